This design comes from an exercise in tuning for small area on the open sky130 flow, not from production work.
At most, simulation tests tie the RTL to the original design; equivalence was not proved.
Order is by start time. A run may have started before the one above it ended, and the first run may already hold edits.
Some runs may be left out. An edit can pass the tests and still lose a function that they never use.
The RTL of runs 3 to 5 and 7 to 9 was laid out without a check of its function.

**flow/config.mk**
```make
export PLATFORM = sky130hd
export DESIGN_NAME = pwd_processor
export DESIGN_NICKNAME = pwd_processor
export VERILOG_FILES = /design/flow/design.v
export SDC_FILE = /design/flow/constraint.sdc
export NUM_CORES = 4
export LEC_CHECK = 0
export CAP_MARGIN = 20
export CORE_MARGIN = 2
export CORE_UTILIZATION = 40
export SLEW_MARGIN = 20
```
**flow/constraint.sdc**
```tcl
create_clock -name core_clock -period 18.0 [get_ports {clk}]
set_input_delay 3.6000 -clock core_clock [delete_from_list [all_inputs] [get_ports {clk}]]
set_output_delay 3.6000 -clock core_clock [all_outputs]
set_load 0.01 [all_outputs]
```
**flow/design.v**
```verilog
`default_nettype none
module pwd_processor (
    input  logic       clk,
    input  logic       rst_n,
    input  logic       in_valid,
    input  logic [8:0] in_data,
    output logic       busy,
    output logic       out_valid,
    output logic [8:0] out_data
);
    logic [8:0] r0, r1, r2, r3;
    logic [9:0] c;
    logic [5:0] t;
    logic [1:0] nreg;      
    logic       flag;
    logic       run;
    logic [3:0] pass;
    logic [1:0] slot, nlen;
    logic       real_w, even;
    logic       padfill, sortph, rot;
    logic       p_dec, p_min, p_flag, p_u, p_max, p_shift, p_ctr, p_smo;
    assign run    = busy || (t != 6'd1 && !in_valid);
    assign pass   = t[5:2];
    assign slot   = t[1:0];
    assign nlen   = nreg - 2'd1;
    assign real_w = (nlen == 2'd0) || (slot < nlen);
    assign even   = nreg[0];
    assign padfill = t <= 6'd5;
    assign sortph  = t >= 6'd6 && t <= 6'd19;
    assign rot     = t == 6'd10 || t == 6'd15;
    assign p_dec   = pass == 4'd5;
    assign p_min   = pass == 4'd6;
    assign p_flag  = pass == 4'd7;
    assign p_u     = pass == 4'd8;
    assign p_max   = pass == 4'd9;
    assign p_shift = pass == 4'd10;
    assign p_ctr   = pass == 4'd11;
    assign p_smo   = pass == 4'd12;
    logic        sub, cin, neg, lt;
    logic [6:0]  y6;
    logic [10:0] a, b, s;
    logic [11:0] cy;
    assign neg = p_dec && r0[8];
    assign y6  = 7'(r0[7:4]) * 7'd6 + 7'd33;
    assign sub = !(p_flag || p_smo);
    assign a   = {p_max ? 2'b00 : {2{r0[8]}}, r0[8], r0[7:0] ^ {8{neg}}};
    assign b   = p_dec ? ({4'b0, y6} ^ {11{!r0[8]}}) : ({c[9], c} ^ {11{sub}});
    assign cin = p_dec || (sub && !(p_ctr && flag));
    always_comb begin
        cy[0] = cin;
        for (int i = 0; i < 11; i++) begin
            s[i]    = a[i] ^ b[i] ^ cy[i];
            cy[i+1] = (a[i] & b[i]) | (cy[i] & (a[i] ^ b[i]));
        end
    end
    assign lt = s[10];
    logic [10:0] y;
    logic        r1b, r0b, nr1, nr0, corr;
    logic [8:0]  qf, q;
    logic [9:0]  ic;
    always_comb begin
        y   = {s[10:8] + 3'd3, s[7:0]};
        r1b = 1'b0;
        r0b = 1'b0;
        qf  = 9'd0;
        for (int i = 10; i >= 0; i--) begin
            if (i < 9)
                qf[i] = r1b | (r0b & y[i]);
            nr1 = y[i] ? r1b : r0b;
            nr0 = y[i] ? !(r1b | r0b) : r1b;
            r1b = nr1;
            r0b = nr0;
        end
        corr  = s[10] & (r1b | r0b);
        ic[0] = corr;
        for (int i = 0; i < 9; i++) begin
            q[i]    = (i == 8 ? !qf[i] : qf[i]) ^ ic[i];
            ic[i+1] = (i == 8 ? !qf[i] : qf[i]) & ic[i];
        end
    end
    logic swap;
    assign swap = run && (padfill || (sortph && (rot || lt)));
    logic [8:0] tail;
    always_comb begin
        if (!run)
            tail = in_data;
        else if (padfill)
            tail = 9'h100;
        else if (swap)
            tail = c[8:0];
        else if ((p_dec && even) || p_u || p_ctr)
            tail = s[8:0];
        else if (p_smo && slot != 2'd0)
            tail = q;
        else
            tail = r0;
    end
    assign out_data  = tail;
    assign out_valid = busy && p_smo && real_w;
    always_ff @(posedge clk) begin
        r0 <= r1;
        r1 <= r2;
        r2 <= r3;
        r3 <= tail;
        if (!busy)
            nreg <= t[1:0];
        if (swap || (p_min && (slot == 2'd0 || (real_w && lt))))
            c <= {r0[8], r0};
        else if (p_max && (slot == 2'd0 || (real_w && !lt)))
            c <= {1'b0, r0};
        else if (p_shift && slot == 2'd0)
            c <= {1'b0, c[9:1]};
        else if (p_smo)
            c <= {tail, 1'b0};
        if (p_flag) begin
            if (slot == 2'd0)
                flag <= lt;
            else if (real_w)
                flag <= flag & lt;
        end else if (p_shift && slot == 2'd0) begin
            flag <= flag & c[0];
        end
    end
    always_ff @(posedge clk or negedge rst_n) begin
        if (!rst_n) begin
            busy <= 1'b0;
            t    <= 6'd1;
        end else if (run) begin
            busy <= (t != 6'd51);
            t    <= (t == 6'd51) ? 6'd1 : t + 6'd1;
        end else if (in_valid) begin
            t    <= t + 6'd1;
        end
    end
endmodule
`default_nettype wire
```
**flow/run.sh**
```bash
#!/bin/bash
# synth_recipe.tcl (not shown) runs the flow's synth.tcl, then flattens the netlist and writes it again
# the make line also repeats each setting of config.mk as NAME=value (left out here)
make -C /OpenROAD-flow-scripts/flow DESIGN_CONFIG=/design/flow/config.mk WORK_HOME=/design/flow/orfs CLKGATE_MAP_FILE= SYNTH_SCRIPT=/design/flow/synth_recipe.tcl finish
```
==> flow_summary.yaml, run 1 <==
timing:
  setup_tns_ns: 0
  max_freq_ghz: 0.0612
  min_period_over_period_pct: 90.8
  clock_skew_ns: 0.00775
  relSlewSlack_pct: 31.8
  finalSetupViolations: 0
  finalHoldViolCount: 0
  fin_crit_ns: 16.35
  rsz0062_at_grt: "false"
  tightest_slew_ns: 0.994
  drv_slew: 0
logic_synthesis:
  synthArstFlopShare_pct: 12.5
  ys_seq_area_share_pct: 31.8
  synth_edf_count: 13
  ys_warn_count: 1
  syn-num-nets: 484
  syn-instance-count: 440
  yosysUniqueCellTypes: 75
  syn_area_um2: 4050
  synth-seq-cells: 56
  avgSynthCellArea_um2: 9.21
  synth_flop_cell: "dfxtp_1"
final_layout:
  syn_to_final_growth_pct: 8.74
  fillers: 984
  final_cell_mix: "nand2_1, dfxtp_1, nor2_1"
  n_antenna_cell: 0
  post_route_cells_drive_above_1_share_pct: 9.95
  layout_commonest_cell: "nand2_1"
  nets: 485
critical_path:
  crit_required_ns: 14.40
  startpoint_type: "flop"
  max_stage_delay_ns: 0.81
  slowest_stage: "nor2b_1"
  timing.critical_path.mode_cell: "fa_1"
  end_kind: "output pin"
  setup.worst_path.class: "reg -> out"
  worst-path-max-fanout: 18
  crit_arrival_ns: 12.75
run:
  max_cap_violations: 0
floorplan:
  die_y_um: 105
  dieWidth_um: 105
  core_um2: 9820
  start_util_pct: 41.3
  dieArea_um2: 10900
  ios: 23
  rows: 36
cts:
  post-cts-setup-buffer-count: 0
  clockBufferDepth: 2
  cts_tree: "built"
  root_buffer: "clkbuf_8"
  clkLatencyLatePin_ns: 0.32
  clk_pin_slew_ns: 0.10
  htree_levels: 2
  cts.sinks: 56
  numCtsBuffers: 5
  postCtsResizedCells: 0
  cts_hold_buf: 0
place:
  numPortBuffers: 22
  gp_congestion: 0.880
  hpwl_mm: 6.78
routing:
  ant_nets: 0
  firstDrtPassIters: 8
  drt_wl_total_mm: 8.95
  route.detailed.drc: 0
  drt_iter0_markers: 164
  routed-via-count: 3189
  routedWlPerCell_um: 15.6
  vias_per_cell: 5.55
global_routing:
  grt_overflow: 0
  antenna_found_initial: 0
  grt_max_degree: 20
  grt_pass1_wl_mm: 15.4
  grt_pass1_vias: 3050
  gr-usage-all-layers_pct: 17.0
worst_hold_path:
  min_path_type: "reg -> reg"
outcome:
  outcome: "timing/DRC/antenna clean"
layer usage:
| metal | track usage, % | vias up | wire (um) |
|---|---|---|---|
| met5 | 0 | - | 0 |
| met4 | 5.52 | 0 | 111 |
| met3 | 2.50 | 8 | 354 |
| met2 | 26.5 | 86 | 4130 |
| met1 | 24.3 | 1516 | 4350 |
| li1 | - | 1579 | - |
synthesized netlist by cell type, types with 7 or more instances:
master    count  area [um^2]
ha_1         21          263
nor2_1       33          124
nand2_1      42          158
xnor2_1      22          193
nor3_1        9         45.0
dfxtp_1      36          721
xor2_1       10         87.6
nor2b_1       7         43.8
edfxtp_1     13          390
o211ai_1     10         75.1
mux2_2       15          169
inv_1        15         56.3
a21oi_1      26          130
fa_1         11          220
a311oi_1      7         61.3
o21ai_0      32          160
clkbuf_1     18         67.6
path summary, 6_finish.rpt:
check	start	endpoint	slack [ns]	depth (start not counted)
setup / recovery	t[2]	out_data[7]	1.65	38
hold / removal	r3[0]	r2[0]	0.34	0
setup reg to reg	t[2]	c[9]	5.73	40
hold reg to reg	r3[0]	r2[0]	0.34	0
max in group asynchronous	rst_n	t[0]	14.16	1
min in group asynchronous	rst_n	busy	3.54	1
critical path: cells and delay by family (launching register included):
| family | cells | cell delay (ns) |
|---|---|---|
| muxes | 1 | 0.75 |
| and+or+nand+nor | 5 | 2.10 |
| DFF | 1 | 0.52 |
| buffers and inverters | 3 | 0.78 |
| adders and majority gates | 20 | 6.02 |
| AOI/OAI and AO/OA | 7 | 1.75 |
| xor gates and xnor gates | 2 | 0.50 |
logic make-up after synthesis:
family          after synthesis  share of synthesized area, %
flops                        56                          31.8
compound gates              127                          22.7
xor+xnor                     33                          7.60
mux                          22                          6.21
simple gates                122                          14.3
fa+ha+maj                    33                          12.2
buf+inv                      47                          5.25
cell type report:
class	instances	area, um^2	area share, %
multi-input cells	337	2560	58.0
flip-flops and latches	56	1290	29.2
repair buffers	24	235	5.34
well taps	133	166	3.78
clock buffers	5	68.8	1.56
inverters	17	66.3	1.51
clock inverters	3	25.0	0.568
sequential cells by signal, summed over array words and instances, names as in the netlist:
name,count
r3,9
flag,1
r2,9
t,6
r1,9
c,10
r0,9
nreg,2
busy,1
through the flow:
step	utilization (%)	hold slack, ns	instances	setup WS [ns]	instance area (um^2)
2_1_floorplan	-	0.310	440	4.50	4050
3_3_place_gp	43.9	0.310	567	2.38	4310
3_5_place_dp	43.9	0.312	567	2.08	4310
4_1_cts	44.9	0.336	575	1.67	4410
5_1_grt	44.9	0.339	575	0.720	4410
6_report	44.9	0.335	575	1.65	4410
Power of run 1 is left out: the tool's default activity adds up to more than one toggle a clock period on the data nets, which glitch-free logic cannot reach.
==> inputs of run 2 (changes only) <==
==> flow/flow/run.sh (new file) <==
#!/bin/bash
# Standard ORFS layout, except that synthesis maps the logic with an
# area-oriented ABC script (flow/abc.script) instead of ORFS's speed script.
# Every other script, and every step before and after ABC, is ORFS's own, so
# the registers and their names are those of the standard synthesis.
set -euo pipefail
W=$(pwd)
rm -rf "$W/scripts"
cp -r "$FLOW_HOME/scripts" "$W/scripts"
cp "$W/flow/abc.script" "$W/scripts/abc_speed.script"
bash "$W/standard.sh" SCRIPTS_DIR="$W/scripts" finish > "$W/orfs_make.log" 2>&1
==> flow/flow/abc.script (new file) <==
strash
dch
amap
==> flow/standard.sh (new file) <==
#!/bin/bash
# synth_recipe.tcl (not shown) runs the flow's synth.tcl, then flattens the netlist and writes it again
# the make line also repeats each setting of config.mk as NAME=value (left out here)
make -C /OpenROAD-flow-scripts/flow DESIGN_CONFIG=/design/flow/config.mk WORK_HOME=/design/flow/orfs CLKGATE_MAP_FILE= SYNTH_SCRIPT=/design/flow/synth_recipe.tcl "${@:-finish}"
removed: flow/run.sh
==> run 2 against run 1 <==
Die area is 20% lower. Largest cell class unchanged. Register-to-register slack better by 0.37 ns. First-iteration DRC count is 88% higher. Sequential cell count stayed put. Final cell count is 10% lower. Count of clock-buffer cells in the layout is 1 higher. Utilization is 2.8 points higher. Clock skew hardly changed. Fmax is 2.7% higher. Synthesized area is 21% lower.
==> flow_summary.yaml, run 2 <==
outcome:
  outcome: "timing/DRC/antenna clean"
final_layout:
  multiInputGateArea_um2: 1750
  syn_to_final_growth_pct: 15.2
  fillers: 761
  seq_area_um2: 1290
  n_antenna_cell: 0
  nets: 457
  largest_reg_flops: 10
  top_register: "c"
  post_route_cells_drive_above_1_share_pct: 3.14
  layout_commonest_cell: "nor2_1"
  final_cell_mix: "nor2_1, o21ai_0, clkinv_1"
global_routing:
  grt_pass1_wl_mm: 13.5
  grt_overflow: 0
  grt_pass1_vias: 2692
  gr-usage-all-layers_pct: 19.8
  grt_max_degree: 20
  antenna_found_initial: 0
logic_synthesis:
  synth-seq-cells: 56
  syn-instance-count: 381
  synth_edf_count: 13
  syn-num-nets: 425
  ys_top_cells_by_area: "dfxtp_1, edfxtp_1, ha_1, o21ai_0, fa_1"
  ys_seq_area_share_pct: 40.1
  avgSynthCellArea_um2: 8.43
  yosysMostFrequentCell: "nor2_1"
  synth_area_leader_cell: "dfxtp_1"
  synth_common_cells: "nor2_1, o21ai_0, clkinv_1"
  syn_area_um2: 3210
  synth_flop_cell: "dfxtp_1"
  synthArstFlopShare_pct: 12.5
  ys_warn_count: 1
  yosysUniqueCellTypes: 29
  yosysTopAreaCellShare_pct: 22.4
timing:
  rsz0062_at_grt: "false"
  finalSetupViolations: 0
  setup_tns_ns: 0
  drv_slew: 0
  relSlewSlack_pct: 36.0
  tightest_slew_ns: 0.957
  max_freq_ghz: 0.0628
  finalHoldViolCount: 0
  clock_skew_ns: 0.00776
  fin_crit_ns: 15.92
  min_period_over_period_pct: 88.4
routing:
  drt_wl_total_mm: 8.05
  ant_nets: 0
  route.detailed.drc: 0
  routedWlPerCell_um: 15.6
  routed-via-count: 2837
  vias_per_cell: 5.50
  drt_iter0_markers: 308
  firstDrtPassIters: 5
worst_hold_path:
  min_path_type: "reg -> reg"
floorplan:
  core_um2: 7770
  ios: 23
  rows: 32
  die_y_um: 93.6
  dieWidth_um: 93.6
  dieArea_um2: 8760
  start_util_pct: 41.3
critical_path:
  max_stage_delay_ns: 0.82
  path_delay_family: "adder cells"
  crit_required_ns: 14.40
  slowest_stage: "nor2_1"
  crit_arrival_ns: 12.32
  timing.critical_path.mode_cell: "ha_1"
  worst-path-max-fanout: 14
  setup.worst_path.class: "reg -> out"
  startpoint_type: "flop"
  critPathBufInv: 7
  end_kind: "output pin"
cts:
  clk_pin_slew_ns: 0.10
  htree_levels: 2
  post-cts-setup-buffer-count: 0
  clockBufferDepth: 2
  cts_tree: "built"
  cts_hold_buf: 0
  numCtsBuffers: 5
  postCtsResizedCells: 0
  cts.sinks: 56
  root_buffer: "clkbuf_8"
  clkLatencyLatePin_ns: 0.32
run:
  max_cap_violations: 0
place:
  gp_congestion: 0.920
  numPortBuffers: 22
  hpwl_mm: 6.17
==> run 2: cell types whose count changed in the layout (fill, tap and decap cells not counted), sizes merged, moves of 9 or more <==
cell | before | now
xor2 | 10 | 0
inv | 18 | 0
o211ai | 11 | 2
mux2 | 15 | 0
clkinv | 1 | 49
xnor2 | 23 | 0
nor2 | 33 | 57
o21ai | 33 | 52
o22ai | 1 | 23
==> run 2: layer usage <==
layer  up-vias  GRT usage [%]  share of wire (%)
li1       1424              -                  -
met1      1297           29.1                 48
met2       110           30.5                 46
met3         6           2.50                5.8
met4         0           5.92               0.65
met5         -              0                  0
==> run 2: area by class of cell <==
type,count,share of cell area [%]
Clock buffer,6,2.54
Clock inverter,2,0.474
Inverter,47,4.77
Multi-Input combinational cell,278,47.4
Sequential cell,56,34.8
Tap cell,102,3.45
Timing Repair Buffer,25,6.56
==> run 2: path summary, 6_finish.rpt <==
| check | startpoint | to | slack [ns] | cells after the start |
|---|---|---|---|---|
| setup reg to reg | t[5] | c[9] | 6.10 | 53 |
| setup / recovery | t[5] | out_data[8] | 2.08 | 53 |
| max in group asynchronous | rst_n | t[0] | 14.17 | 1 |
| min in group asynchronous | rst_n | t[1] | 3.54 | 1 |
| hold reg to reg | r1[3] | r0[3] | 0.33 | 0 |
| hold / removal | r1[3] | r0[3] | 0.33 | 0 |
==> run 2: cells by family (layout without fill, tap and decap cells) <==
group	count (synthesis)	count (layout)	synth area share (%)
AOI/OAI and AO/OA	132	132	24.7
and+or+nand+nor	114	114	14.6
DFF	56	56	40.1
buffers and inverters	47	80	5.49
adders and majority gates	32	32	15.0
==> run 2: worst register-to-register path, delay by kind of cell, from the launching register on <==
| kind | cells | cell delay (ns) |
|---|---|---|
| flip-flops | 1 | 0.44 |
| AND/OR/NAND/NOR | 13 | 2.31 |
| AO/OA/AOI/OAI | 17 | 2.92 |
| buffers and inverters | 6 | 1.32 |
| adder cells (fa/ha/maj) | 17 | 4.67 |
==> run 2: metrics by stage <==
| stage | instances | worst slack [ns] | instance area (um^2) | hold WS, ns | utilization, % |
|---|---|---|---|---|---|
| detailed placement | 507 | 2.57 | 3580 | 0.312 | 46.1 |
| CTS | 515 | 2.16 | 3690 | 0.336 | 47.5 |
| global placement | 507 | 2.91 | 3580 | 0.311 | 46.1 |
| global route | 516 | 0.931 | 3700 | 0.342 | 47.6 |
| floorplan | 381 | 4.43 | 3210 | 0.310 | - |
| finish | 516 | 2.08 | 3700 | 0.334 | 47.6 |
Power of run 2 is not shown: the default activity estimate is doubtful for this run.
==> inputs of run 3 (changes only) <==
--- a/flow/design.v
+++ b/flow/design.v
@@ -16,34 +16,57 @@
     logic       run;
     logic [3:0] pass;
-    logic [1:0] slot, nlen;
+    logic [1:0] slot;
     logic       real_w, even;
     logic       padfill, sortph, rot;
-    logic       p_dec, p_min, p_flag, p_u, p_max, p_shift, p_ctr, p_smo;
+    logic       p_pre, p_dec, p_min, p_flag, p_u, p_max, p_shift, p_ctr, p_smo;
+    logic [5:0] tinc;
+    assign tinc   = t ^ {&t[4:0], &t[3:0], &t[2:0], &t[1:0], t[0], 1'b1};
     assign run    = busy || (t != 6'd1 && !in_valid);
     assign pass   = t[5:2];
     assign slot   = t[1:0];
-    assign nlen   = nreg - 2'd1;
-    assign real_w = (nlen == 2'd0) || (slot < nlen);
     assign even   = nreg[0];
-    assign padfill = t <= 6'd5;
-    assign sortph  = t >= 6'd6 && t <= 6'd19;
+    always_comb begin
+        case ({nreg, slot})
+            4'b10_00, 4'b11_00, 4'b11_01, 4'b01_00, 4'b01_01, 4'b01_10, 4'b01_11,
+            4'b00_00, 4'b00_01, 4'b00_10: real_w = 1'b1;
+            default: real_w = 1'b0;
+        endcase
+    end
+    assign padfill = t[5:3] == 3'd0 && !(t[2] && t[1]);
+    assign sortph  = !padfill && (t[5:4] == 2'd0 || t[5:2] == 4'd4);
     assign rot     = t == 6'd10 || t == 6'd15;
-    assign p_dec   = pass == 4'd5;
-    assign p_min   = pass == 4'd6;
-    assign p_flag  = pass == 4'd7;
-    assign p_u     = pass == 4'd8;
-    assign p_max   = pass == 4'd9;
-    assign p_shift = pass == 4'd10;
-    assign p_ctr   = pass == 4'd11;
-    assign p_smo   = pass == 4'd12;
+    assign p_pre   = pass == 4'd5 || (pass == 4'd6 && slot != 2'd3);
+    assign p_dec   = pass == 4'd6;
+    assign p_min   = pass == 4'd7;
+    assign p_flag  = pass == 4'd8;
+    assign p_u     = pass == 4'd9;
+    assign p_max   = pass == 4'd10;
+    assign p_shift = pass == 4'd11;
+    assign p_ctr   = pass == 4'd12;
+    assign p_smo   = pass == 4'd13;
+    logic [6:0] y6;
+    logic [3:0] h;
+    logic [4:0] m3;        
+    logic       k2, k3, k4, k5;
+    always_comb begin
+        h     = r1[7:4];
+        m3[0] = h[0];
+        m3[1] = h[1] ^ h[0];
+        k2    = h[1] & h[0];
+        m3[2] = h[2] ^ h[1] ^ k2;
+        k3    = (h[2] & h[1]) | (k2 & (h[2] ^ h[1]));
+        m3[3] = h[3] ^ h[2] ^ k3;
+        k4    = (h[3] & h[2]) | (k3 & (h[3] ^ h[2]));
+        m3[4] = h[3] ^ k4;
+        k5    = h[3] & k4;
+        y6    = {k5 ^ m3[4], ~m3[4], m3[3:0], 1'b1};
+    end
     logic        sub, cin, neg, lt;
-    logic [6:0]  y6;
     logic [10:0] a, b, s;
     logic [11:0] cy;
     assign neg = p_dec && r0[8];
-    assign y6  = 7'(r0[7:4]) * 7'd6 + 7'd33;
-    assign sub = !(p_flag || p_smo);
-    assign a   = {p_max ? 2'b00 : {2{r0[8]}}, r0[8], r0[7:0] ^ {8{neg}}};
-    assign b   = p_dec ? ({4'b0, y6} ^ {11{!r0[8]}}) : ({c[9], c} ^ {11{sub}});
+    assign sub = p_dec ? !r0[8] : !(p_flag || p_smo);
+    assign a   = {{3{r0[8]}}, r0[7:0] ^ {8{neg}}};
+    assign b   = {c[9], c} ^ {11{sub}};
     assign cin = p_dec || (sub && !(p_ctr && flag));
     always_comb begin
@@ -60,5 +83,5 @@
     logic [9:0]  ic;
     always_comb begin
-        y   = {s[10:8] + 3'd3, s[7:0]};
+        y   = {s[10] ^ (s[9] | s[8]), ~(s[9] ^ s[8]), ~s[8], s[7:0]};
         r1b = 1'b0;
         r0b = 1'b0;
@@ -90,5 +113,5 @@
             tail = c[8:0];
         else if ((p_dec && even) || p_u || p_ctr)
-            tail = s[8:0];
+            tail = {s[8] ^ p_u, s[7:0]};
         else if (p_smo && slot != 2'd0)
             tail = q;
@@ -105,10 +128,10 @@
         if (!busy)
             nreg <= t[1:0];
-        if (swap || (p_min && (slot == 2'd0 || (real_w && lt))))
+        if (swap || ((p_min || p_max) && (slot == 2'd0 || (real_w && (lt ^ p_max)))))
             c <= {r0[8], r0};
-        else if (p_max && (slot == 2'd0 || (real_w && !lt)))
-            c <= {1'b0, r0};
+        else if (p_pre)
+            c <= {3'b000, y6};
         else if (p_shift && slot == 2'd0)
-            c <= {1'b0, c[9:1]};
+            c <= {2'b11, ~c[8], c[7:1]};
         else if (p_smo)
             c <= {tail, 1'b0};
@@ -127,8 +150,8 @@
             t    <= 6'd1;
         end else if (run) begin
-            busy <= (t != 6'd51);
-            t    <= (t == 6'd51) ? 6'd1 : t + 6'd1;
+            busy <= (t != 6'd55);
+            t    <= (t == 6'd55) ? 6'd1 : tinc;
         end else if (in_valid) begin
-            t    <= t + 6'd1;
+            t    <= tinc;
         end
     end
==> flow/flow/run.sh (replaced) <==
#!/bin/bash
# Standard ORFS layout with three changes that only affect how the layout is
# made, not what it implements:
#  - synthesis maps the logic with an area-oriented ABC script
#    (flow/abc.script) instead of ORFS's speed script; every other synthesis
#    step is ORFS's own, so registers and their names are unchanged;
#  - the port buffers are the smallest buffer, buf_1;
#  - clock tree synthesis adds no dummy loads.
# Each make step writes its own log under orfs/logs/; make's output goes to
# orfs_make.log.
set -euo pipefail
W=$(pwd)
rm -rf "$W/scripts"
cp -r "$FLOW_HOME/scripts" "$W/scripts"
cp "$W/flow/abc.script" "$W/scripts/abc_speed.script"
bash "$W/standard.sh" SCRIPTS_DIR="$W/scripts" \
  "BUFFER_PORTS_ARGS=-buffer_cell sky130_fd_sc_hd__buf_1" \
  "CTS_ARGS=-sink_clustering_enable -repair_clock_nets -dont_use_dummy_load" \
  finish > "$W/orfs_make.log" 2>&1
==> run 3 against run 2 <==
Still clean. Count of clock-buffer cells in the layout shrank 1. Via count shrank 6.9%. Setup slack gained 0.37 ns. Highest routed layer unchanged.
==> flow_summary.yaml, run 3 <==
final_layout:
  syn_to_final_growth_pct: 9.99
  fillers: 768
  final_cell_mix: "nor2_1, clkinv_1, dfxtp_1"
  post_route_cells_drive_above_1_share_pct: 3.08
  n_antenna_cell: 0
  layout_commonest_cell: "nor2_1"
  largest_reg_flops: 10
  top_register: "c"
  nets: 437
critical_path:
  startpoint_type: "flop"
  setup.worst_path.class: "reg -> out"
  crit_required_ns: 14.40
  reg2reg_setup_slack_ns: 6.14
  crit_arrival_ns: 11.95
  end_kind: "output pin"
  max_stage_delay_ns: 0.52
  slowest_stage: "fa_1"
  timing.critical_path.mode_cell: "fa_1"
  critPathLaunch: "t[2]"
  worst-path-max-fanout: 19
  r2r-start: "t[2]"
  reg2regPathDepth: 55
  worstReg2RegEnd: "c[9]"
  endpoint: "out_data[8]"
logic_synthesis:
  synth_flop_cell: "dfxtp_1"
  synth-compound-area-share_pct: 23.6
  yosysMostFrequentCell: "nor2_1"
  yosys.area_share.simple_pct: 13.8
  ys_top_cells_by_area: "dfxtp_1, edfxtp_1, fa_1, ha_1, nor2_1"
  synth_common_cells: "nor2_1, clkinv_1, dfxtp_1"
  yosysUniqueCellTypes: 33
  synthMuxAreaShare_pct: 0
  synth_area_leader_cell: "dfxtp_1"
  synth-seq-cells: 56
  avgSynthCellArea_um2: 8.82
  syn-instance-count: 359
  syn_area_um2: 3170
  synth_edf_count: 13
  ys_warn_count: 1
  yosysTopAreaCellShare_pct: 22.7
  yosys.area_share.adder_pct: 16.1
  synth_comb_area_leader: "compound AO/OA/AOI/OAI gates"
  syn-num-nets: 404
  synthArstFlopShare_pct: 12.5
  synth_xor_area_share_pct: 0
  ys_seq_area_share_pct: 40.6
cts:
  clkLatencyLatePin_ns: 0.32
  cts_tree: "built"
  root_buffer: "clkbuf_8"
  cts_hold_buf: 0
  cts.sinks: 56
  clk_pin_slew_ns: 0.10
  postCtsResizedCells: 0
  numCtsBuffers: 5
  htree_levels: 2
  post-cts-setup-buffer-count: 0
  clockBufferDepth: 2
timing:
  min_period_over_period_pct: 86.4
  setup_tns_ns: 0
  drv_slew: 0
  rsz0062_at_grt: "false"
  fin_crit_ns: 15.55
  finalSetupViolations: 0
  max_freq_ghz: 0.0643
  clock_skew_ns: 0.0292
  relSlewSlack_pct: 32.3
  tightest_slew_ns: 1.02
  finalHoldViolCount: 0
place:
  hpwl_mm: 5.71
  numPortBuffers: 22
  gp_congestion: 0.868
floorplan:
  dieWidth_um: 93.0
  core_um2: 7690
  dieArea_um2: 8650
  rows: 32
  die_y_um: 93.0
  start_util_pct: 41.2
  ios: 23
routing:
  routed-via-count: 2640
  routedWlPerCell_um: 14.6
  ant_nets: 0
  route.detailed.drc: 0
  vias_per_cell: 5.37
  drt_iter0_markers: 159
  firstDrtPassIters: 5
  drt_wl_total_mm: 7.18
global_routing:
  grt_overflow: 0
  gr-usage-all-layers_pct: 17.6
  grt_pass1_vias: 2491
  grt_max_degree: 20
  grt_pass1_wl_mm: 12.2
  antenna_found_initial: 0
worst_hold_path:
  min_path_type: "reg -> reg"
outcome:
  outcome: "timing/DRC/antenna clean"
run:
  max_cap_violations: 0
run 3: cell type report:
cell class,count,area (um^2),share of cell area (%)
clock buffer,5,68.8,1.97
inverter,49,184,5.28
multi-input combinational,254,1710,49.0
sequential,56,1290,36.9
tap,102,128,3.66
timing repair buffer,26,110,3.16
run 3: worst max-delay path, delay by kind of cell (launching register included):
kind,cells,cell delay (ns)
and+or+nand+nor,8,0.97
buffers and inverters,10,1.26
AOI/OAI and AO/OA,16,2.77
DFF,1,0.44
adders and majority gates,19,6.21
run 3: logic make-up after synthesis:
kind of cell / Yosys count
AOI/OAI and AO/OA: 115
adders and majority gates: 33
buffers and inverters: 49
DFF: 56
and+or+nand+nor: 106
run 3: metal layers:
| layer | part of all wire (%) | wire length [um] | vias to the layer above | track usage, % |
|---|---|---|---|---|
| met4 | 1.4 | 100 | 0 | 4.78 |
| met2 | 44 | 3180 | 80 | 26.8 |
| li1 | - | - | 1337 | - |
| met3 | 5.8 | 420 | 12 | 2.74 |
| met5 | 0 | 0 | - | 0 |
| met1 | 48 | 3470 | 1211 | 26.2 |
run 3: worst min path at each step:
stage	from	endpoint	slack (ns)	cells after the start
after floorplan	r1[0]	r0[0]	0.31	0
after global placement	r3[2]	r2[2]	0.31	0
after detailed placement	r1[8]	r0[8]	0.31	0
after CTS	r3[3]	r2[3]	0.32	0
after global routing	r3[3]	r2[3]	0.32	0
final	r3[3]	r2[3]	0.33	0
run 3: stage by stage:
step	util [%]	worst slack [ns]	instance area (um^2)	hold slack, ns	instances
6_report	45.3	2.45	3480	0.326	492
5_1_grt	45.3	1.48	3480	0.322	492
4_1_cts	45.2	2.41	3470	0.323	491
3_5_place_dp	44.3	2.80	3410	0.312	486
3_3_place_gp	44.3	3.00	3410	0.310	486
2_1_floorplan	-	3.06	3170	0.310	359
Power of run 3 is not shown: default switching activity piles up to over one toggle a cycle in this logic, so the estimate is an artifact.
==> inputs of run 4 (changes only) <==
==> flow/flow/run.sh (replaced) <==
#!/bin/bash
# Standard ORFS layout with three changes that only affect how the layout is
# made, not what it implements:
#  - synthesis maps the logic with an area-oriented ABC script
#    (flow/abc.script) instead of ORFS's speed script, and leaves adders to
#    ABC instead of extracting full/half adder cells first (ADDER_MAP_FILE
#    empty); every other synthesis step is ORFS's own, so registers and
#    their names are unchanged;
#  - the port buffers are the smallest buffer, buf_1;
#  - clock tree synthesis adds no dummy loads.
# Each make step writes its own log under orfs/logs/; make's output goes to
# orfs_make.log.
set -euo pipefail
W=$(pwd)
rm -rf "$W/scripts"
cp -r "$FLOW_HOME/scripts" "$W/scripts"
cp "$W/flow/abc.script" "$W/scripts/abc_speed.script"
bash "$W/standard.sh" SCRIPTS_DIR="$W/scripts" ADDER_MAP_FILE= \
  "BUFFER_PORTS_ARGS=-buffer_cell sky130_fd_sc_hd__buf_1" \
  "CTS_ARGS=-sink_clustering_enable -repair_clock_nets -dont_use_dummy_load" \
  finish > "$W/orfs_make.log" 2>&1
==> flow/flow/abc.script (replaced) <==
strash
dch
amap
strash
dch
amap
==> run 4 against run 3 <==
Sequential share of layout area grew 2.6 points. Setup slack gained 2.1 ns. Worst hold slack gained 0.0041 ns. Clock skew shrank 0.00062 ns. Final cell count grew 5.7%. Cell area shrank 6.5%. Fmax grew 16%. Sequential cell count is the same. Critical path depth grew 2. Critical endpoint unchanged.
==> flow_summary.yaml, run 4 <==
timing:
  min_period_over_period_pct: 74.5
  finalHoldViolCount: 0
  setup_tns_ns: 0
  fin_crit_ns: 13.41
  clock_skew_ns: 0.0286
  relSlewSlack_pct: 34.4
  drv_slew: 0
  max_freq_ghz: 0.0746
  tightest_slew_ns: 0.981
  holdWs_ns: 0.330
  finalSetupViolations: 0
  rsz0062_at_grt: "false"
logic_synthesis:
  syn-num-nets: 401
  synth_edf_count: 13
  yosysUniqueCellTypes: 30
  synthArstFlopShare_pct: 12.5
  synth_common_cells: "nor2_1, clkinv_1, o21ai_0"
  ys_warn_count: 1
  yosysTopAreaCellShare_pct: 24.5
  syn-instance-count: 389
  ys_top_cells_by_area: "dfxtp_1, edfxtp_1, nor2_1, o21ai_0, clkinv_1"
  avgSynthCellArea_um2: 7.56
  synth-seq-cells: 56
  synth_flop_cell: "dfxtp_1"
  synth_area_leader_cell: "dfxtp_1"
  syn_area_um2: 2940
  yosysMostFrequentCell: "nor2_1"
  ys_seq_area_share_pct: 43.8
critical_path:
  worst-path-max-fanout: 12
  startpoint_type: "flop"
  setup.worst_path.class: "reg -> out"
  endpoint: "out_data[8]"
  critPathLaunch: "t[2]"
  crit_arrival_ns: 9.81
  end_kind: "output pin"
  reg2regPathDepth: 57
  worstReg2RegEnd: "c[8]"
  reg2reg_setup_slack_ns: 8.17
  crit_required_ns: 14.40
  timing.critical_path.mode_cell: "nand2_1"
  r2r-start: "t[2]"
  slowest_stage: "nor2_1"
  max_stage_delay_ns: 0.75
global_routing:
  grt_max_degree: 20
  grt_overflow: 0
  gr-usage-all-layers_pct: 20.0
  grt_use_met3_pct: 2.51
  use_met1_pct: 26.8
  grt_busiest_layer: "met2"
  grt_pass1_vias: 2630
  met2_usage_pct: 33.4
  antenna_found_initial: 0
  grt_pass1_wl_mm: 12.9
final_layout:
  multiInputGateArea_um2: 1460
  layout_commonest_cell: "nor2_1"
  nets: 435
  n_antenna_cell: 0
  top_register: "c"
  syn_to_final_growth_pct: 10.8
  final_cell_mix: "nor2_1, clkinv_1, o21ai_0"
  final_area_um2: 3260
  seq_area_um2: 1290
  fillers: 733
  largest_reg_flops: 10
  post_route_cells_drive_above_1_share_pct: 2.85
routing:
  routedWlPerCell_um: 15.0
  routed-via-count: 2922
  vias_per_cell: 5.62
  drt_iter0_markers: 281
  firstDrtPassIters: 5
  ant_nets: 0
  drt_wl_total_mm: 7.83
  route.detailed.drc: 0
floorplan:
  dieArea_um2: 8050
  rows: 31
  die_y_um: 89.7
  ios: 23
  core_um2: 7180
  start_util_pct: 41.0
  dieWidth_um: 89.7
cts:
  postCtsResizedCells: 0
  post-cts-setup-buffer-count: 0
  numCtsBuffers: 5
  cts_hold_buf: 0
  clkLatencyLatePin_ns: 0.32
  clockBufferDepth: 2
  cts_tree: "built"
  htree_levels: 2
  clk_pin_slew_ns: 0.08
  cts.sinks: 56
  root_buffer: "clkbuf_8"
place:
  hpwl_mm: 5.87
  place_area_um2: 3190
  numPortBuffers: 22
  gp_congestion: 0.893
run:
  max_cap_violations: 0
worst_hold_path:
  min_path_type: "reg -> reg"
outcome:
  outcome: "timing/DRC/antenna clean"
-- run 4: cell types whose count changed after synthesis, moves of 7 or more --
| cell | previous run | this run |
|---|---|---|
| o21ai_0 | 31 | 48 |
| ha_1 | 20 | 0 |
| o21a_1 | 1 | 11 |
| nand2_1 | 31 | 47 |
| o221ai_1 | 5 | 12 |
| o22ai_1 | 18 | 28 |
| fa_1 | 13 | 0 |
| nor2_1 | 58 | 65 |
-- run 4: final cells by class --
class                      count  area share [%]
sequential                    56            39.5
clock buffer                   5            2.11
multi-input combinational    280            44.8
tap                           99            3.80
inverter                      53            6.11
timing repair buffer          27            3.69
-- run 4: through the flow --
stage               setup WS, ns  instances  utilization [%]
finish                      4.59        520             45.4
global route                3.33        520             45.4
CTS                         4.73        520             45.4
detailed placement          5.09        515             44.4
global placement            5.33        515             44.4
floorplan                   6.36        389                -
-- run 4: cell families (layout without fill, tap and decap cells) --
logic type / count (synthesis) / in the layout / share of synthesized area (%)
flops: 56 / 56 / 43.8
compound gates: 152 / 152 / 32.1
buf+inv: 53 / 85 / 6.77
simple gates: 128 / 128 / 17.4
-- run 4: critical path, delay by kind of cell (launching register included) --
family | cells | cell delay [ns]
buffers and inverters | 8 | 1.49
AO/OA/AOI/OAI | 20 | 3.87
AND/OR/NAND/NOR | 27 | 3.78
flip-flops | 1 | 0.41
-- run 4: how the worst min path moves through the flow --
| stage | start | end | slack (ns) | cells after the start |
|---|---|---|---|---|
| after floorplan | r1[0] | r0[0] | 0.31 | 0 |
| after global placement | r3[2] | r2[2] | 0.31 | 0 |
| after detailed placement | r3[0] | r2[0] | 0.31 | 0 |
| after CTS | r3[4] | r2[4] | 0.33 | 0 |
| after global routing | r2[2] | r1[2] | 0.34 | 0 |
| final | r3[4] | r2[4] | 0.33 | 0 |
-- run 4: routing by layer --
layer	vias to the layer above	share of wire, %
met4	0	2.8
li1	1467	-
met5	-	0
met3	23	4.6
met1	1345	46
met2	87	47
Power of run 4 is not shown: the default activity estimate is doubtful for this run.
==> inputs of run 5 (changes only) <==
--- a/flow/flow/run.sh
+++ b/flow/flow/run.sh
@@ -18,4 +18,4 @@
 bash "$W/standard.sh" SCRIPTS_DIR="$W/scripts" ADDER_MAP_FILE= \
   "BUFFER_PORTS_ARGS=-buffer_cell sky130_fd_sc_hd__buf_1" \
-  "CTS_ARGS=-sink_clustering_enable -repair_clock_nets -dont_use_dummy_load" \
+  "CTS_ARGS=-sink_clustering_enable -repair_clock_nets -dont_use_dummy_load -buf_list {sky130_fd_sc_hd__clkbuf_4 sky130_fd_sc_hd__clkbuf_8} -sink_clustering_size 30" \
   finish > "$W/orfs_make.log" 2>&1
==> run 5 against run 4 <==
Sequential cell count is the same. Critical path depth is the same. Count of clock-buffer cells in the layout is the same. Die area is the same. Final cell count is the same. Cell area is the same. Via count is the same. First-iteration DRC count is the same. Critical endpoint unchanged. Fmax is the same. Setup slack is the same.
==> flow_summary.yaml, run 5 <==
cts:
  clockBufferDepth: 2
  cts.sinks: 56
  post-cts-setup-buffer-count: 0
  postCtsResizedCells: 0
  clk_pin_slew_ns: 0.08
  clkLatencyLatePin_ns: 0.32
  htree_levels: 2
  cts_hold_buf: 0
  root_buffer: "clkbuf_8"
  cts_tree: "built"
  numCtsBuffers: 5
floorplan:
  dieWidth_um: 89.7
  rows: 31
  dieArea_um2: 8050
  die_y_um: 89.7
  start_util_pct: 41.0
  ios: 23
  core_um2: 7180
place:
  hpwl_mm: 5.87
  numPortBuffers: 22
  post-place-ws_ns: 5.09
  gp_congestion: 0.893
routing:
  routed-via-count: 2922
  route.detailed.drc: 0
  routedWlPerCell_um: 15.0
  wl_met1_mm: 3.60
  ant_nets: 0
  firstDrtPassIters: 5
  routed.top_layer: "met4"
  drt_wl_total_mm: 7.83
  drt_iter0_markers: 281
  wl_met2_mm: 3.64
  vias_per_cell: 5.62
  dr_wl_met3_um: 359
global_routing:
  grt_overflow: 0
  grt_pass1_vias: 2630
  gr-usage-all-layers_pct: 20.0
  grt_pass1_wl_mm: 12.9
  grt_max_degree: 20
  antenna_found_initial: 0
logic_synthesis:
  avgSynthCellArea_um2: 7.56
  syn-num-nets: 401
  synth_flop_cell: "dfxtp_1"
  syn-instance-count: 389
  ys_seq_area_share_pct: 43.8
  synth_edf_count: 13
  yosysUniqueCellTypes: 30
  yosysMostFrequentCell: "nor2_1"
  syn_area_um2: 2940
  ys_warn_count: 1
  yosysTopAreaCellShare_pct: 24.5
  synth_area_leader_cell: "dfxtp_1"
  ys_top_cells_by_area: "dfxtp_1, edfxtp_1, nor2_1, o21ai_0, clkinv_1"
  synth-seq-cells: 56
  synthArstFlopShare_pct: 12.5
  synth_common_cells: "nor2_1, clkinv_1, o21ai_0"
critical_path:
  worst-path-max-fanout: 12
  slowest_stage: "nor2_1"
  timing.critical_path.mode_cell: "nand2_1"
  max_stage_delay_ns: 0.75
  startpoint_type: "flop"
  setup.worst_path.class: "reg -> out"
  end_kind: "output pin"
  crit_required_ns: 14.40
  crit_arrival_ns: 9.81
final_layout:
  nets: 435
  multiInputGateArea_um2: 1460
  final_core_util_pct: 45.4
  n_antenna_cell: 0
  layout_commonest_cell: "nor2_1"
  syn_to_final_growth_pct: 10.8
  post_route_cells_drive_above_1_share_pct: 2.85
  final_cell_mix: "nor2_1, clkinv_1, o21ai_0"
  top_register: "c"
  largest_reg_flops: 10
  fillers: 733
  seq_area_um2: 1290
timing:
  setup_tns_ns: 0
  fin_crit_ns: 13.41
  worst_slack_ns: 4.59
  finalHoldViolCount: 0
  relSlewSlack_pct: 34.4
  tightest_slew_ns: 0.981
  rsz0062_at_grt: "false"
  max_freq_ghz: 0.0746
  drv_slew: 0
  finalSetupViolations: 0
  min_period_over_period_pct: 74.5
  clock_skew_ns: 0.0286
run:
  max_cap_violations: 0
outcome:
  outcome: "timing/DRC/antenna clean"
worst_hold_path:
  min_path_type: "reg -> reg"
## run 5: cell counts after synthesis
Identical to the previous run, type by type.
## run 5: cell families after synthesis
logic type / share of synthesized area, %
buffers and inverters: 6.77
and+or+nand+nor: 17.4
AOI/OAI and AO/OA: 32.1
DFF: 43.8
## run 5: cell type report
cell class,instances,share of cell area (%)
Inverter,53,6.11
Sequential cell,56,39.5
Clock buffer,5,2.11
Timing Repair Buffer,27,3.69
Tap cell,99,3.80
Multi-Input combinational cell,280,44.8
## run 5: path summary, 6_finish.rpt
path                            start           to  slack [ns]  cells after the start
min in group asynchronous       rst_n         t[2]        3.19                      1
worst max register to register   t[2]         c[8]        8.17                     57
worst min register to register  r3[4]        r2[4]        0.33                      0
worst min-delay path            r3[4]        r2[4]        0.33                      0
max in group asynchronous       rst_n         t[0]       14.49                      1
worst max-delay path             t[2]  out_data[8]        4.59                     55
## run 5: stage by stage
step | cell area (um^2) | hold slack (ns) | std cells
floorplan | 2940 | 0.310 | 389
global placement | 3190 | 0.310 | 515
detailed placement | 3190 | 0.312 | 515
CTS | 3260 | 0.330 | 520
global route | 3260 | 0.336 | 520
finish | 3260 | 0.330 | 520
## run 5: layer usage
metal / vias to the layer above / global-route usage (%)
li1: 1467 / -
met1: 1345 / 26.8
met2: 87 / 33.4
met3: 23 / 2.51
met4: 0 / 7.31
met5: - / 0
## run 5: worst max-delay path: cells and delay by family, from the launching register on
| family | cells | cell delay (ns) |
|---|---|---|
| buf+inv | 8 | 1.49 |
| flops | 1 | 0.41 |
| simple gates | 27 | 3.78 |
| compound gates | 20 | 3.87 |
Power of run 5 is not shown: the default activity estimate is doubtful for this run.
==> inputs of run 6 (changes only) <==
--- a/flow/design.v
+++ b/flow/design.v
@@ -62,12 +62,12 @@
         y6    = {k5 ^ m3[4], ~m3[4], m3[3:0], 1'b1};
     end
-    logic        sub, cin, neg, lt;
+    logic        cin, neg, negx, lt;
     logic [10:0] a, b, s;
     logic [11:0] cy;
-    assign neg = p_dec && r0[8];
-    assign sub = p_dec ? !r0[8] : !(p_flag || p_smo);
-    assign a   = {{3{r0[8]}}, r0[7:0] ^ {8{neg}}};
-    assign b   = {c[9], c} ^ {11{sub}};
-    assign cin = p_dec || (sub && !(p_ctr && flag));
+    assign neg  = (p_dec && r0[8]) || p_flag;
+    assign negx = p_flag;
+    assign a    = {{3{r0[8] ^ negx}}, r0[7:0] ^ {8{neg}}};
+    assign b    = {c[9], c};
+    assign cin  = !(p_smo || (p_ctr && flag));
     always_comb begin
         cy[0] = cin;
@@ -111,5 +111,5 @@
             tail = 9'h100;
         else if (swap)
-            tail = c[8:0];
+            tail = ~c[8:0];
         else if ((p_dec && even) || p_u || p_ctr)
             tail = {s[8] ^ p_u, s[7:0]};
@@ -129,18 +129,18 @@
             nreg <= t[1:0];
         if (swap || ((p_min || p_max) && (slot == 2'd0 || (real_w && (lt ^ p_max)))))
-            c <= {r0[8], r0};
+            c <= ~{r0[8], r0};
         else if (p_pre)
-            c <= {3'b000, y6};
+            c <= {3'b000, y6} ^ {10{!r1[8]}};
         else if (p_shift && slot == 2'd0)
-            c <= {2'b11, ~c[8], c[7:1]};
+            c <= {2'b00, ~c[8], c[7:1]};
         else if (p_smo)
             c <= {tail, 1'b0};
         if (p_flag) begin
             if (slot == 2'd0)
-                flag <= lt;
+                flag <= !lt;
             else if (real_w)
-                flag <= flag & lt;
+                flag <= flag & !lt;
         end else if (p_shift && slot == 2'd0) begin
-            flag <= flag & c[0];
+            flag <= flag & !c[0];
         end
     end
--- a/flow/flow/run.sh
+++ b/flow/flow/run.sh
@@ -18,4 +18,4 @@
 bash "$W/standard.sh" SCRIPTS_DIR="$W/scripts" ADDER_MAP_FILE= \
   "BUFFER_PORTS_ARGS=-buffer_cell sky130_fd_sc_hd__buf_1" \
-  "CTS_ARGS=-sink_clustering_enable -repair_clock_nets -dont_use_dummy_load -buf_list {sky130_fd_sc_hd__clkbuf_4 sky130_fd_sc_hd__clkbuf_8} -sink_clustering_size 30" \
+  "CTS_ARGS=-sink_clustering_enable -repair_clock_nets -dont_use_dummy_load" \
   finish > "$W/orfs_make.log" 2>&1
==> run 6 against run 5 <==
Critical path type unchanged. Still clean. First-iteration DRC count decreased by 25%. Final cell count fell by 0.38%. Synthesized cell count shrank 0.77%. Via count down 0.10%. Setup slack better by 0.18 ns. Sequential cell count unchanged. Fmax up 1.4%. Die area is 0.57% lower. Register-to-register slack lost 0.04 ns. Synthesized area decreased by 0.60%. Highest routed layer unchanged.
==> flow_summary.yaml, run 6 <==
global_routing:
  gr-usage-all-layers_pct: 20.9
  grt_max_degree: 17
  grt_pass1_wl_mm: 12.6
  grt_pass1_vias: 2553
  grt_overflow: 0
  antenna_found_initial: 0
critical_path:
  startpoint_type: "flop"
  critPathBufInv: 7
  crit_required_ns: 14.40
  setup.worst_path.class: "reg -> out"
  worst-path-max-fanout: 7
  reg2regPathDepth: 59
  path_delay_family: "compound AO/OA/AOI/OAI gates"
  end_kind: "output pin"
  crit_arrival_ns: 9.62
  slowest_stage: "dfrtp_1"
  max_stage_delay_ns: 0.45
  timing.critical_path.mode_cell: "o21ai_0"
  worst-path-stages: 59
run:
  max_cap_violations: 0
logic_synthesis:
  ys_warn_count: 1
  ys_top_cells_by_area: "dfxtp_1, edfxtp_1, o21ai_0, clkinv_1, nor2_1"
  yosysTopAreaCellShare_pct: 24.7
  synth_edf_count: 13
  syn-instance-count: 386
  syn-num-nets: 398
  avgSynthCellArea_um2: 7.57
  synth_flop_cell: "dfxtp_1"
  yosysUniqueCellTypes: 30
  synthArstFlopShare_pct: 12.5
  syn_area_um2: 2920
  ys_seq_area_share_pct: 44.0
  yosysMostFrequentCell: "clkinv_1"
  synth-seq-cells: 56
  synth_common_cells: "clkinv_1, o21ai_0, nor2_1"
  synth_area_leader_cell: "dfxtp_1"
routing:
  drt_wl_total_mm: 7.98
  routed.top_layer: "met4"
  routedWlPerCell_um: 15.4
  ant_nets: 0
  routed-via-count: 2919
  wl_met1_mm: 3.90
  vias_per_cell: 5.64
  firstDrtPassIters: 5
  drt_iter0_markers: 212
  dr_wl_met3_um: 407
  route.detailed.drc: 0
  wl_met2_mm: 3.57
floorplan:
  ios: 23
  start_util_pct: 40.7
  rows: 31
  dieArea_um2: 8010
  core_um2: 7180
  dieWidth_um: 89.5
  die_y_um: 89.5
timing:
  finalHoldViolCount: 0
  finalSetupViolations: 0
  relSlewSlack_pct: 45.1
  min_period_over_period_pct: 73.5
  fin_crit_ns: 13.22
  clock_skew_ns: 0.0197
  setup_tns_ns: 0
  tightest_slew_ns: 0.822
  drv_slew: 0
  max_freq_ghz: 0.0756
  rsz0062_at_grt: "false"
  holdWs_ns: 0.330
worst_hold_path:
  whs_path_depth: 0
  min_path_type: "reg -> reg"
cts:
  cts_tree: "built"
  clockBufferDepth: 2
  cts.sinks: 56
  htree_levels: 2
  clkLatencyLatePin_ns: 0.31
  post-cts-setup-buffer-count: 0
  cts_hold_buf: 0
  clk_pin_slew_ns: 0.10
  numCtsBuffers: 5
  postCtsResizedCells: 0
  root_buffer: "clkbuf_8"
final_layout:
  largest_reg_flops: 10
  syn_to_final_growth_pct: 11.0
  final_cell_mix: "clkinv_1, o21ai_0, nor2_1"
  post_route_cells_drive_above_1_share_pct: 2.86
  layout_commonest_cell: "clkinv_1"
  fillers: 761
  nets: 433
  top_register: "c"
  fin_cells: 518
  n_antenna_cell: 0
place:
  numPortBuffers: 22
  placed_cells: 513
  hpwl_mm: 6.04
  gp_congestion: 0.883
outcome:
  outcome: "timing/DRC/antenna clean"
[run 6: path summary, 6_finish.rpt]
path / from / to / slack (ns)
setup / recovery: t[3] / out_data[7] / 4.78
hold / removal: r3[0] / r2[0] / 0.33
setup reg to reg: t[3] / c[6] / 8.13
hold reg to reg: r3[0] / r2[0] / 0.33
max in group asynchronous: rst_n / t[0] / 14.51
min in group asynchronous: rst_n / busy / 3.17
[run 6: final cells by class]
type | instances | area (um^2) | share of cell area (%)
Multi-Input combinational cell | 266 | 1400 | 43.0
Sequential cell | 56 | 1290 | 39.7
Inverter | 64 | 240 | 7.41
Timing Repair Buffer | 28 | 128 | 3.94
Tap cell | 99 | 124 | 3.82
Clock buffer | 5 | 68.8 | 2.12
[run 6: logic make-up (layout without fill, tap and decap cells)]
| group | after synthesis | after routing | share of synthesized area, % |
|---|---|---|---|
| compound gates | 156 | 156 | 32.2 |
| buf+inv | 64 | 97 | 8.22 |
| flops | 56 | 56 | 44.0 |
| simple gates | 110 | 110 | 15.5 |
[run 6: through the flow]
step / utilization [%] / cell area [um^2] / worst slack, ns
after detailed placement: 44.2 / 3170 / 5.43
after global placement: 44.2 / 3170 / 5.71
after floorplan: - / 2920 / 6.85
final: 45.2 / 3240 / 4.78
after CTS: 45.2 / 3240 / 5.02
after global routing: 45.2 / 3240 / 3.39
[run 6: layer usage]
metal  GRT usage (%)  vias up
met3            4.16       11
li1                -     1466
met2            33.4       80
met1            28.9     1362
met4            5.29        0
met5               0        -
Power of run 6 is not shown: the default activity estimate is doubtful for this run.
==> inputs of run 7 (changes only) <==
--- a/flow/design.v
+++ b/flow/design.v
@@ -10,5 +10,5 @@
 );
     logic [8:0] r0, r1, r2, r3;
-    logic [9:0] c;
+    logic [8:0] c;
     logic [5:0] t;
     logic [1:0] nreg;      
@@ -50,5 +50,5 @@
     logic       k2, k3, k4, k5;
     always_comb begin
-        h     = r1[7:4];
+        h     = r0[7:4];
         m3[0] = h[0];
         m3[1] = h[1] ^ h[0];
@@ -68,5 +68,5 @@
     assign negx = p_flag;
     assign a    = {{3{r0[8] ^ negx}}, r0[7:0] ^ {8{neg}}};
-    assign b    = {c[9], c};
+    assign b    = p_smo ? {r3[8], r3, 1'b0} : p_dec ? ({4'b0, y6} ^ {11{!r0[8]}}) : {{2{c[8]}}, c};
     assign cin  = !(p_smo || (p_ctr && flag));
     always_comb begin
@@ -129,11 +129,7 @@
             nreg <= t[1:0];
         if (swap || ((p_min || p_max) && (slot == 2'd0 || (real_w && (lt ^ p_max)))))
-            c <= ~{r0[8], r0};
-        else if (p_pre)
-            c <= {3'b000, y6} ^ {10{!r1[8]}};
+            c <= ~r0;
         else if (p_shift && slot == 2'd0)
-            c <= {2'b00, ~c[8], c[7:1]};
-        else if (p_smo)
-            c <= {tail, 1'b0};
+            c <= {1'b0, ~c[8], c[7:1]};
         if (p_flag) begin
             if (slot == 2'd0)
--- a/flow/flow/run.sh
+++ b/flow/flow/run.sh
@@ -18,4 +18,4 @@
 bash "$W/standard.sh" SCRIPTS_DIR="$W/scripts" ADDER_MAP_FILE= \
   "BUFFER_PORTS_ARGS=-buffer_cell sky130_fd_sc_hd__buf_1" \
-  "CTS_ARGS=-sink_clustering_enable -repair_clock_nets -dont_use_dummy_load" \
+  "CTS_ARGS=-sink_clustering_enable -repair_clock_nets -dont_use_dummy_load -sink_clustering_buffer sky130_fd_sc_hd__clkbuf_4" \
   finish > "$W/orfs_make.log" 2>&1
==> run 7 against run 6 <==
Critical path depth is 1 lower. Non-clock buffer count is 2 lower. Final cell count is 1.7% lower. Critical path type unchanged.
==> flow_summary.yaml, run 7 <==
timing:
  rsz0062_at_grt: "false"
  max_freq_ghz: 0.0709
  setup_tns_ns: 0
  finalHoldViolCount: 0
  tightest_slew_ns: 0.812
  min_period_over_period_pct: 78.4
  clock_skew_ns: 0.0209
  drv_slew: 0
  finalSetupViolations: 0
  relSlewSlack_pct: 45.5
  fin_crit_ns: 14.11
place:
  hpwl_mm: 5.86
  numPortBuffers: 22
  gp_congestion: 0.891
final_layout:
  post_route_cells_drive_above_1_share_pct: 2.66
  layout_commonest_cell: "nor2_1"
  fillers: 730
  nets: 427
  n_antenna_cell: 0
  final_cell_mix: "nor2_1, clkinv_1, o21ai_0"
  syn_to_final_growth_pct: 10.7
logic_synthesis:
  synth_common_cells: "nor2_1, clkinv_1, o21ai_0"
  syn_area_um2: 2860
  syn-instance-count: 382
  ys_warn_count: 1
  syn-num-nets: 394
  yosysUniqueCellTypes: 29
  synth_flop_cell: "dfxtp_1"
  yosysTopAreaCellShare_pct: 25.2
  avgSynthCellArea_um2: 7.48
  synth_area_leader_cell: "dfxtp_1"
  yosysMostFrequentCell: "nor2_1"
  synthArstFlopShare_pct: 12.7
  synth_edf_count: 12
  ys_top_cells_by_area: "dfxtp_1, edfxtp_1, o21ai_0, nor2_1, clkinv_1"
  synth-seq-cells: 55
  ys_seq_area_share_pct: 44.0
cts:
  cts_hold_buf: 0
  cts_tree: "built"
  clkLatencyLatePin_ns: 0.30
  post-cts-setup-buffer-count: 0
  cts.sinks: 55
  root_buffer: "clkbuf_8"
  postCtsResizedCells: 0
  clockBufferDepth: 2
  clk_pin_slew_ns: 0.10
  numCtsBuffers: 5
  htree_levels: 2
critical_path:
  crit_arrival_ns: 10.51
  setup.worst_path.class: "reg -> out"
  slowest_stage: "nor3_2"
  timing.critical_path.mode_cell: "nor2_1"
  max_stage_delay_ns: 0.53
  r2r-start: "t[2]"
  reg2reg_setup_slack_ns: 7.81
  end_kind: "output pin"
  crit_required_ns: 14.40
  worstReg2RegEnd: "r3[8]"
  reg2regPathDepth: 57
  worst-path-max-fanout: 11
  startpoint_type: "flop"
outcome:
  outcome: "timing/DRC/antenna clean"
floorplan:
  dieWidth_um: 88.5
  start_util_pct: 41.6
  ios: 23
  core_um2: 6870
  die_y_um: 88.5
  rows: 30
  dieArea_um2: 7840
worst_hold_path:
  hold_end: "r0[5]"
  min_path_type: "reg -> reg"
  hp-start: "r1[5]"
  whs_path_depth: 0
routing:
  firstDrtPassIters: 5
  route.detailed.drc: 0
  drt_wl_total_mm: 7.60
  routedWlPerCell_um: 14.9
  vias_per_cell: 5.49
  routed-via-count: 2792
  ant_nets: 0
  drt_iter0_markers: 196
global_routing:
  grt_pass1_wl_mm: 12.6
  grt_pass1_vias: 2680
  grt_busiest_layer: "met2"
  gr-usage-all-layers_pct: 20.7
  antenna_found_initial: 0
  grt_overflow: 0
  grt_max_degree: 18
  met2_usage_pct: 36.6
  use_met1_pct: 26.7
  grt_use_met3_pct: 3.45
run:
  max_cap_violations: 0
[run 7: changes by cell type in the layout (fill, tap and decap cells not counted), sizes merged, moves of 4 or more]
cell    before  now
nor3         7   11
a22oi        6    1
o22ai       16   29
o21ai       62   57
clkinv      64   59
nor2        56   67
o221ai      16   12
a21oi       35   27
[run 7: metrics by stage]
stage | hold slack, ns | instances | area [um^2] | setup slack [ns] | util [%]
final | 0.320 | 509 | 3160 | 3.89 | 46.1
after global routing | 0.317 | 509 | 3160 | 2.43 | 46.1
after CTS | 0.322 | 509 | 3160 | 3.54 | 46.0
after detailed placement | 0.312 | 504 | 3090 | 3.88 | 45.0
after global placement | 0.310 | 504 | 3090 | 4.21 | 45.0
after floorplan | 0.310 | 382 | 2860 | 6.22 | -
[run 7: layout make-up]
cell class                      count  area [um^2]  share of cell area (%)
Multi-Input combinational cell    268         1380                    43.7
Timing Repair Buffer               26          113                    3.56
Tap cell                           96          120                    3.80
Inverter                           59          221                    7.00
Clock buffer                        5         68.8                    2.17
Sequential cell                    55         1260                    39.7
[run 7: per-layer routing]
metal | routed length [um] | up-vias
met4 | 106 | 0
li1 | - | 1428
met5 | 0 | -
met1 | 3420 | 1284
met3 | 313 | 10
met2 | 3760 | 70
[run 7: critical path, delay by kind of cell (launching register included)]
family / cells / cell delay [ns]
buf+inv: 8 / 1.59
simple gates: 29 / 4.37
flops: 1 / 0.40
compound gates: 21 / 3.81
[run 7: worst max path at each step]
stage | slack [ns] | endpoint | startpoint
final | 3.89 | out_data[8] | t[2]
after global routing | 2.43 | out_data[7] | t[2]
after CTS | 3.54 | out_data[8] | t[2]
after detailed placement | 3.88 | out_data[8] | t[2]
after global placement | 4.21 | out_data[8] | t[2]
after floorplan | 6.22 | out_data[8] | t[2]
[run 7: cells by family after synthesis]
| kind of cell | share of synthesized area, % |
|---|---|
| xor gates and xnor gates | 0.307 |
| and+or+nand+nor | 16.7 |
| buffers and inverters | 7.75 |
| DFF | 44.0 |
| AOI/OAI and AO/OA | 31.3 |
Power of run 7 is not shown: the default activity estimate is doubtful for this run.
==> inputs of run 8 (changes only) <==
--- a/flow/flow/run.sh
+++ b/flow/flow/run.sh
@@ -18,4 +18,4 @@
 bash "$W/standard.sh" SCRIPTS_DIR="$W/scripts" ADDER_MAP_FILE= \
   "BUFFER_PORTS_ARGS=-buffer_cell sky130_fd_sc_hd__buf_1" \
-  "CTS_ARGS=-sink_clustering_enable -repair_clock_nets -dont_use_dummy_load -sink_clustering_buffer sky130_fd_sc_hd__clkbuf_4" \
+  "CTS_ARGS=-sink_clustering_enable -repair_clock_nets -dont_use_dummy_load" \
   finish > "$W/orfs_make.log" 2>&1
--- a/flow/config.mk
+++ b/flow/config.mk
@@ -9,3 +9,4 @@
 export CORE_MARGIN = 2
 export CORE_UTILIZATION = 40
+export GPL_TIMING_DRIVEN = 0
 export SLEW_MARGIN = 20
==> run 8 against run 7 <==
Setup slack improved by 0.041 ns. Worst hold slack improved by 0.0096 ns. Fmax increased by 0.29%. First-iteration DRC count increased by 3.1%. Via count increased by 0.54%. Clock skew decreased by 0.0028 ns. Sequential cell count unchanged. Register-to-register slack improved by 0.04 ns. Critical endpoint unchanged.
==> flow_summary.yaml, run 8 <==
outcome:
  outcome: "timing/DRC/antenna clean"
critical_path:
  startpoint_type: "flop"
  reg2regPathDepth: 57
  path_delay_family: "simple AND/OR/NAND/NOR gates"
  crit_arrival_ns: 10.47
  max_stage_delay_ns: 0.53
  crit_required_ns: 14.40
  worst-path-max-fanout: 11
  end_kind: "output pin"
  setup.worst_path.class: "reg -> out"
  critPathBufInv: 8
  timing.critical_path.mode_cell: "nor2_1"
  slowest_stage: "nor3_2"
  worst-path-stages: 58
global_routing:
  antenna_found_initial: 0
  grt_busiest_layer: "met2"
  gr-usage-all-layers_pct: 20.3
  use_met1_pct: 26.1
  grt_pass1_wl_mm: 12.1
  grt_pass1_vias: 2516
  met2_usage_pct: 33.3
  grt_max_degree: 19
  grt_overflow: 0
  grt_use_met3_pct: 3.64
place:
  gp_congestion: 0.889
  hpwl_mm: 5.77
  numPortBuffers: 22
timing:
  drv_slew: 0
  min_period_over_period_pct: 78.2
  tightest_slew_ns: 1.06
  max_freq_ghz: 0.0711
  fin_crit_ns: 14.07
  rsz0062_at_grt: "false"
  finalSetupViolations: 0
  setup_tns_ns: 0
  finalHoldViolCount: 0
  clock_skew_ns: 0.0181
  relSlewSlack_pct: 28.8
routing:
  routed-via-count: 2807
  ant_nets: 0
  routedWlPerCell_um: 14.6
  firstDrtPassIters: 5
  route.detailed.drc: 0
  drt_iter0_markers: 202
  vias_per_cell: 5.54
  drt_wl_total_mm: 7.42
logic_synthesis:
  ys_top_cells_by_area: "dfxtp_1, edfxtp_1, o21ai_0, nor2_1, clkinv_1"
  syn-instance-count: 382
  synth_edf_count: 12
  synthArstFlopShare_pct: 12.7
  avgSynthCellArea_um2: 7.48
  ys_seq_area_share_pct: 44.0
  synth_flop_cell: "dfxtp_1"
  syn-num-nets: 394
  syn_area_um2: 2860
  synth-seq-cells: 55
  yosysUniqueCellTypes: 29
  yosysMostFrequentCell: "nor2_1"
  synth_common_cells: "nor2_1, clkinv_1, o21ai_0"
  ys_warn_count: 1
  yosysTopAreaCellShare_pct: 25.2
  synth_area_leader_cell: "dfxtp_1"
floorplan:
  dieWidth_um: 88.5
  rows: 30
  dieArea_um2: 7840
  core_um2: 6870
  die_y_um: 88.5
  ios: 23
  start_util_pct: 41.6
cts:
  clockBufferDepth: 2
  htree_levels: 2
  root_buffer: "clkbuf_8"
  numCtsBuffers: 5
  cts.sinks: 55
  postCtsResizedCells: 0
  cts_tree: "built"
  cts_hold_buf: 0
  clk_pin_slew_ns: 0.08
  clkLatencyLatePin_ns: 0.31
  post-cts-setup-buffer-count: 0
run:
  max_cap_violations: 0
worst_hold_path:
  whs_path_depth: 0
  min_path_type: "reg -> reg"
final_layout:
  syn_to_final_growth_pct: 10.3
  n_antenna_cell: 0
  post_route_cells_drive_above_1_share_pct: 2.43
  fillers: 713
  nets: 425
  final_cell_mix: "nor2_1, clkinv_1, o21ai_0"
  layout_commonest_cell: "nor2_1"
[run 8: cell counts after synthesis]
Identical to the previous run, type by type.
[run 8: layout make-up]
type	instances	area, um^2	area share [%]
clock buffers	5	68.8	2.18
inverters	59	221	7.02
multi-input cells	268	1390	44.1
flip-flops and latches	55	1260	39.9
well taps	96	120	3.81
repair buffers	24	95.1	3.02
[run 8: worst paths after layout]
path	start	endpoint	slack, ns
setup / recovery	t[2]	out_data[8]	3.93
hold / removal	r2[2]	r1[2]	0.33
setup reg to reg	t[2]	r3[8]	7.85
hold reg to reg	r2[2]	r1[2]	0.33
max in group asynchronous	rst_n	t[0]	14.52
min in group asynchronous	rst_n	busy	3.17
[run 8: stage by stage]
| stage | hold slack, ns | instance area [um^2] | utilization [%] | setup WS (ns) | std cells |
|---|---|---|---|---|---|
| 3_3_place_gp | 0.311 | 3060 | 44.6 | 3.94 | 500 |
| 4_1_cts | 0.332 | 3150 | 45.8 | 3.58 | 507 |
| 2_1_floorplan | 0.310 | 2860 | - | 6.22 | 382 |
| 6_report | 0.330 | 3150 | 45.9 | 3.93 | 507 |
| 3_5_place_dp | 0.312 | 3080 | 44.8 | 3.93 | 502 |
| 5_1_grt | 0.335 | 3150 | 45.9 | 2.46 | 507 |
[run 8: layer usage]
layer | routed length, um | vias to the layer above | part of all wire, %
met5 | 0 | - | 0
met4 | 256 | 0 | 3.5
met3 | 353 | 19 | 4.8
met2 | 3420 | 92 | 46
met1 | 3390 | 1263 | 46
li1 | - | 1433 | -
[run 8: logic make-up (layout without fill, tap and decap cells)]
kind of cell | Yosys count | in the layout | share of synthesized area [%]
xor gates and xnor gates | 1 | 1 | 0.307
buffers and inverters | 59 | 88 | 7.75
AOI/OAI and AO/OA | 149 | 149 | 31.3
and+or+nand+nor | 118 | 118 | 16.7
DFF | 55 | 55 | 44.0
Power of run 8 is not shown: the default activity estimate is doubtful for this run.
==> inputs of run 9 (changes only) <==
--- a/flow/flow/run.sh
+++ b/flow/flow/run.sh
@@ -18,4 +18,4 @@
 bash "$W/standard.sh" SCRIPTS_DIR="$W/scripts" ADDER_MAP_FILE= \
   "BUFFER_PORTS_ARGS=-buffer_cell sky130_fd_sc_hd__buf_1" \
-  "CTS_ARGS=-sink_clustering_enable -repair_clock_nets -dont_use_dummy_load" \
+  "CTS_ARGS=-sink_clustering_enable -repair_clock_nets -dont_use_dummy_load -buf_list {sky130_fd_sc_hd__clkbuf_4 sky130_fd_sc_hd__clkbuf_8} -root_buf sky130_fd_sc_hd__clkbuf_8 -sink_clustering_buffer sky130_fd_sc_hd__clkbuf_4" \
   finish > "$W/orfs_make.log" 2>&1
==> run 9 against run 8 <==
Synthesized area unchanged. Sequential share of layout area stayed put. Sequential cell count is the same.
==> flow_summary.yaml, run 9 <==
outcome:
  outcome: "timing/DRC/antenna clean"
global_routing:
  use_met1_pct: 26.1
  met2_usage_pct: 33.3
  grt_max_degree: 19
  grt_use_met3_pct: 3.64
  grt_pass1_vias: 2516
  grt_overflow: 0
  grt_pass1_wl_mm: 12.1
  antenna_found_initial: 0
  grt_busiest_layer: "met2"
  gr-usage-all-layers_pct: 20.3
timing:
  rsz0062_at_grt: "false"
  min_period_over_period_pct: 78.2
  finalSetupViolations: 0
  fin_crit_ns: 14.07
  setup_tns_ns: 0
  max_freq_ghz: 0.0711
  finalHoldViolCount: 0
  drv_slew: 0
  clock_skew_ns: 0.0181
  tightest_slew_ns: 1.06
  relSlewSlack_pct: 28.8
cts:
  root_buffer: "clkbuf_8"
  cts_hold_buf: 0
  clockBufferDepth: 2
  numCtsBuffers: 5
  post-cts-setup-buffer-count: 0
  cts.sinks: 55
  cts_tree: "built"
  postCtsResizedCells: 0
  clkLatencyLatePin_ns: 0.31
  clk_pin_slew_ns: 0.08
  htree_levels: 2
critical_path:
  crit_required_ns: 14.40
  end_kind: "output pin"
  worst-path-max-fanout: 11
  slowest_stage: "nor3_2"
  max_stage_delay_ns: 0.53
  timing.critical_path.mode_cell: "nor2_1"
  crit_arrival_ns: 10.47
  startpoint_type: "flop"
  setup.worst_path.class: "reg -> out"
floorplan:
  dieWidth_um: 88.5
  rows: 30
  ios: 23
  die_y_um: 88.5
  core_um2: 6870
  start_util_pct: 41.6
  dieArea_um2: 7840
final_layout:
  post_route_cells_drive_above_1_share_pct: 2.43
  layout_commonest_cell: "nor2_1"
  nets: 425
  final_cell_mix: "nor2_1, clkinv_1, o21ai_0"
  n_antenna_cell: 0
  syn_to_final_growth_pct: 10.3
logic_synthesis:
  yosysMostFrequentCell: "nor2_1"
  ys_seq_area_share_pct: 44.0
  synth_xor_area_share_pct: 0.306
  synth_edf_count: 12
  yosys.area_share.adder_pct: 0
  yosysTopAreaCellShare_pct: 25.2
  ys_top_cells_by_area: "dfxtp_1, edfxtp_1, o21ai_0, nor2_1, clkinv_1"
  syn-instance-count: 382
  synthMuxAreaShare_pct: 0
  ys_warn_count: 1
  synth_flop_cell: "dfxtp_1"
  avgSynthCellArea_um2: 7.48
  synth_area_leader_cell: "dfxtp_1"
  synth_comb_area_leader: "compound AO/OA/AOI/OAI gates"
  synth_common_cells: "nor2_1, clkinv_1, o21ai_0"
  synthArstFlopShare_pct: 12.7
  yosysUniqueCellTypes: 29
  yosys.area_share.simple_pct: 16.7
  syn_area_um2: 2860
  synth-compound-area-share_pct: 31.3
  syn-num-nets: 394
  synth-seq-cells: 55
routing:
  firstDrtPassIters: 5
  routed-via-count: 2807
  ant_nets: 0
  drt_iter0_markers: 202
  vias_per_cell: 5.54
  routedWlPerCell_um: 14.6
  route.detailed.drc: 0
  drt_wl_total_mm: 7.42
run:
  max_cap_violations: 0
place:
  hpwl_mm: 5.77
  gp_congestion: 0.889
  numPortBuffers: 22
worst_hold_path:
  min_path_type: "reg -> reg"
run 9: cell counts in the layout (fill, tap and decap cells not counted):
No cell type changed its count.
run 9: critical path, delay by kind of cell (launching register included):
kind,cells,cell delay [ns]
AND/OR/NAND/NOR,29,4.24
AO/OA/AOI/OAI,21,3.88
buffers and inverters,8,1.63
flip-flops,1,0.40
run 9: cells by family after synthesis:
logic type	after synthesis
buf+inv	59
xor+xnor	1
compound gates	149
simple gates	118
flops	55
run 9: metrics by stage:
stage	setup slack (ns)	instances	util [%]	area, um^2	hold WS (ns)
2_1_floorplan	6.22	382	-	2860	0.310
3_3_place_gp	3.94	500	44.6	3060	0.311
3_5_place_dp	3.93	502	44.8	3080	0.312
4_1_cts	3.58	507	45.8	3150	0.332
5_1_grt	2.46	507	45.9	3150	0.335
6_report	3.93	507	45.9	3150	0.330
run 9: layer usage:
| layer | vias up | wire (um) |
|---|---|---|
| li1 | 1433 | - |
| met4 | 0 | 256 |
| met2 | 92 | 3420 |
| met1 | 1263 | 3390 |
| met3 | 19 | 353 |
| met5 | - | 0 |
run 9: final cells by class:
class                   count  area [um^2]
well taps                  96          120
flip-flops and latches     55         1260
repair buffers             24         95.1
multi-input cells         268         1390
clock buffers               5         68.8
fillers                   713         3720
inverters                  59          221
run 9: worst paths after layout:
| kind | start | endpoint | slack, ns | cells past startpoint |
|---|---|---|---|---|
| min in group asynchronous | rst_n | busy | 3.17 | 1 |
| max in group asynchronous | rst_n | t[0] | 14.52 | 1 |
| min reg2reg | r2[2] | r1[2] | 0.33 | 0 |
| max | t[2] | out_data[8] | 3.93 | 58 |
| min | r2[2] | r1[2] | 0.33 | 0 |
| max reg2reg | t[2] | r3[8] | 7.85 | 57 |
Power of run 9 is not shown: the default activity estimate is doubtful for this run.
==> inputs of run 10 (changes only) <==
--- a/flow/design.v
+++ b/flow/design.v
@@ -19,5 +19,5 @@
     logic       real_w, even;
     logic       padfill, sortph, rot;
-    logic       p_pre, p_dec, p_min, p_flag, p_u, p_max, p_shift, p_ctr, p_smo;
+    logic       p_dec, p_min, p_flag, p_u, p_max, p_shift, p_ctr, p_smo;
     logic [5:0] tinc;
     assign tinc   = t ^ {&t[4:0], &t[3:0], &t[2:0], &t[1:0], t[0], 1'b1};
@@ -33,16 +33,15 @@
         endcase
     end
-    assign padfill = t[5:3] == 3'd0 && !(t[2] && t[1]);
-    assign sortph  = !padfill && (t[5:4] == 2'd0 || t[5:2] == 4'd4);
-    assign rot     = t == 6'd10 || t == 6'd15;
-    assign p_pre   = pass == 4'd5 || (pass == 4'd6 && slot != 2'd3);
-    assign p_dec   = pass == 4'd6;
-    assign p_min   = pass == 4'd7;
-    assign p_flag  = pass == 4'd8;
-    assign p_u     = pass == 4'd9;
-    assign p_max   = pass == 4'd10;
-    assign p_shift = pass == 4'd11;
-    assign p_ctr   = pass == 4'd12;
-    assign p_smo   = pass == 4'd13;
+    assign padfill = t[5:4] == 2'd0 && t[3:1] != 3'b111;
+    assign sortph  = !padfill && t < 6'd28;
+    assign rot     = t == 6'd18 || t == 6'd23;
+    assign p_dec   = pass == 4'd7;
+    assign p_min   = pass == 4'd8;
+    assign p_flag  = pass == 4'd9;
+    assign p_u     = pass == 4'd10;
+    assign p_max   = pass == 4'd11;
+    assign p_shift = pass == 4'd12;
+    assign p_ctr   = pass == 4'd13;
+    assign p_smo   = pass == 4'd14;
     logic [6:0] y6;
     logic [3:0] h;
@@ -120,5 +119,5 @@
     end
     assign out_data  = tail;
-    assign out_valid = busy && p_smo && real_w;
+    assign out_valid = p_smo && real_w;
     always_ff @(posedge clk) begin
         r0 <= r1;
@@ -141,14 +140,12 @@
         end
     end
+    assign busy = t[5] | t[4] | t[3];
     always_ff @(posedge clk or negedge rst_n) begin
-        if (!rst_n) begin
-            busy <= 1'b0;
-            t    <= 6'd1;
-        end else if (run) begin
-            busy <= (t != 6'd55);
-            t    <= (t == 6'd55) ? 6'd1 : tinc;
-        end else if (in_valid) begin
-            t    <= tinc;
-        end
+        if (!rst_n)
+            t <= 6'd1;
+        else if (run)
+            t <= (t == 6'd59) ? 6'd1 : {tinc[5:4], tinc[3] | !busy, tinc[2:0]};
+        else if (in_valid)
+            t <= tinc;
     end
 endmodule
--- a/flow/flow/run.sh
+++ b/flow/flow/run.sh
@@ -18,4 +18,4 @@
 bash "$W/standard.sh" SCRIPTS_DIR="$W/scripts" ADDER_MAP_FILE= \
   "BUFFER_PORTS_ARGS=-buffer_cell sky130_fd_sc_hd__buf_1" \
-  "CTS_ARGS=-sink_clustering_enable -repair_clock_nets -dont_use_dummy_load -buf_list {sky130_fd_sc_hd__clkbuf_4 sky130_fd_sc_hd__clkbuf_8} -root_buf sky130_fd_sc_hd__clkbuf_8 -sink_clustering_buffer sky130_fd_sc_hd__clkbuf_4" \
+  "CTS_ARGS=-sink_clustering_enable -repair_clock_nets -dont_use_dummy_load -buf_list sky130_fd_sc_hd__clkbuf_16 -root_buf sky130_fd_sc_hd__clkbuf_16 -sink_clustering_size 64 -sink_clustering_max_diameter 500" \
   finish > "$W/orfs_make.log" 2>&1
==> run 10 against run 9 <==
Still clean on timing, DRC and antenna. Synthesized cell count fell by 3.1%. Synthesized area fell by 1.8%. Non-clock buffer count fell by 1. Worst hold slack got worse by 0.0041 ns. Fmax fell by 0.63%. Setup slack got worse by 0.090 ns. Register-to-register slack got worse by 0.10 ns. Critical path depth fell by 4. Routed wire length rose by 4.8%. Sequential cell count fell by 1. Via count barely moved. Global-route usage rose by 0.96 points. Highest routed layer unchanged.
==> flow_summary.yaml, run 10 <==
routing:
  route.detailed.drc: 0
  routedWlPerCell_um: 15.7
  ant_nets: 0
  routed-via-count: 2808
  firstDrtPassIters: 5
  drt_wl_total_mm: 7.78
  drt_iter0_markers: 250
  vias_per_cell: 5.68
cts:
  root_buffer: "clkbuf_16"
  cts.sinks: 54
  clk_pin_slew_ns: 0.07
  htree_levels: 2
  cts_tree: "built"
  clkLatencyLatePin_ns: 0.30
  post-cts-setup-buffer-count: 0
  clockBufferDepth: 2
  numCtsBuffers: 5
  postCtsResizedCells: 0
  cts_hold_buf: 0
logic_synthesis:
  synth-seq-cells: 54
  synth_flop_cell: "dfxtp_1"
  synthArstFlopShare_pct: 11.1
  yosysTopAreaCellShare_pct: 25.7
  synth_common_cells: "nor2_1, o21ai_0, clkinv_1"
  avgSynthCellArea_um2: 7.58
  syn-instance-count: 370
  synth_edf_count: 12
  ys_top_cells_by_area: "dfxtp_1, edfxtp_1, nor2_1, o21ai_0, o22ai_1"
  ys_warn_count: 1
  ys_seq_area_share_pct: 43.9
  yosysMostFrequentCell: "nor2_1"
  yosysUniqueCellTypes: 35
  syn-num-nets: 382
  synth_area_leader_cell: "dfxtp_1"
  syn_area_um2: 2810
timing:
  min_period_over_period_pct: 78.7
  fin_crit_ns: 14.16
  tightest_slew_ns: 0.999
  clock_skew_ns: 0.0163
  worst_slack_ns: 3.84
  rsz0062_at_grt: "false"
  drv_slew: 0
  finalHoldViolCount: 0
  relSlewSlack_pct: 33.2
  setup_tns_ns: 0
  max_freq_ghz: 0.0706
  finalSetupViolations: 0
final_layout:
  nets: 412
  post_route_cells_drive_above_1_share_pct: 2.26
  final_cell_mix: "nor2_1, o21ai_0, clkinv_1"
  fillers: 693
  seq_area_um2: 1230
  layout_commonest_cell: "nor2_1"
  syn_to_final_growth_pct: 12.3
  multiInputGateArea_um2: 1430
  n_antenna_cell: 0
  final_area_um2: 3150
place:
  place_area_um2: 3030
  numPortBuffers: 22
  hpwl_mm: 5.50
  gp_congestion: 0.872
  post-place-ws_ns: 4.42
floorplan:
  dieArea_um2: 7700
  ios: 23
  core_um2: 6790
  dieWidth_um: 87.7
  rows: 30
  die_y_um: 87.7
  start_util_pct: 41.3
critical_path:
  end_kind: "output pin"
  slowest_stage: "nor3_2"
  max_stage_delay_ns: 0.61
  worst-path-max-fanout: 10
  crit_required_ns: 14.40
  timing.critical_path.mode_cell: "nor2_1"
  startpoint_type: "flop"
  crit_arrival_ns: 10.56
  setup.worst_path.class: "reg -> out"
global_routing:
  grt_overflow: 0
  grt_pass1_vias: 2563
  grt_pass1_wl_mm: 12.6
  grt_max_degree: 17
  antenna_found_initial: 0
  gr-usage-all-layers_pct: 21.3
run:
  max_cap_violations: 0
worst_hold_path:
  min_path_type: "reg -> reg"
outcome:
  outcome: "timing/DRC/antenna clean"
run 10: through the flow:
stage / utilization [%] / cells / hold slack, ns
CTS: 46.4 / 494 / 0.327
global route: 46.4 / 494 / 0.329
finish: 46.4 / 494 / 0.326
global placement: 44.3 / 488 / 0.311
detailed placement: 44.5 / 489 / 0.312
floorplan: - / 370 / 0.310
run 10: critical path: cells and delay by family, from the launching register on:
family,cells,cell delay (ns)
flops,1,0.43
compound gates,18,3.60
buf+inv,6,1.30
simple gates,30,4.96
run 10: layout make-up:
class | instances | share of cell area [%]
sequential | 54 | 39.1
timing repair buffer | 23 | 2.78
tap | 96 | 3.81
clock buffer | 5 | 3.97
inverter | 41 | 4.88
multi-input combinational | 275 | 45.4
run 10: path summary, 6_finish.rpt:
path	startpoint	end	slack, ns	cells past startpoint
max in group asynchronous	rst_n	t[0]	14.56	1
worst min-delay path	r1[8]	r0[8]	0.33	0
worst max-delay path	t[3]	out_data[8]	3.84	54
worst min register to register	r1[8]	r0[8]	0.33	0
min in group asynchronous	rst_n	t[3]	3.16	1
worst max register to register	t[3]	r3[8]	7.75	53
run 10: cells by family (layout without fill, tap and decap cells):
kind of cell	after synthesis	after routing	share of synthesized area (%)
buf+inv	41	69	5.49
flops	54	54	43.9
simple gates	124	124	17.6
compound gates	150	150	32.7
xor+xnor	1	1	0.312
run 10: routing by layer:
layer,vias to the layer above,share of wire [%],wire length [um],global-route usage [%]
met3,14,6.5,509,3.77
met5,-,0,0,0
met1,1295,47,3640,28.2
met2,94,45,3510,35.3
li1,1405,-,-,-
met4,0,1.5,116,6.85
Power of run 10 is left out: the tool's default activity adds up to more than one toggle a clock period on the data nets, which glitch-free logic cannot reach.
==> inputs of run 11 (changes only) <==
--- a/flow/flow/run.sh
+++ b/flow/flow/run.sh
@@ -18,4 +18,4 @@
 bash "$W/standard.sh" SCRIPTS_DIR="$W/scripts" ADDER_MAP_FILE= \
   "BUFFER_PORTS_ARGS=-buffer_cell sky130_fd_sc_hd__buf_1" \
-  "CTS_ARGS=-sink_clustering_enable -repair_clock_nets -dont_use_dummy_load -buf_list sky130_fd_sc_hd__clkbuf_16 -root_buf sky130_fd_sc_hd__clkbuf_16 -sink_clustering_size 64 -sink_clustering_max_diameter 500" \
+  "CTS_ARGS=-sink_clustering_enable -repair_clock_nets -dont_use_dummy_load -buf_list sky130_fd_sc_hd__clkbuf_4 -root_buf sky130_fd_sc_hd__clkbuf_8" \
   finish > "$W/orfs_make.log" 2>&1
==> run 11 against run 10 <==
Clock skew increased by 0.0071 ns. Fmax down 0.34%. Routed wire length is 0.42% higher. Non-clock buffer count is the same. Final cell count unchanged. Sequential share of layout area rose by 0.71 points. Synthesized cell count unchanged. Die area unchanged. Critical path depth rose by 1. Cell area shrank 1.8%. Synthesized area unchanged. Highest routed layer unchanged.
==> flow_summary.yaml, run 11 <==
final_layout:
  layout_commonest_cell: "nor2_1"
  post_route_cells_drive_above_1_share_pct: 2.26
  fin_cells: 494
  final_cell_mix: "nor2_1, o21ai_0, clkinv_1"
  n_antenna_cell: 0
  syn_to_final_growth_pct: 10.3
  nets: 412
logic_synthesis:
  synth_area_leader_cell: "dfxtp_1"
  synthArstFlopShare_pct: 11.1
  synth_edf_count: 12
  yosysTopAreaCellShare_pct: 25.7
  ys_seq_area_share_pct: 43.9
  synth_common_cells: "nor2_1, o21ai_0, clkinv_1"
  synth_flop_cell: "dfxtp_1"
  syn-num-nets: 382
  ys_top_cells_by_area: "dfxtp_1, edfxtp_1, nor2_1, o21ai_0, o22ai_1"
  avgSynthCellArea_um2: 7.58
  ys_warn_count: 1
  yosysUniqueCellTypes: 35
  yosysMostFrequentCell: "nor2_1"
  syn-instance-count: 370
  syn_area_um2: 2810
  synth-seq-cells: 54
critical_path:
  end_kind: "output pin"
  reg2regPathDepth: 53
  reg2reg_setup_slack_ns: 7.71
  timing.critical_path.mode_cell: "nor2_1"
  crit_arrival_ns: 10.61
  worstReg2RegEnd: "r3[8]"
  r2r-start: "t[3]"
  crit_required_ns: 14.40
  worst-path-max-fanout: 10
  setup.worst_path.class: "reg -> out"
  startpoint_type: "flop"
  slowest_stage: "nor3_2"
  max_stage_delay_ns: 0.61
worst_hold_path:
  hold_end: "r0[3]"
  hp-start: "r1[3]"
  min_path_type: "reg -> reg"
  whs_path_depth: 0
global_routing:
  antenna_found_initial: 0
  grt_max_degree: 17
  gr-usage-all-layers_pct: 21.2
  grt_overflow: 0
  grt_pass1_vias: 2531
  grt_pass1_wl_mm: 12.5
timing:
  finalSetupViolations: 0
  drv_slew: 0
  finalHoldViolCount: 0
  tightest_slew_ns: 1.06
  relSlewSlack_pct: 29.1
  max_freq_ghz: 0.0704
  setup_tns_ns: 0
  fin_crit_ns: 14.21
  clock_skew_ns: 0.0234
  holdWs_ns: 0.331
  rsz0062_at_grt: "false"
  min_period_over_period_pct: 78.9
routing:
  vias_per_cell: 5.62
  drt_iter0_markers: 245
  route.detailed.drc: 0
  firstDrtPassIters: 5
  routedWlPerCell_um: 15.8
  drt_wl_total_mm: 7.81
  routed-via-count: 2776
  ant_nets: 0
cts:
  root_buffer: "clkbuf_8"
  post-cts-setup-buffer-count: 0
  clockBufferDepth: 2
  htree_levels: 2
  cts.sinks: 54
  clk_pin_slew_ns: 0.09
  postCtsResizedCells: 0
  numCtsBuffers: 5
  clkLatencyLatePin_ns: 0.31
  cts_hold_buf: 0
  cts_tree: "built"
floorplan:
  rows: 30
  dieArea_um2: 7700
  core_um2: 6790
  ios: 23
  dieWidth_um: 87.7
  start_util_pct: 41.3
  die_y_um: 87.7
place:
  gp_congestion: 0.872
  numPortBuffers: 22
  hpwl_mm: 5.50
  placed_cells: 489
outcome:
  outcome: "timing/DRC/antenna clean"
run:
  max_cap_violations: 0
## run 11: cell types whose count changed in the layout (fill, tap and decap cells not counted)
cell	change
clkbuf_8	+5
clkbuf_16	-5
## run 11: worst max path at each step
stage / startpoint / to / slack (ns) / cells after the start
2_1_floorplan: t[3] / out_data[7] / 6.40 / 53
3_3_place_gp: t[3] / out_data[7] / 4.13 / 55
3_5_place_dp: t[3] / out_data[7] / 4.42 / 54
4_1_cts: t[3] / out_data[7] / 4.05 / 54
5_1_grt: t[3] / out_data[7] / 2.51 / 55
6_report: t[3] / out_data[7] / 3.79 / 55
## run 11: final cells by class
type / count / area (um^2)
flip-flops and latches: 54 / 1230
fillers: 702 / 3700
multi-input cells: 275 / 1430
inverters: 41 / 154
clock buffers: 5 / 68.8
repair buffers: 23 / 87.6
well taps: 96 / 120
## run 11: critical path: cells and delay by family (launching register included)
family                 cells  cell delay, ns
AO/OA/AOI/OAI             19            3.54
buffers and inverters      6            1.31
flip-flops                 1            0.43
AND/OR/NAND/NOR           30            5.05
## run 11: cells by family after synthesis
| kind of cell | count (synthesis) | synth area share [%] |
|---|---|---|
| AO/OA/AOI/OAI | 150 | 32.7 |
| XOR/XNOR | 1 | 0.312 |
| AND/OR/NAND/NOR | 124 | 17.6 |
| buffers and inverters | 41 | 5.49 |
| flip-flops | 54 | 43.9 |
## run 11: per-layer routing
layer  track usage [%]  part of all wire, %  up-vias
met3              3.49                  8.5       10
met5                 0                    0        -
met4              6.99                  1.5        0
met2              34.7                   44      110
met1              28.4                   46     1258
li1                  -                    -     1398
## run 11: metrics by stage
| stage | utilization [%] | worst slack, ns | instance area [um^2] |
|---|---|---|---|
| finish | 45.5 | 3.79 | 3090 |
| global route | 45.5 | 2.51 | 3090 |
| CTS | 45.5 | 4.05 | 3090 |
| detailed placement | 44.5 | 4.42 | 3030 |
| global placement | 44.3 | 4.13 | 3010 |
| floorplan | - | 6.40 | 2810 |
Power of run 11 is left out for the same reason.
==> inputs of run 12 (changes only) <==
--- a/flow/flow/run.sh
+++ b/flow/flow/run.sh
@@ -18,4 +18,4 @@
 bash "$W/standard.sh" SCRIPTS_DIR="$W/scripts" ADDER_MAP_FILE= \
   "BUFFER_PORTS_ARGS=-buffer_cell sky130_fd_sc_hd__buf_1" \
-  "CTS_ARGS=-sink_clustering_enable -repair_clock_nets -dont_use_dummy_load -buf_list sky130_fd_sc_hd__clkbuf_4 -root_buf sky130_fd_sc_hd__clkbuf_8" \
+  "CTS_ARGS=-sink_clustering_enable -repair_clock_nets -dont_use_dummy_load" \
   finish > "$W/orfs_make.log" 2>&1
==> run 12 against run 11 <==
Non-clock buffer count stayed put. First-iteration DRC count stayed put. Cell area stayed put. Still clean on timing, DRC and antenna. Setup slack stayed put. Via count stayed put. Worst hold slack stayed put. Sequential cell count stayed put. Critical path depth stayed put. Utilization stayed put. Largest cell class unchanged.
==> flow_summary.yaml, run 12 <==
global_routing:
  grt_pass1_vias: 2531
  grt_pass1_wl_mm: 12.5
  antenna_found_initial: 0
  grt_overflow: 0
  gr-usage-all-layers_pct: 21.2
  grt_max_degree: 17
logic_synthesis:
  synth_xor_area_share_pct: 0.312
  synth_comb_area_leader: "compound AO/OA/AOI/OAI gates"
  ys_top_cells_by_area: "dfxtp_1, edfxtp_1, nor2_1, o21ai_0, o22ai_1"
  synthArstFlopShare_pct: 11.1
  synth_flop_cell: "dfxtp_1"
  synth_area_leader_cell: "dfxtp_1"
  synth-seq-cells: 54
  synth_common_cells: "nor2_1, o21ai_0, clkinv_1"
  syn-instance-count: 370
  avgSynthCellArea_um2: 7.58
  synth_edf_count: 12
  yosys.area_share.simple_pct: 17.6
  yosysMostFrequentCell: "nor2_1"
  synthMuxAreaShare_pct: 0
  yosysUniqueCellTypes: 35
  synth-compound-area-share_pct: 32.7
  syn_area_um2: 2810
  ys_seq_area_share_pct: 43.9
  yosysTopAreaCellShare_pct: 25.7
  syn-num-nets: 382
  yosys.area_share.adder_pct: 0
  ys_warn_count: 1
floorplan:
  ios: 23
  rows: 30
  die_y_um: 87.7
  dieArea_um2: 7700
  dieWidth_um: 87.7
  start_util_pct: 41.3
  core_um2: 6790
cts:
  cts_tree: "built"
  clockBufferDepth: 2
  clkLatencyLatePin_ns: 0.31
  post-cts-setup-buffer-count: 0
  clk_pin_slew_ns: 0.09
  postCtsResizedCells: 0
  htree_levels: 2
  cts_hold_buf: 0
  cts.sinks: 54
  numCtsBuffers: 5
  root_buffer: "clkbuf_8"
final_layout:
  layout_commonest_cell: "nor2_1"
  post_route_cells_drive_above_1_share_pct: 2.26
  nets: 412
  syn_to_final_growth_pct: 10.3
  n_antenna_cell: 0
  seq_area_um2: 1230
  final_cell_mix: "nor2_1, o21ai_0, clkinv_1"
  multiInputGateArea_um2: 1430
  fillers: 702
timing:
  rsz0062_at_grt: "false"
  finalSetupViolations: 0
  drv_slew: 0
  min_period_over_period_pct: 78.9
  max_freq_ghz: 0.0704
  relSlewSlack_pct: 29.1
  clock_skew_ns: 0.0234
  tightest_slew_ns: 1.06
  finalHoldViolCount: 0
  fin_crit_ns: 14.21
  setup_tns_ns: 0
outcome:
  outcome: "timing/DRC/antenna clean"
routing:
  drt_iter0_markers: 245
  ant_nets: 0
  routedWlPerCell_um: 15.8
  firstDrtPassIters: 5
  route.detailed.drc: 0
  routed-via-count: 2776
  vias_per_cell: 5.62
  drt_wl_total_mm: 7.81
critical_path:
  crit_arrival_ns: 10.61
  worst-path-max-fanout: 10
  reg2regPathDepth: 53
  worst-path-stages: 55
  slowest_stage: "nor3_2"
  reg2reg_setup_slack_ns: 7.71
  path_delay_family: "simple AND/OR/NAND/NOR gates"
  end_kind: "output pin"
  crit_required_ns: 14.40
  timing.critical_path.mode_cell: "nor2_1"
  startpoint_type: "flop"
  max_stage_delay_ns: 0.61
  setup.worst_path.class: "reg -> out"
  critPathBufInv: 6
place:
  gp_congestion: 0.872
  numPortBuffers: 22
  hpwl_mm: 5.50
worst_hold_path:
  min_path_type: "reg -> reg"
  whs_path_depth: 0
run:
  max_cap_violations: 0
run 12: cell counts in the layout (fill, tap and decap cells not counted):
No cell type changed its count.
run 12: area by class of cell:
| class | count | area share (%) |
|---|---|---|
| sequential | 54 | 39.8 |
| multi-input combinational | 275 | 46.3 |
| clock buffer | 5 | 2.22 |
| timing repair buffer | 23 | 2.83 |
| inverter | 41 | 4.97 |
| tap | 96 | 3.88 |
run 12: stage by stage:
stage / area, um^2 / setup WS, ns / hold WS [ns] / std cells / util, %
2_1_floorplan: 2810 / 6.40 / 0.310 / 370 / -
3_3_place_gp: 3010 / 4.13 / 0.311 / 488 / 44.3
3_5_place_dp: 3030 / 4.42 / 0.312 / 489 / 44.5
4_1_cts: 3090 / 4.05 / 0.334 / 494 / 45.5
5_1_grt: 3090 / 2.51 / 0.336 / 494 / 45.5
6_report: 3090 / 3.79 / 0.331 / 494 / 45.5
run 12: routing by layer:
layer	global-route usage [%]	vias up	part of all wire, %
met3	3.49	10	8.5
li1	-	1398	-
met2	34.7	110	44
met1	28.4	1258	46
met4	6.99	0	1.5
met5	0	-	0
run 12: final timing paths:
path,startpoint,endpoint
setup / recovery,t[3],out_data[7]
hold / removal,r1[3],r0[3]
setup reg to reg,t[3],r3[8]
hold reg to reg,r1[3],r0[3]
max in group asynchronous,rst_n,t[0]
min in group asynchronous,rst_n,t[4]
run 12: cells by family after synthesis:
group | Yosys count
AOI/OAI and AO/OA | 150
and+or+nand+nor | 124
DFF | 54
buffers and inverters | 41
xor gates and xnor gates | 1
Power of run 12 is left out for the same reason.

[port drivers added, routing unchanged]
No port has a modelled driver above. Below, the same layouts with a new extraction and two added sets of constraints.
Step 1: set_driving_cell puts a clkbuf_16 on clk and a buf_2 on each other input, an assumption about the parent block.
Step 2 adds t to the input delays and takes it off the output delays; t is the mean of the earliest and latest rising clock arrival at the registers after step 1. Input paths then give back, and output paths get back, about the clock's delay inside the block.
a / b / c = ideal ports / drivers / drivers and shift; a / b = the first two.
| run | t (ns) | setup WS [ns] | hold WS [ns] | worst register clock-pin slew, ns | worst slew at a driven data input, ns |
|---|---|---|---|---|---|
| run 1 | 0.347 | 1.652 / 1.621 / 1.968 | 0.335 / 0.335 / 0.335 | 0.10 / 0.10 | 0.03 |
| run 2 | 0.339 | 2.079 / 2.052 / 2.391 | 0.334 / 0.334 / 0.334 | 0.10 / 0.10 | 0.03 |
| run 3 | 0.333 | 2.446 / 2.418 / 2.751 | 0.326 / 0.326 / 0.326 | 0.10 / 0.10 | 0.03 |
| run 4 | 0.333 | 4.594 / 4.564 / 4.896 | 0.330 / 0.330 / 0.330 | 0.10 / 0.10 | 0.03 |
| run 5 | 0.333 | 4.594 / 4.564 / 4.896 | 0.330 / 0.330 / 0.330 | 0.10 / 0.10 | 0.03 |
| run 6 | 0.330 | 4.776 / 4.743 / 5.073 | 0.330 / 0.330 / 0.330 | 0.10 / 0.10 | 0.03 |
| run 7 | 0.325 | 3.887 / 3.856 / 4.180 | 0.320 / 0.320 / 0.320 | 0.10 / 0.10 | 0.03 |
| run 8 | 0.330 | 3.928 / 3.898 / 4.228 | 0.330 / 0.330 / 0.330 | 0.10 / 0.10 | 0.03 |
| run 9 | 0.330 | 3.928 / 3.898 / 4.228 | 0.330 / 0.330 / 0.330 | 0.10 / 0.10 | 0.03 |
| run 10 | 0.326 | 3.838 / 3.804 / 4.130 | 0.326 / 0.326 / 0.326 | 0.07 / 0.07 | 0.04 |
| run 11 | 0.330 | 3.790 / 3.762 / 4.092 | 0.331 / 0.331 / 0.331 | 0.10 / 0.10 | 0.03 |
| run 12 | 0.330 | 3.790 / 3.762 / 4.092 | 0.331 / 0.331 / 0.331 | 0.10 / 0.10 | 0.03 |
After both steps setup and hold are still met in every run listed.
